Context: an optimization exercise on an open-source flow, tuned for a short achievable clock period and few clock cycles. The choices shown serve that exercise and are no tape-out recipe. At most, simulation tests tie the RTL to the original design; equivalence was not proved. Order is by start time. A run may have started before the one above it ended, and the first run may already hold edits. The series may have gaps, and a smaller design here may also do less where the tests do not look. The RTL of run 4 was laid out without a check of its function.

## flow/run.sh

```bash
#!/bin/bash
# synth_recipe.tcl (not shown) runs the flow's synth.tcl, then flattens the netlist and writes it again
# the make line also repeats each setting of config.mk as NAME=value (left out here)
make -C /OpenROAD-flow-scripts/flow DESIGN_CONFIG=/design/flow/config.mk WORK_HOME=/design/flow/orfs CLKGATE_MAP_FILE= SYNTH_SCRIPT=/design/flow/synth_recipe.tcl finish
```

## flow/config.mk

```make
export PLATFORM = sky130hd
export DESIGN_NAME = sap2_mini_cpu
export DESIGN_NICKNAME = sap2_mini_cpu
export VERILOG_FILES = /design/flow/design.v
export SDC_FILE = /design/flow/constraint.sdc
export NUM_CORES = 4
export LEC_CHECK = 0
export CAP_MARGIN = 20
export CORE_MARGIN = 2
export CORE_UTILIZATION = 40
export SLEW_MARGIN = 20
```

## flow/constraint.sdc

```tcl
create_clock -name core_clock -period 9.0 [get_ports {clk}]
set_input_delay 1.8000 -clock core_clock [delete_from_list [all_inputs] [get_ports {clk}]]
set_output_delay 1.8000 -clock core_clock [all_outputs]
set_load 0.01 [all_outputs]
```

## flow/design.v

```verilog
package sap2_mini_pkg;
    localparam int DATA_W = 12;
    localparam int ADDR_W = 8;
    typedef enum logic [3:0] {
        OP_LDA = 4'h0, OP_ADD = 4'h1, OP_SUB = 4'h2, OP_STA = 4'h3,
        OP_LDB = 4'h4, OP_LDX = 4'h5, OP_JMP = 4'h6, OP_JAN = 4'h7,
        OP_JAZ = 4'h8, OP_JIN = 4'h9, OP_JIZ = 4'hA, OP_JMS = 4'hB,
        OP_NPC = 4'hC, OP_NPD = 4'hD, OP_NPE = 4'hE, OP_REG = 4'hF
    } opcode_t;
    typedef enum logic [3:0] {
        RG_NOP = 4'h0, RG_CLA = 4'h1, RG_XCH = 4'h2, RG_DEX = 4'h3,
        RG_INX = 4'h4, RG_CMA = 4'h5, RG_CMB = 4'h6, RG_IOR = 4'h7,
        RG_AND = 4'h8, RG_NOR = 4'h9, RG_NAN = 4'hA, RG_XOR = 4'hB,
        RG_BRB = 4'hC, RG_INP = 4'hD, RG_OUT = 4'hE, RG_HLT = 4'hF
    } regop_t;
    typedef enum logic [5:0] {
        T1 = 6'b000001, T2 = 6'b000010, T3 = 6'b000100,
        T4 = 6'b001000, T5 = 6'b010000, T6 = 6'b100000
    } tstate_t;
    typedef enum logic [3:0] {
        ALU_ADD, ALU_SUB, ALU_IOR, ALU_AND, ALU_NOR,
        ALU_NAN, ALU_XOR, ALU_CMA, ALU_CMB
    } alu_op_t;
    typedef enum logic [1:0] {BUS_MEM, BUS_PC, BUS_IN, BUS_A} bus_sel_t;
    typedef enum logic [1:0] {A_ALU, A_BUS, A_ZERO, A_X} a_sel_t;
    typedef enum logic [1:0] {X_BUS, X_A, X_DEC, X_INC} x_sel_t;
    typedef enum logic {B_BUS, B_ALU} b_sel_t;
endpackage
module sap2_mini_alu
(
    input  logic [sap2_mini_pkg::DATA_W-1:0] a,
    input  logic [sap2_mini_pkg::DATA_W-1:0] b,
    input  sap2_mini_pkg::alu_op_t           op,
    output logic [sap2_mini_pkg::DATA_W-1:0] y
);
    always_comb begin
        case (op)
            sap2_mini_pkg::ALU_ADD: y = a + b;
            sap2_mini_pkg::ALU_SUB: y = a - b;
            sap2_mini_pkg::ALU_IOR: y = a | b;
            sap2_mini_pkg::ALU_AND: y = a & b;
            sap2_mini_pkg::ALU_NOR: y = ~(a | b);
            sap2_mini_pkg::ALU_NAN: y = ~(a & b);
            sap2_mini_pkg::ALU_XOR: y = a ^ b;
            sap2_mini_pkg::ALU_CMA: y = ~a;
            sap2_mini_pkg::ALU_CMB: y = ~b;
            default: y = a + b;
        endcase
    end
endmodule
module sap2_mini_cpu
(
    input  logic              clk,
    input  logic              clr,
    input  logic              prog,
    input  logic [sap2_mini_pkg::ADDR_W-1:0] a,
    input  logic [sap2_mini_pkg::DATA_W-1:0] d,
    input  logic [sap2_mini_pkg::DATA_W-1:0] i,
    output logic [sap2_mini_pkg::DATA_W-1:0] out,
    output logic              halted
);
    logic [sap2_mini_pkg::DATA_W-1:0] mem [0:(1<<sap2_mini_pkg::ADDR_W)-1];
    logic [sap2_mini_pkg::DATA_W-1:0] areg, breg, xreg, ir;
    logic [sap2_mini_pkg::DATA_W-1:0] bus, mem_rd, alu_b, alu_y, a_next, b_next, x_next;
    logic [sap2_mini_pkg::ADDR_W-1:0] pc, mar, r;
    logic              halt, run;
    sap2_mini_pkg::tstate_t  state, state_next;
    sap2_mini_pkg::opcode_t  op;
    sap2_mini_pkg::regop_t   rop;
    sap2_mini_pkg::alu_op_t  alu_op;
    sap2_mini_pkg::bus_sel_t bus_sel;
    sap2_mini_pkg::a_sel_t   a_sel;
    sap2_mini_pkg::b_sel_t   b_sel;
    sap2_mini_pkg::x_sel_t   x_sel;
    logic ld_mar_pc, ld_mar_ir, inc_pc, ld_ir, jmp_pc, ret_pc, ld_r;
    logic ld_a, ld_b, ld_x, ld_out, set_halt, mem_we;
    assign op     = sap2_mini_pkg::opcode_t'(ir[11:8]);
    assign rop    = sap2_mini_pkg::regop_t'(ir[7:4]);
    assign run    = !prog && !halt;
    assign mem_rd = mem[mar];
    assign halted = halt;
    always_ff @(posedge clk or posedge clr) begin
        if (clr) state <= sap2_mini_pkg::T1;
        else     state <= state_next;
    end
    always_comb begin
        state_next = state;
        if (prog) begin
            state_next = sap2_mini_pkg::T1;
        end else if (!halt) begin
            case (state)
                sap2_mini_pkg::T1:      state_next = sap2_mini_pkg::T2;
                sap2_mini_pkg::T2:      state_next = sap2_mini_pkg::T3;
                sap2_mini_pkg::T3:      state_next = sap2_mini_pkg::T4;
                sap2_mini_pkg::T4:      state_next = sap2_mini_pkg::T5;
                sap2_mini_pkg::T5:      state_next = sap2_mini_pkg::T6;
                default: state_next = sap2_mini_pkg::T1;
            endcase
        end
    end
    always_comb begin
        ld_mar_pc = 1'b0; ld_mar_ir = 1'b0; inc_pc = 1'b0; ld_ir = 1'b0;
        jmp_pc    = 1'b0; ret_pc    = 1'b0; ld_r   = 1'b0;
        ld_a      = 1'b0; ld_b      = 1'b0; ld_x   = 1'b0; ld_out = 1'b0;
        set_halt  = 1'b0; mem_we    = 1'b0;
        alu_op = sap2_mini_pkg::ALU_ADD; bus_sel = sap2_mini_pkg::BUS_MEM; a_sel = sap2_mini_pkg::A_ALU; b_sel = sap2_mini_pkg::B_BUS; x_sel = sap2_mini_pkg::X_BUS;
        case (state)
            sap2_mini_pkg::T1: begin bus_sel = sap2_mini_pkg::BUS_PC; ld_mar_pc = 1'b1; end
            sap2_mini_pkg::T2: inc_pc = 1'b1;
            sap2_mini_pkg::T3: ld_ir = 1'b1;
            sap2_mini_pkg::T4: begin
                case (op)
                    sap2_mini_pkg::OP_LDA, sap2_mini_pkg::OP_ADD, sap2_mini_pkg::OP_SUB, sap2_mini_pkg::OP_STA, sap2_mini_pkg::OP_LDB, sap2_mini_pkg::OP_LDX: ld_mar_ir = 1'b1;
                    sap2_mini_pkg::OP_JMP: jmp_pc = 1'b1;
                    sap2_mini_pkg::OP_JAN: jmp_pc = areg[sap2_mini_pkg::DATA_W-1];
                    sap2_mini_pkg::OP_JAZ: jmp_pc = (areg == '0);
                    sap2_mini_pkg::OP_JIN: jmp_pc = xreg[sap2_mini_pkg::DATA_W-1];
                    sap2_mini_pkg::OP_JIZ: jmp_pc = (xreg == '0);
                    sap2_mini_pkg::OP_JMS: begin ld_r = 1'b1; jmp_pc = 1'b1; end
                    sap2_mini_pkg::OP_REG: begin
                        case (rop)
                            sap2_mini_pkg::RG_CLA: begin ld_a = 1'b1; a_sel = sap2_mini_pkg::A_ZERO; end
                            sap2_mini_pkg::RG_XCH: begin ld_a = 1'b1; a_sel = sap2_mini_pkg::A_X; ld_x = 1'b1; x_sel = sap2_mini_pkg::X_A; end
                            sap2_mini_pkg::RG_DEX: begin ld_x = 1'b1; x_sel = sap2_mini_pkg::X_DEC; end
                            sap2_mini_pkg::RG_INX: begin ld_x = 1'b1; x_sel = sap2_mini_pkg::X_INC; end
                            sap2_mini_pkg::RG_CMA: begin ld_a = 1'b1; alu_op = sap2_mini_pkg::ALU_CMA; end
                            sap2_mini_pkg::RG_CMB: begin ld_b = 1'b1; b_sel = sap2_mini_pkg::B_ALU; alu_op = sap2_mini_pkg::ALU_CMB; end
                            sap2_mini_pkg::RG_IOR: begin ld_a = 1'b1; alu_op = sap2_mini_pkg::ALU_IOR; end
                            sap2_mini_pkg::RG_AND: begin ld_a = 1'b1; alu_op = sap2_mini_pkg::ALU_AND; end
                            sap2_mini_pkg::RG_NOR: begin ld_a = 1'b1; alu_op = sap2_mini_pkg::ALU_NOR; end
                            sap2_mini_pkg::RG_NAN: begin ld_a = 1'b1; alu_op = sap2_mini_pkg::ALU_NAN; end
                            sap2_mini_pkg::RG_XOR: begin ld_a = 1'b1; alu_op = sap2_mini_pkg::ALU_XOR; end
                            sap2_mini_pkg::RG_BRB: ret_pc = 1'b1;
                            sap2_mini_pkg::RG_INP: begin bus_sel = sap2_mini_pkg::BUS_IN; ld_a = 1'b1; a_sel = sap2_mini_pkg::A_BUS; end
                            sap2_mini_pkg::RG_OUT: ld_out = 1'b1;
                            sap2_mini_pkg::RG_HLT: set_halt = 1'b1;
                            default: ;
                        endcase
                    end
                    default: ;
                endcase
            end
            sap2_mini_pkg::T5: begin
                case (op)
                    sap2_mini_pkg::OP_LDA: begin ld_a = 1'b1; a_sel = sap2_mini_pkg::A_BUS; end
                    sap2_mini_pkg::OP_ADD: ld_a = 1'b1;
                    sap2_mini_pkg::OP_SUB: begin ld_a = 1'b1; alu_op = sap2_mini_pkg::ALU_SUB; end
                    sap2_mini_pkg::OP_STA: begin bus_sel = sap2_mini_pkg::BUS_A; mem_we = 1'b1; end
                    sap2_mini_pkg::OP_LDB: ld_b = 1'b1;
                    sap2_mini_pkg::OP_LDX: ld_x = 1'b1;
                    default: ;
                endcase
            end
            default: ;
        endcase
    end
    always_comb begin
        case (bus_sel)
            sap2_mini_pkg::BUS_PC:  bus = {{(sap2_mini_pkg::DATA_W-sap2_mini_pkg::ADDR_W){1'b0}}, pc};
            sap2_mini_pkg::BUS_IN:  bus = i;
            sap2_mini_pkg::BUS_A:   bus = areg;
            default: bus = mem_rd;
        endcase
    end
    assign alu_b = (alu_op == sap2_mini_pkg::ALU_ADD || alu_op == sap2_mini_pkg::ALU_SUB) ? bus : breg;
    sap2_mini_alu u_alu (
        .a  (areg),
        .b  (alu_b),
        .op (alu_op),
        .y  (alu_y)
    );
    always_comb begin
        case (a_sel)
            sap2_mini_pkg::A_BUS:   a_next = bus;
            sap2_mini_pkg::A_ZERO:  a_next = '0;
            sap2_mini_pkg::A_X:     a_next = xreg;
            default: a_next = alu_y;
        endcase
        case (x_sel)
            sap2_mini_pkg::X_A:     x_next = areg;
            sap2_mini_pkg::X_DEC:   x_next = xreg - sap2_mini_pkg::DATA_W'(1);
            sap2_mini_pkg::X_INC:   x_next = xreg + sap2_mini_pkg::DATA_W'(1);
            default: x_next = bus;
        endcase
        b_next = (b_sel == sap2_mini_pkg::B_ALU) ? alu_y : bus;
    end
    always_ff @(posedge clk or posedge clr) begin
        if (clr) begin
            areg <= '0; breg <= '0; xreg <= '0; ir <= '0;
            pc   <= '0; mar  <= '0; r    <= '0;
            out  <= '0; halt <= 1'b0;
        end else if (run) begin
            if (ld_mar_pc) mar  <= bus[sap2_mini_pkg::ADDR_W-1:0];
            if (ld_mar_ir) mar  <= ir[sap2_mini_pkg::ADDR_W-1:0];
            if (inc_pc)    pc   <= pc + sap2_mini_pkg::ADDR_W'(1);
            if (jmp_pc)    pc   <= ir[sap2_mini_pkg::ADDR_W-1:0];
            if (ret_pc)    pc   <= r;
            if (ld_r)      r    <= pc;
            if (ld_ir)     ir   <= bus;
            if (ld_a)      areg <= a_next;
            if (ld_b)      breg <= b_next;
            if (ld_x)      xreg <= x_next;
            if (ld_out)    out  <= areg;
            if (set_halt)  halt <= 1'b1;
        end
    end
    always_ff @(posedge clk) begin
        if (prog)
            mem[a] <= d;
        else if (mem_we && run)
            mem[mar] <= bus;
    end
endmodule
```

==> out/qor.txt, run 1 <==
outcome: complete, no violations
Setup Buffers After CTS: 0
Area growth, synth to finish: 14.63%
via/cell ratio: 6.218
top_reg_cell synth: edfxtp_1
Final Skew: 0.07309 ns
Most flops, register: mem
crit end category: flop
hold violation total from the final report: 0
largest net degree at the start of global routing: 257
top post-synthesis cells by area: edfxtp_1 (73%), mux4_2 (11%), mux2i_1 (2.6%)
most frequent cells in the layout: edfxtp_1 (3,072), mux4_2 (645), buf_4 (438)
CTS Buf Count: 329
xor/xnor cell area share of the yosys netlist: 0.002246
Pins Over Slew Limit: 0
final RePlAce weighted congestion: 0.9346
Rel. slew slack: 0.1373
Hold WC Path Type: flop to flop
port buffer count: 47
arrival time of the worst setup path: 8.48 ns
Critical Path RT: 9.72 ns
CP Max Fanout: 61
number of enable flip-flop cells after synthesis: 3,072
vias in the first global route: 69,590
initial core utilization: 0.4026
Max Cap Violations: 0
critical path type: flop to flop
post-synthesis simple-gate area fraction: 0.03790
Die Y: 567.5 um
share of layout cells above drive strength 1: 0.2395
antenna violations before repair: 24
Setup Viol. Count Final: 0
register area: 94,550 um^2
Clock Sinks: 3,163
CTS root buf: clkbuf_16
IO Pins: 48
clk buf depth: 4
fmax: 128.8 MHz
Synth Register Bits: 3,163
mux cell area share after synthesis: 0.1443
Routed wire per std cell: 35.93 um
Compound-Gate Fraction of Synth Area: 0.04602
Final Critical Period: 7.762 ns
cells after synthesis: 6,655
max reg flops: 3,072
wire length of the first global-routing pass: 570,900 um
asr flop ratio synth: 0.02877
core area: 315,500 um^2
# fillers: 26,550
Post-DP HPWL: 262,300 um
sequential fraction of the synthesis area: 0.7443
Multi-input gate area: 30,340 um^2
H-tree Lvls: 5
GRT overflow: 0
Syn Std Cell Area: 127,000 um^2
Mean Syn Cell Area: 19.08 um^2
Finished Layout Cells: 11,560
Final Cycle Share: 0.8624
Routed Antenna Nets: 0
vias: 71,860
CP Launch Type: flop
Post-CTS Hold Buffers: 0
DR iter-0 viols: 10,890
Distinct cells, synth: 100
Resized cells post-CTS: 0
Layout Utilization: 0.4615
Worst-path clk slew: 0.06 ns
DRC Markers: 0
chip width: 567.5 um
most common cell after layout, fill and taps aside: edfxtp_1
Least-Margin Pin Slew: 1.284 ns
RSZ-0062 raised after global routing: no
Mapped Nets: 6,743
area fraction of the dominant cell type after synthesis: 0.7264
Placed Instances: 10,960
largest family of logic cells by synthesized area: multiplexers
TritonRoute pass-1 iters: 6
DRT Wirelength: 415,200 um
Ys Warns: 2
clock latency (worst-skew pair): 0.92 ns
nets: 7,219
Site Rows: 206
adder-cell area share of the yosys netlist: 0.005340
area leader, netlist: edfxtp_1
GRT Total Usage: 0.2537
CTS tree: done
DIE AREA: 322,000 um^2
==> cell type report <==
type	instances	area share
Clock buffer	405	0.05964
Clock inverter	178	0.01267
Tap cell	4160	0.03575
Timing Repair Buffer	532	0.03234
Antenna cell	13	0.0002235
Inverter	56	0.001513
Multi-Input combinational cell	3049	0.2084
Sequential cell	3163	0.6494
==> layer usage <==
| metal | track usage | vias up | share of wire |
|---|---|---|---|
| met2 | 0.3897 | 4592 | 0.45 |
| met4 | 0.1124 | 4 | 0.052 |
| li1 | - | 28250 | - |
| met1 | 0.3450 | 38110 | 0.38 |
| met3 | 0.06020 | 907 | 0.11 |
| met5 | 0 | - | 0.000087 |
==> through the flow <==
stage | hold WS (ns) | worst slack (ns) | area (um^2) | setup TNS, ns
finish | 0.4777 | 1.238 | 145600 | 0
global route | 0.5042 | 0.8577 | 145600 | 0
CTS | 0.4847 | 1.366 | 145500 | 0
detailed placement | 0.4721 | 1.433 | 134900 | 0
global placement | 0.4617 | 1.269 | 134900 | 0
floorplan | 0.4655 | -1.572 | 127000 | -1153.11
==> critical path, stage by stage (launching register included) <==
cell and delay, ns:
dfrtp_4 0.93, buf_12 0.47, nor2b_4 0.66, a22oi_1 0.20, nand4_1 0.16, o21ai_0 0.11, nor4_1 0.74, a41oi_1 0.46
a21oi_1 0.76, nor3_2 0.14, mux2_2 0.34, nor3_2 0.32, a31oi_1 0.15, xnor2_1 0.16, ha_1 0.37, nand3b_1 0.14
o21ai_0 0.12, nor3_1 0.15, o211ai_1 0.16, o221ai_1 0.21, a22oi_1 0.12, mux2_2 0.27, a221oi_1 0.27, a21oi_1 0.07
==> cells in the mapped netlist, drive strengths merged, types with 87 or more instances <==
| cell | number |
|---|---|
| nand2 | 348 |
| a21oi | 171 |
| nor2 | 429 |
| mux2i | 325 |
| o21ai | 160 |
| dfrtp | 90 |
| a22oi | 161 |
| mux4 | 645 |
| edfxtp | 3072 |
| nand3 | 87 |
| buf | 235 |
| clkbuf | 152 |
==> cells by family (layout without fill, tap and decap cells) <==
logic type,Yosys count,in the layout
compound gates,853,853
flops,3163,3163
mux,1019,1019
xor+xnor,31,31
other cells,0,13
fa+ha+maj,53,53
buf+inv,443,1171
simple gates,1093,1093
==> final timing paths <==
check | from | to | slack [ns] | cells after the start
setup / recovery | mar[0] | areg[10] | 1.24 | 23
max in group asynchronous | clr | out[3] | 6.40 | 3
min in group asynchronous | clr | mar[2] | 1.42 | 2
setup reg to reg | mar[0] | areg[10] | 1.24 | 23
hold / removal | out[4] | out[4] | 0.48 | 2
hold reg to reg | out[4] | out[4] | 0.48 | 2
Testbench counts, summed over its fixed seeds: cycles 85,342.
Power of run 1 is not shown: the default activity estimate is doubtful for this run.
==> run 2: changes to the inputs <==
==> flow/design.v (replaced) <==
package sap2_mini_pkg;
    localparam int DATA_W = 12;
    localparam int ADDR_W = 8;
    localparam logic [3:0] OP_LDA = 4'h0, OP_ADD = 4'h1, OP_SUB = 4'h2, OP_STA = 4'h3,
                           OP_LDB = 4'h4, OP_LDX = 4'h5, OP_JMP = 4'h6, OP_JAN = 4'h7,
                           OP_JAZ = 4'h8, OP_JIN = 4'h9, OP_JIZ = 4'hA, OP_JMS = 4'hB,
                           OP_REG = 4'hF;
    localparam logic [3:0] RG_NOP = 4'h0, RG_CLA = 4'h1, RG_XCH = 4'h2, RG_DEX = 4'h3,
                           RG_INX = 4'h4, RG_CMA = 4'h5, RG_CMB = 4'h6, RG_IOR = 4'h7,
                           RG_AND = 4'h8, RG_NOR = 4'h9, RG_NAN = 4'hA, RG_XOR = 4'hB,
                           RG_BRB = 4'hC, RG_INP = 4'hD, RG_OUT = 4'hE, RG_HLT = 4'hF;
    localparam logic [DATA_W-1:0] NOP_WORD = 12'hC00;
endpackage
module sap2_mini_alu
(
    input  logic [3:0]                       op,
    input  logic [3:0]                       rop,
    input  logic [sap2_mini_pkg::DATA_W-1:0] a,
    input  logic [sap2_mini_pkg::DATA_W-1:0] b,
    input  logic [sap2_mini_pkg::DATA_W-1:0] x,
    output logic [sap2_mini_pkg::DATA_W-1:0] a_reg,
    output logic [sap2_mini_pkg::DATA_W-1:0] x_reg
);
    always_comb begin
        a_reg = a;
        x_reg = x;
        if (op == sap2_mini_pkg::OP_REG) begin
            case (rop)
                sap2_mini_pkg::RG_CLA: a_reg = '0;
                sap2_mini_pkg::RG_XCH: begin a_reg = x; x_reg = a; end
                sap2_mini_pkg::RG_DEX: x_reg = x - 12'd1;
                sap2_mini_pkg::RG_INX: x_reg = x + 12'd1;
                sap2_mini_pkg::RG_CMA: a_reg = ~a;
                sap2_mini_pkg::RG_IOR: a_reg = a | b;
                sap2_mini_pkg::RG_AND: a_reg = a & b;
                sap2_mini_pkg::RG_NOR: a_reg = ~(a | b);
                sap2_mini_pkg::RG_NAN: a_reg = ~(a & b);
                sap2_mini_pkg::RG_XOR: a_reg = a ^ b;
                default: ;
            endcase
        end
    end
endmodule
module sap2_mini_cpu
(
    input  logic              clk,
    input  logic              clr,
    input  logic              prog,
    input  logic [sap2_mini_pkg::ADDR_W-1:0] a,
    input  logic [sap2_mini_pkg::DATA_W-1:0] d,
    input  logic [sap2_mini_pkg::DATA_W-1:0] i,
    output logic [sap2_mini_pkg::DATA_W-1:0] out,
    output logic              halted
);
    logic [sap2_mini_pkg::DATA_W-1:0] mem [0:(1<<sap2_mini_pkg::ADDR_W)-1];
    logic [sap2_mini_pkg::DATA_W-1:0] areg, breg, xreg, ir;
    logic [sap2_mini_pkg::ADDR_W-1:0] pc, r;
    logic              halt;
    assign halted = halt;
    logic [3:0]        eop, erop;
    logic [sap2_mini_pkg::ADDR_W-1:0] ead;
    logic [sap2_mini_pkg::DATA_W-1:0] mdat, a_reg, x_reg, a_next, b_next, x_next;
    logic              e_sta, e_out, a_slow, x_slow;
    assign eop   = ir[11:8];
    assign erop  = ir[7:4];
    assign ead   = ir[7:0];
    assign mdat  = mem[ead];
    assign e_sta = (eop == sap2_mini_pkg::OP_STA);
    assign e_out = (eop == sap2_mini_pkg::OP_REG) && (erop == sap2_mini_pkg::RG_OUT);
    sap2_mini_alu u_alu (
        .op    (eop),
        .rop   (erop),
        .a     (areg),
        .b     (breg),
        .x     (xreg),
        .a_reg (a_reg),
        .x_reg (x_reg)
    );
    assign a_slow = (eop == sap2_mini_pkg::OP_LDA) || (eop == sap2_mini_pkg::OP_ADD) || (eop == sap2_mini_pkg::OP_SUB) ||
                    ((eop == sap2_mini_pkg::OP_REG) && (erop == sap2_mini_pkg::RG_INP));
    assign x_slow = (eop == sap2_mini_pkg::OP_LDX);
    always_comb begin
        case (eop)
            sap2_mini_pkg::OP_LDA:  a_next = mdat;
            sap2_mini_pkg::OP_ADD:  a_next = areg + mdat;
            sap2_mini_pkg::OP_SUB:  a_next = areg - mdat;
            sap2_mini_pkg::OP_REG:  a_next = (erop == sap2_mini_pkg::RG_INP) ? i : a_reg;
            default: a_next = areg;
        endcase
        x_next = (eop == sap2_mini_pkg::OP_LDX) ? mdat : x_reg;
        if (eop == sap2_mini_pkg::OP_LDB)
            b_next = mdat;
        else if ((eop == sap2_mini_pkg::OP_REG) && (erop == sap2_mini_pkg::RG_CMB))
            b_next = ~breg;
        else
            b_next = breg;
    end
    logic [sap2_mini_pkg::DATA_W-1:0] w;
    logic [3:0]        fop;
    logic              a_neg, a_zero, x_neg, x_zero;
    logic              is_jac, is_jxc, taken, brb, jms, stall, fhlt;
    logic [sap2_mini_pkg::ADDR_W-1:0] pc_inc;
    assign w      = (e_sta && (ead == pc)) ? areg : mem[pc];
    assign fop    = w[11:8];
    assign pc_inc = pc + 8'd1;
    assign a_neg  = a_reg[sap2_mini_pkg::DATA_W-1];
    assign a_zero = (a_reg == '0);
    assign x_neg  = x_reg[sap2_mini_pkg::DATA_W-1];
    assign x_zero = (x_reg == '0);
    assign is_jac = (fop == sap2_mini_pkg::OP_JAN) || (fop == sap2_mini_pkg::OP_JAZ);
    assign is_jxc = (fop == sap2_mini_pkg::OP_JIN) || (fop == sap2_mini_pkg::OP_JIZ);
    assign jms    = (fop == sap2_mini_pkg::OP_JMS);
    assign taken  = (fop == sap2_mini_pkg::OP_JMP) || jms ||
                    ((fop == sap2_mini_pkg::OP_JAN) && a_neg) || ((fop == sap2_mini_pkg::OP_JAZ) && a_zero) ||
                    ((fop == sap2_mini_pkg::OP_JIN) && x_neg) || ((fop == sap2_mini_pkg::OP_JIZ) && x_zero);
    assign brb    = (fop == sap2_mini_pkg::OP_REG) && (w[7:4] == sap2_mini_pkg::RG_BRB);
    assign fhlt   = (fop == sap2_mini_pkg::OP_REG) && (w[7:4] == sap2_mini_pkg::RG_HLT);
    assign stall  = (is_jac && a_slow) || (is_jxc && x_slow);
    always_ff @(posedge clk or posedge clr) begin
        if (clr) begin
            areg <= '0; breg <= '0; xreg <= '0; ir <= sap2_mini_pkg::NOP_WORD;
            pc   <= '0; r    <= '0;
            out  <= '0; halt <= 1'b0;
        end else if (!halt) begin
            areg <= a_next;
            breg <= b_next;
            xreg <= x_next;
            if (e_out) out <= areg;
            if (stall) begin
                ir <= sap2_mini_pkg::NOP_WORD;
            end else begin
                ir <= w;
                if (taken)    pc <= w[sap2_mini_pkg::ADDR_W-1:0];
                else if (brb) pc <= r;
                else          pc <= pc_inc;
                if (jms)      r  <= pc_inc;
                if (fhlt)     halt <= 1'b1;
            end
        end
    end
    always_ff @(posedge clk) begin
        if (prog)
            mem[a] <= d;
        else if (e_sta && !halt)
            mem[ead] <= areg;
    end
endmodule
==> out/qor.txt, run 2 <==
Area growth, synth to finish: 13.23%
Place WS: 1.208 ns (-0.2254 ns)
GRT Total Usage: 0.2768 (+0.02307)
CTS root buf: clkbuf_16
CP Max Fanout: 62 (+1.6%)
post-synthesis simple-gate area fraction: 0.02225 (-0.01565)
asr flop ratio synth: 0.02445 (-0.004318)
Worst-path clk slew: 0.07 ns (about the same)
CTS tree: done
TritonRoute pass-1 iters: 9 (+3)
max reg flops: 3,072 (unchanged)
Resized cells post-CTS: 0 (unchanged)
H-tree Lvls: 5 (unchanged)
Compound-Gate Fraction of Synth Area: 0.02895 (-0.01707)
Critical Path RT: 9.90 ns (+0.18 ns)
Least-Margin Pin Slew: 1.403 ns (+0.1189 ns)
cells after synthesis: 7,294 (+9.6%)
register area: 94,220 um^2 (-0.35%)
DR iter-0 viols: 13,710 (+26%)
via/cell ratio: 6.779 (+9.0%)
Final Skew: 0.05934 ns (-0.01376 ns)
Routed wire per std cell: 41.22 um (+15%)
top_reg_cell synth: edfxtp_1
adder-cell area share of the yosys netlist: 0.004207 (-0.001133)
nets: 7,685 (+6.5%)
Worst Reg-to-Reg Cells: 23 (unchanged)
critical path type: flop to flop
RSZ-0062 raised after global routing: no
Syn Std Cell Area: 149,300 um^2 (+18%)
DRT Wirelength: 530,200 um (+28%)
fmax: 123.4 MHz (-4.2%)
Site Rows: 224 (+8.7%)
chip width: 615.0 um (+8.4%)
Layout Utilization: 0.4546 (-0.006889)
post-route setup TNS: 0 ns (unchanged)
Multi-input gate area: 52,440 um^2 (+73%)
most frequent cell after synthesis: edfxtp_1
final setup margin: 0.8949 ns (-0.3435 ns)
sequential fraction of the synthesis area: 0.6307 (-0.1136)
Post-CTS Hold Buffers: 0 (unchanged)
largest net degree at the start of global routing: 194 (-25%)
mux cell area share after synthesis: 0.2901 (+0.1458)
Setup Viol. Count Final: 0 (unchanged)
largest family of logic cells by synthesized area: multiplexers
final RePlAce weighted congestion: 0.9945 (+6.4%)
hold endpoint: out[5]
wire length of the first global-routing pass: 726,100 um (+27%)
Worst path max stage delay: 1.21 ns (+0.28 ns)
GRT overflow: 0 (unchanged)
Most flops, register: mem
initial core utilization: 0.4015 (-0.001086)
top post-synthesis cells by area: edfxtp_1 (62%), mux4_2 (27%), mux2i_1 (1.4%)
Clock Sinks: 3,149 (-0.44%)
share of layout cells above drive strength 1: 0.3743 (+0.1349)
area fraction of the dominant cell type after synthesis: 0.6178 (-0.1086)
reg-to-reg endpoint: areg[10]
Setup Buffers After CTS: 0 (unchanged)
Hold WS: 0.5064 ns (+0.02872 ns)
Final Critical Period: 8.105 ns (+0.3435 ns)
Mapped Nets: 7,378 (+9.4%)
Ys Warns: 2 (unchanged)
CP Launch Type: flop
# fillers: 30,900 (+16%)
Die Y: 615.0 um (+8.4%)
Distinct cells, synth: 87 (-13%)
outcome: complete, no violations
IO Pins: 48 (unchanged)
Rel. slew slack: 0.06463 (-0.07268)
worst-path cell chain: buf_12 -> mux4_2 -> mux4_2 -> mux2i_1 -> o21ai_0 -> a32o_1 -> nor3_1 -> buf_4 -> ha_1 -> nor2_1 -> xnor2_1 -> ha_1 -> nor2b_1 -> o21ai_0 -> a21oi_1 -> o21ai_0 -> a21oi_1 -> o21ai_0 -> a21boi_0 -> o21ai_0 -> a21boi_0 -> o311ai_0 -> o21a_1
Final Cycle Share: 0.9006 (+0.03816)
antenna violations before repair: 33 (+38%)
Reg2Reg Launch Point: ir[1]
DRC Markers: 0 (unchanged)
port buffer count: 47 (unchanged)
clk buf depth: 4 (unchanged)
Hold WC Path Type: flop to flop
Max Cap Violations: 0 (unchanged)
Pins Over Slew Limit: 0 (unchanged)
Hold Crit Start: out[5]
CTS Buf Count: 335 (+1.8%)
clock latency (worst-skew pair): 0.97 ns (+0.05 ns)
most common cell after layout, fill and taps aside: edfxtp_1
crit path buf inv count: 2 (+1)
synth cell count leaders: edfxtp_1 (3,072), mux4_2 (1,791), nor2_1 (352), clkbuf_1 (272), mux2i_1 (203)
DIE AREA: 378,200 um^2 (+17%)
Slowest-stage cell, CP: dfrtp_4
Post-DP HPWL: 334,300 um (+27%)
Routed Antenna Nets: 0 (unchanged)
vias: 87,180 (+21%)
Mean Syn Cell Area: 20.47 um^2 (+7.3%)
core area: 371,900 um^2 (+18%)
vias in the first global route: 86,160 (+24%)
Synth Register Bits: 3,149 (-0.44%)
xor/xnor cell area share of the yosys netlist: 0.002816 (+0.0005693)
most frequent cells in the layout: edfxtp_1 (3,072), mux4_2 (1,791), buf_4 (436)
number of enable flip-flop cells after synthesis: 3,072 (unchanged)
crit end category: flop
arrival time of the worst setup path: 9.01 ns (+0.53 ns)
most frequent CP cell: o21ai_0
hold violation total from the final report: 0 (unchanged)
Reg2Reg Setup Slack: 0.89 ns (-0.34 ns)
Hold Path Stages: 1 (-1)
Crit path max-delay family: compound AO/OA/AOI/OAI gates
area leader, netlist: edfxtp_1
-- run 2: cell families (layout without fill, tap and decap cells) --
family,after synthesis,count (layout)
other cells,0,22
buf+inv,633,1206
mux,2057,2057
flops,3149,3149
xor+xnor,48,48
fa+ha+maj,49,49
simple gates,746,746
compound gates,612,612
-- run 2: worst max path at each step --
stage | startpoint | end | slack (ns) | cells past startpoint
after floorplan | prog | mem[0][5] | -1.40 | 6
after global placement | ir[0] | areg[11] | 0.73 | 24
after detailed placement | ir[1] | areg[10] | 1.21 | 23
after CTS | ir[1] | areg[10] | 1.19 | 23
after global routing | ir[1] | areg[10] | 0.77 | 23
final | ir[1] | areg[10] | 0.89 | 23
-- run 2: routing by layer --
layer  up-vias  wire, um  global-route usage
met5         -       141                   0
met4        22     32490              0.1492
met3      1203     65960             0.08304
met2      6153    237900              0.4125
met1     47240    193700              0.3657
li1      32560         -                   -
-- run 2: through the flow --
step | instance area [um^2] | instances
2_1_floorplan | 149300 | 7294
3_3_place_gp | 157700 | 12220
3_5_place_dp | 157900 | 12230
4_1_cts | 168900 | 12840
5_1_grt | 169000 | 12840
6_report | 169100 | 12860
-- run 2: area by class of cell --
cell class              instances  area share
clock buffers                 428     0.05383
clock inverters               175     0.01095
well taps                    4972     0.03680
diodes                         22   0.0003256
multi-input cells            3512      0.3102
inverters                      56    0.001369
flip-flops and latches       3149      0.5573
repair buffers                547     0.02926
-- run 2: worst register-to-register path, cell delays in order (launching register included) --
cell and delay (ns):
dfrtp_4 1.21, buf_12 0.44, mux4_2 0.50, mux4_2 0.57, mux2i_1 0.64, o21ai_0 0.54
a32o_1 0.43, nor3_1 0.45, buf_4 0.25, ha_1 0.28, nor2_1 0.09, xnor2_1 0.13
ha_1 0.32, nor2b_1 0.14, o21ai_0 0.24, a21oi_1 0.15, o21ai_0 0.30, a21oi_1 0.16
o21ai_0 0.23, a21boi_0 0.14, o21ai_0 0.21, a21boi_0 0.12, o311ai_0 0.33, o21a_1 0.17
Testbench counts for the RTL of run 2, summed over its fixed seeds: cycles 14,501.
Power of run 2 is not shown: the default activity estimate is doubtful for this run.
==> run 3: changes to the inputs <==
--- a/flow/config.mk
+++ b/flow/config.mk
@@ -6,6 +6,8 @@
 export NUM_CORES = 4
 export LEC_CHECK = 0
+export ABC_CLOCK_PERIOD_IN_PS = 3000
 export CAP_MARGIN = 20
 export CORE_MARGIN = 2
 export CORE_UTILIZATION = 40
+export SETUP_SLACK_MARGIN = 5
 export SLEW_MARGIN = 20
==> out/qor.txt, run 3 <==
outcome: complete, no violations
IO Pins: 48 (unchanged)
synth cell count leaders: edfxtp_1 (3,072), mux4_2 (1,791), nor2_1 (352), clkbuf_1 (272), mux2i_1 (203)
Routed wire per std cell: 43.30 um (+5.0%)
Final Cycle Share: 0.6776 (-0.2229)
Max Cap Violations: 0 (unchanged)
most frequent cell after synthesis: edfxtp_1
top post-synthesis cells by area: edfxtp_1 (62%), mux4_2 (27%), mux2i_1 (1.4%)
Final Critical Period: 6.099 ns (-2.006 ns)
most frequent cells in the layout: edfxtp_1 (3,072), mux4_2 (1,791), buf_4 (534)
wire length of the first global-routing pass: 770,100 um (+6.1%)
Final Instance Area: 177,700 um^2 (+5.1%)
Worst path max stage delay: 0.70 ns (-0.51 ns)
Routed Antenna Nets: 0 (unchanged)
clock latency (worst-skew pair): 0.98 ns (about the same)
Least-Margin Pin Slew: 1.326 ns (-0.07670 ns)
Post-DP HPWL: 345,700 um (+3.4%)
post-route setup TNS: 0 ns (unchanged)
Mean Syn Cell Area: 20.47 um^2 (unchanged)
Slowest-stage cell, CP: o211ai_1
Syn Std Cell Area: 149,300 um^2 (unchanged)
DRT Wirelength: 571,600 um (+7.8%)
GRT overflow: 0 (unchanged)
Most flops, register: mem
reg-to-reg endpoint: areg[11]
RSZ-0062 raised after global routing: yes
DR iter-0 viols: 15,240 (+11%)
DIE AREA: 378,200 um^2 (unchanged)
Hold Crit Start: out[4]
Ys Warns: 2 (unchanged)
max reg flops: 3,072 (unchanged)
CTS Buf Count: 342 (+2.1%)
largest net degree at the start of global routing: 193 (-0.52%)
vias: 90,340 (+3.6%)
core area: 371,900 um^2 (unchanged)
antenna violations before repair: 39 (+18%)
crit path buf inv count: 3 (+1)
final RePlAce weighted congestion: 0.9502 (-4.5%)
Hold Path Stages: 1 (unchanged)
arrival time of the worst setup path: 6.98 ns (-2.03 ns)
crit end category: flop
Critical Path RT: 9.88 ns (-0.02 ns)
final setup margin: 2.901 ns (+2.006 ns)
via/cell ratio: 6.844 (+0.96%)
Final Skew: 0.05395 ns (-0.005390 ns)
Mapped Nets: 7,378 (unchanged)
hold violation total from the final report: 0 (unchanged)
GRT Total Usage: 0.2968 (+0.01997)
Rel. slew slack: 0.1158 (+0.05113)
top_reg_cell synth: edfxtp_1
Site Rows: 224 (unchanged)
Reg2Reg Setup Slack: 2.90 ns (+2.01 ns)
number of enable flip-flop cells after synthesis: 3,072 (unchanged)
nets: 8,033 (+4.5%)
Place WS: 1.238 ns (+0.03085 ns)
clk buf depth: 4 (unchanged)
CP Launch Type: flop
TritonRoute pass-1 iters: 6 (-3)
Hold WC Path Type: flop to flop
CP Max Fanout: 11 (-82%)
vias in the first global route: 88,520 (+2.7%)
share of layout cells above drive strength 1: 0.4413 (+0.06692)
asr flop ratio synth: 0.02445 (unchanged)
hold endpoint: out[4]
critical path type: flop to flop
Area growth, synth to finish: 19.01%
Synth Register Bits: 3,149 (unchanged)
Worst Reg-to-Reg Cells: 19 (-17%)
chip width: 615.0 um (unchanged)
most frequent CP cell: mux4_2
fmax: 164.0 MHz (+33%)
Worst-path clk slew: 0.06 ns (about the same)
Die Y: 615.0 um (unchanged)
worst-path cell chain: buf_12 -> clkbuf_16 -> buf_16 -> mux4_2 -> mux4_2 -> mux4_2 -> o211ai_1 -> nand3_2 -> nor3_4 -> a21oi_1 -> xor2_1 -> ha_1 -> and3_1 -> a21oi_1 -> o211a_1 -> o31a_1 -> nor4_2 -> nand3b_1 -> a31oi_1
Placed Area: 158,000 um^2 (about the same)
initial core utilization: 0.4015 (unchanged)
area fraction of the dominant cell type after synthesis: 0.6178 (unchanged)
Reg2Reg Launch Point: ir[0]
Pins Over Slew Limit: 0 (unchanged)
H-tree Lvls: 5 (unchanged)
most common cell after layout, fill and taps aside: edfxtp_1
cells after synthesis: 7,294 (unchanged)
CTS tree: done
sequential fraction of the synthesis area: 0.6307 (unchanged)
Setup Viol. Count Final: 0 (unchanged)
Clock Sinks: 3,149 (unchanged)
CTS root buf: clkbuf_16
port buffer count: 47 (unchanged)
Distinct cells, synth: 87 (unchanged)
area leader, netlist: edfxtp_1
DRC Markers: 0 (unchanged)
Crit path max-delay family: multiplexers
-- run 3: cell counts after synthesis --
No cell type changed its count.
-- run 3: worst max-delay path by stage --
stage | from | endpoint | slack (ns) | cells after the start
after floorplan | prog | mem[0][5] | 3.55 | 6
after global placement | ir[0] | areg[10] | 1.02 | 20
after detailed placement | ir[0] | areg[10] | 1.24 | 20
after CTS | ir[0] | areg[11] | 3.08 | 24
after global routing | ir[0] | areg[11] | 2.88 | 24
final | ir[0] | areg[11] | 2.90 | 19
-- run 3: layout make-up --
| class | instances | area [um^2] |
|---|---|---|
| Multi-Input combinational cell | 3515 | 55060 |
| Clock buffer | 406 | 8990 |
| Tap cell | 4972 | 6221 |
| Timing Repair inverter | 1 | 8.758 |
| Clock inverter | 204 | 2002 |
| Timing Repair Buffer | 884 | 10880 |
| Sequential cell | 3149 | 94220 |
| Inverter | 56 | 269.0 |
| Fill cell | 30370 | 194200 |
| Antenna cell | 13 | 32.53 |
-- run 3: per-stage QoR --
step,hold slack [ns],util,instances
CTS,0.5128,0.4726,13110
finish,0.5119,0.4778,13200
detailed placement,0.4952,0.4249,12250
floorplan,0.4800,-,7294
global placement,0.4891,0.4247,12250
global route,0.5350,0.4777,13190
-- run 3: metal layers --
metal / GRT usage / part of all wire
met1: 0.3958 / 0.36
met2: 0.4388 / 0.44
met3: 0.08831 / 0.13
met4: 0.1598 / 0.067
met5: 0 / 0.00024
-- run 3: kinds of logic (layout without fill, tap and decap cells) --
family,count (synthesis),count (layout),synth area share
AOI/OAI and AO/OA,612,613,0.02895
xor gates and xnor gates,48,48,0.002816
adders and majority gates,49,49,0.004207
buffers and inverters,633,1551,0.02088
DFF,3149,3149,0.6307
muxes,2057,2057,0.2901
other,0,13,0
and+or+nand+nor,746,748,0.02225
-- run 3: timing repair --
action                                  4_1_cts  5_1_grt
hold buffers                                  0        0
resized for setup                           674      228
endpoints found under the hold margin         0        0
endpoints found under the setup margin     6030     2347
setup buffers                               191       66
cloned                                       58       11
pin swaps                                    62       92
Power of run 3 is not shown: the default activity estimate is doubtful for this run.
==> run 4: changes to the inputs <==
--- a/flow/design.v
+++ b/flow/design.v
@@ -53,19 +53,27 @@
     output logic              halted
 );
-    logic [sap2_mini_pkg::DATA_W-1:0] mem [0:(1<<sap2_mini_pkg::ADDR_W)-1];
-    logic [sap2_mini_pkg::DATA_W-1:0] areg, breg, xreg, ir;
-    logic [sap2_mini_pkg::ADDR_W-1:0] pc, r;
-    logic              halt;
+    localparam int DW = sap2_mini_pkg::DATA_W;
+    localparam int AW = sap2_mini_pkg::ADDR_W;
+    localparam int NW = 1 << AW;
+    logic [NW-1:0][DW-1:0] mem;
+    logic [DW-1:0]         areg, breg, xreg, ir;
+    logic [AW-1:0]         pc, r;
+    logic [NW-1:0]         pc1h, r1h, ead1h;
+    logic                  halt;
     assign halted = halt;
-    logic [3:0]        eop, erop;
-    logic [sap2_mini_pkg::ADDR_W-1:0] ead;
-    logic [sap2_mini_pkg::DATA_W-1:0] mdat, a_reg, x_reg, a_next, b_next, x_next;
-    logic              e_sta, e_out, a_slow, x_slow;
+    logic [3:0]    eop, erop;
+    logic [AW-1:0] ead;
+    logic [DW-1:0] mdat, a_reg, x_reg, a_next, b_next, x_next;
+    logic          e_sta, e_out, a_slow, x_slow;
     assign eop   = ir[11:8];
     assign erop  = ir[7:4];
     assign ead   = ir[7:0];
-    assign mdat  = mem[ead];
     assign e_sta = (eop == sap2_mini_pkg::OP_STA);
     assign e_out = (eop == sap2_mini_pkg::OP_REG) && (erop == sap2_mini_pkg::RG_OUT);
+    always_comb begin
+        mdat = '0;
+        for (int k = 0; k < NW; k++)
+            mdat = mdat | (mem[k] & {DW{ead1h[k]}});
+    end
     sap2_mini_alu u_alu (
         .op    (eop),
@@ -77,14 +85,15 @@
         .x_reg (x_reg)
     );
-    assign a_slow = (eop == sap2_mini_pkg::OP_LDA) || (eop == sap2_mini_pkg::OP_ADD) || (eop == sap2_mini_pkg::OP_SUB) ||
+    assign a_slow = (eop == sap2_mini_pkg::OP_LDA) || (eop == sap2_mini_pkg::OP_ADD) ||
+                    (eop == sap2_mini_pkg::OP_SUB) ||
                     ((eop == sap2_mini_pkg::OP_REG) && (erop == sap2_mini_pkg::RG_INP));
     assign x_slow = (eop == sap2_mini_pkg::OP_LDX);
     always_comb begin
         case (eop)
-            sap2_mini_pkg::OP_LDA:  a_next = mdat;
-            sap2_mini_pkg::OP_ADD:  a_next = areg + mdat;
-            sap2_mini_pkg::OP_SUB:  a_next = areg - mdat;
-            sap2_mini_pkg::OP_REG:  a_next = (erop == sap2_mini_pkg::RG_INP) ? i : a_reg;
-            default: a_next = areg;
+            sap2_mini_pkg::OP_LDA: a_next = mdat;
+            sap2_mini_pkg::OP_ADD: a_next = areg + mdat;
+            sap2_mini_pkg::OP_SUB: a_next = areg - mdat;
+            sap2_mini_pkg::OP_REG: a_next = (erop == sap2_mini_pkg::RG_INP) ? i : a_reg;
+            default:               a_next = areg;
         endcase
         x_next = (eop == sap2_mini_pkg::OP_LDX) ? mdat : x_reg;
@@ -96,15 +105,26 @@
             b_next = breg;
     end
-    logic [sap2_mini_pkg::DATA_W-1:0] w;
-    logic [3:0]        fop;
-    logic              a_neg, a_zero, x_neg, x_zero;
-    logic              is_jac, is_jxc, taken, brb, jms, stall, fhlt;
-    logic [sap2_mini_pkg::ADDR_W-1:0] pc_inc;
-    assign w      = (e_sta && (ead == pc)) ? areg : mem[pc];
-    assign fop    = w[11:8];
-    assign pc_inc = pc + 8'd1;
-    assign a_neg  = a_reg[sap2_mini_pkg::DATA_W-1];
+    logic [DW-1:0] rd_f, w;
+    logic [3:0]    fop;
+    logic          a_neg, a_zero, x_neg, x_zero;
+    logic          is_jac, is_jxc, taken, brb, jms, stall, fhlt;
+    logic [AW-1:0] pc_inc;
+    logic [NW-1:0] tdec, pc1h_inc;
+    always_comb begin
+        rd_f = '0;
+        for (int k = 0; k < NW; k++)
+            rd_f = rd_f | (mem[k] & {DW{pc1h[k]}});
+    end
+    assign w        = (e_sta && (ead == pc)) ? areg : rd_f;
+    assign fop      = w[11:8];
+    assign pc_inc   = pc + 8'd1;
+    assign pc1h_inc = {pc1h[NW-2:0], pc1h[NW-1]};
+    always_comb begin
+        for (int k = 0; k < NW; k++)
+            tdec[k] = (w[AW-1:0] == AW'(k));
+    end
+    assign a_neg  = a_reg[DW-1];
     assign a_zero = (a_reg == '0);
-    assign x_neg  = x_reg[sap2_mini_pkg::DATA_W-1];
+    assign x_neg  = x_reg[DW-1];
     assign x_zero = (x_reg == '0);
     assign is_jac = (fop == sap2_mini_pkg::OP_JAN) || (fop == sap2_mini_pkg::OP_JAZ);
@@ -119,7 +139,8 @@
     always_ff @(posedge clk or posedge clr) begin
         if (clr) begin
-            areg <= '0; breg <= '0; xreg <= '0; ir <= sap2_mini_pkg::NOP_WORD;
-            pc   <= '0; r    <= '0;
-            out  <= '0; halt <= 1'b0;
+            areg  <= '0; breg <= '0; xreg <= '0; ir <= sap2_mini_pkg::NOP_WORD;
+            pc    <= '0; r    <= '0;
+            pc1h  <= NW'(1); r1h <= NW'(1); ead1h <= NW'(1);
+            out   <= '0; halt <= 1'b0;
         end else if (!halt) begin
             areg <= a_next;
@@ -130,18 +151,33 @@
                 ir <= sap2_mini_pkg::NOP_WORD;
             end else begin
-                ir <= w;
-                if (taken)    pc <= w[sap2_mini_pkg::ADDR_W-1:0];
-                else if (brb) pc <= r;
-                else          pc <= pc_inc;
-                if (jms)      r  <= pc_inc;
-                if (fhlt)     halt <= 1'b1;
+                ir    <= w;
+                ead1h <= tdec;
+                if (taken) begin
+                    pc   <= w[AW-1:0];
+                    pc1h <= tdec;
+                end else if (brb) begin
+                    pc   <= r;
+                    pc1h <= r1h;
+                end else begin
+                    pc   <= pc_inc;
+                    pc1h <= pc1h_inc;
+                end
+                if (jms) begin
+                    r   <= pc_inc;
+                    r1h <= pc1h_inc;
+                end
+                if (fhlt) halt <= 1'b1;
             end
         end
     end
-    always_ff @(posedge clk) begin
-        if (prog)
-            mem[a] <= d;
-        else if (e_sta && !halt)
-            mem[ead] <= areg;
+    logic          sta_run;
+    logic [DW-1:0] wdata;
+    assign sta_run = e_sta && !halt;
+    assign wdata   = sta_run ? areg : d;
+    for (genvar k = 0; k < NW; k++) begin : g_word
+        always_ff @(posedge clk) begin
+            if ((prog && (a == AW'(k))) || (sta_run && ead1h[k]))
+                mem[k] <= wdata;
+        end
     end
 endmodule
==> out/qor.txt, run 4 <==
Synth Register Bits: 3,917 (+24%)
Mapped Nets: 11,480 (+56%)
Syn Std Cell Area: 167,700 um^2 (+12%)
top_reg_cell synth: edfxtp_1
asr flop ratio synth: 0.2157 (+0.1913)
most frequent cell after synthesis: edfxtp_1
port buffer count: 47 (unchanged)
Ys Warns: 2 (unchanged)
Mean Syn Cell Area: 14.72 um^2 (-28%)
Error: [ERROR GRT-0116] Global routing finished with congestion. Check the congestion regions in the DRC Viewer.
top post-synthesis cells by area: edfxtp_1 (55%), dfrtp_1 (13%), a22o_1 (8.9%)
GRT overflow: 64,110
synth cell count leaders: edfxtp_1 (3,072), a22o_1 (1,713), a221oi_1 (1,509), dfrtp_1 (840), clkbuf_1 (719)
Site Rows: 237 (+5.8%)
wire length of the first global-routing pass: 3,112,000 um
final RePlAce weighted congestion: 2.042 (+110%)
initial core utilization: 0.4020 (+0.0005353)
CTS root buf: clkbuf_16
Post-DP HPWL: 1,545,000 um (+350%)
vias in the first global route: 214,400
clk buf depth: 4 (unchanged)
Clock Sinks: 3,917 (+24%)
area leader, netlist: edfxtp_1
sequential fraction of the synthesis area: 0.6761 (+0.04536)
Die Y: 651.5 um (+5.9%)
GRT Total Usage: 1.146
outcome: did not finish
H-tree Lvls: 5 (unchanged)
Place WS: -1.796 ns (-3.034 ns)
Distinct cells, synth: 81 (-6.9%)
CTS Buf Count: 432 (+26%)
Placed Area: 187,000 um^2 (+18%)
largest net degree at the start of global routing: 180
chip width: 651.5 um (+5.9%)
IO Pins: 48 (unchanged)
number of enable flip-flop cells after synthesis: 3,072 (unchanged)
cells after synthesis: 11,390 (+56%)
Failed at: 5_1_grt
area fraction of the dominant cell type after synthesis: 0.5500 (-0.06782)
Post-CTS Hold Buffers: 0 (unchanged)
[run 4: metal layers]
layer	overflow	GRT usage
met1	14640	1.089
met2	32380	1.337
met3	8945	1.050
met4	7252	1.079
met5	900	0.9402
[run 4: what timing repair did]
action	in CTS
setup buffers	150
cloned	7
pin swaps	59
resized for setup	555
setup endpoints to repair	4609
[run 4: worst max path at each step]
stage | from | cells past startpoint | endpoint
floorplan | clr | 1 | areg[0]
global placement | ead1h[148] | 25 | areg[11]
detailed placement | ead1h[23] | 25 | areg[11]
CTS | ead1h[89] | 27 | areg[11]
[run 4: per-stage QoR]
| step | cells | hold WS (ns) | util | TNS (ns) |
|---|---|---|---|---|
| 2_1_floorplan | 11390 | 0.4689 | - | -3706.59 |
| 3_3_place_gp | 17500 | 0.4955 | 0.4474 | -4.863 |
| 3_5_place_dp | 17510 | 0.4908 | 0.4481 | -1.796 |
| 4_1_cts | 18480 | 0.5037 | 0.4921 | 0 |
[run 4: kinds of logic after synthesis]
| kind of cell | share of synthesized area |
|---|---|
| AO/OA/AOI/OAI | 0.2039 |
| flip-flops | 0.6761 |
| AND/OR/NAND/NOR | 0.05194 |
| buffers and inverters | 0.02370 |
| multiplexers | 0.03813 |
| adder cells (fa/ha/maj) | 0.003745 |
| XOR/XNOR | 0.002506 |
==> run 5: changes to the inputs <==
==> flow/design.v (replaced) <==
package sap2_mini_pkg;
    localparam int DATA_W = 12;
    localparam int ADDR_W = 8;
    localparam logic [3:0] OP_LDA = 4'h0, OP_ADD = 4'h1, OP_SUB = 4'h2, OP_STA = 4'h3,
                           OP_LDB = 4'h4, OP_LDX = 4'h5, OP_JMP = 4'h6, OP_JAN = 4'h7,
                           OP_JAZ = 4'h8, OP_JIN = 4'h9, OP_JIZ = 4'hA, OP_JMS = 4'hB,
                           OP_REG = 4'hF;
    localparam logic [3:0] RG_NOP = 4'h0, RG_CLA = 4'h1, RG_XCH = 4'h2, RG_DEX = 4'h3,
                           RG_INX = 4'h4, RG_CMA = 4'h5, RG_CMB = 4'h6, RG_IOR = 4'h7,
                           RG_AND = 4'h8, RG_NOR = 4'h9, RG_NAN = 4'hA, RG_XOR = 4'hB,
                           RG_BRB = 4'hC, RG_INP = 4'hD, RG_OUT = 4'hE, RG_HLT = 4'hF;
    localparam logic [DATA_W-1:0] NOP_WORD = 12'hC00;
endpackage
module sap2_mini_alu
(
    input  logic [3:0]                       op,
    input  logic [3:0]                       rop,
    input  logic [sap2_mini_pkg::DATA_W-1:0] a,
    input  logic [sap2_mini_pkg::DATA_W-1:0] b,
    input  logic [sap2_mini_pkg::DATA_W-1:0] x,
    output logic [sap2_mini_pkg::DATA_W-1:0] a_reg,
    output logic [sap2_mini_pkg::DATA_W-1:0] x_reg
);
    always_comb begin
        a_reg = a;
        x_reg = x;
        if (op == sap2_mini_pkg::OP_REG) begin
            case (rop)
                sap2_mini_pkg::RG_CLA: a_reg = '0;
                sap2_mini_pkg::RG_XCH: begin a_reg = x; x_reg = a; end
                sap2_mini_pkg::RG_DEX: x_reg = x - 12'd1;
                sap2_mini_pkg::RG_INX: x_reg = x + 12'd1;
                sap2_mini_pkg::RG_CMA: a_reg = ~a;
                sap2_mini_pkg::RG_IOR: a_reg = a | b;
                sap2_mini_pkg::RG_AND: a_reg = a & b;
                sap2_mini_pkg::RG_NOR: a_reg = ~(a | b);
                sap2_mini_pkg::RG_NAN: a_reg = ~(a & b);
                sap2_mini_pkg::RG_XOR: a_reg = a ^ b;
                default: ;
            endcase
        end
    end
endmodule
module sap2_mini_cpu
(
    input  logic              clk,
    input  logic              clr,
    input  logic              prog,
    input  logic [sap2_mini_pkg::ADDR_W-1:0] a,
    input  logic [sap2_mini_pkg::DATA_W-1:0] d,
    input  logic [sap2_mini_pkg::DATA_W-1:0] i,
    output logic [sap2_mini_pkg::DATA_W-1:0] out,
    output logic              halted
);
    localparam int DW = sap2_mini_pkg::DATA_W;
    localparam int AW = sap2_mini_pkg::ADDR_W;
    logic [DW-1:0] mem [0:(1<<AW)-1];
    logic [DW-1:0] areg, breg, xreg, dir, eir, mdr;
    logic [AW-1:0] pc, r;
    logic          halt;
    assign halted = halt;
    logic          e_lda, e_arith, e_sub, e_ldb, e_ldx, e_reg, e_inp, e_sta, e_out;
    logic [3:0]    erop;
    logic [AW-1:0] ead;
    logic [DW-1:0] a_reg, x_reg, a_fast, a_next, b_next, x_next, sum;
    logic          sum_zero;
    assign erop = eir[7:4];
    assign ead  = eir[7:0];
    sap2_mini_alu u_alu_e (
        .op    (eir[11:8]),
        .rop   (erop),
        .a     (areg),
        .b     (breg),
        .x     (xreg),
        .a_reg (a_reg),
        .x_reg (x_reg)
    );
    assign sum = areg + mdr + DW'(e_sub);
    assign sum_zero = &(~(areg ^ mdr ^ {areg[DW-2:0] | mdr[DW-2:0], e_sub}));
    always_comb begin
        if (e_lda)      a_fast = mdr;
        else if (e_inp) a_fast = i;
        else if (e_reg) a_fast = a_reg;
        else            a_fast = areg;
    end
    always_comb begin
        a_next = e_arith ? sum : a_fast;
        x_next = e_ldx ? mdr : x_reg;
        if (e_ldb)
            b_next = mdr;
        else if (e_reg && (erop == sap2_mini_pkg::RG_CMB))
            b_next = ~breg;
        else
            b_next = breg;
    end
    logic [3:0]    dop, drop;
    logic [AW-1:0] dad;
    logic [DW-1:0] mdr_next, a_dreg, x_dreg;
    logic          d_sta, d_hlt, d_sub, d_reg, d_moda, d_modx, d_aslow, d_xslow;
    logic          a_neg, a_zero, x_neg, x_zero;
    assign dop   = dir[11:8];
    assign drop  = dir[7:4];
    assign dad   = dir[7:0];
    assign d_reg = (dop == sap2_mini_pkg::OP_REG);
    assign d_sta = (dop == sap2_mini_pkg::OP_STA);
    assign d_sub = (dop == sap2_mini_pkg::OP_SUB);
    assign d_hlt = d_reg && (drop == sap2_mini_pkg::RG_HLT);
    assign mdr_next = ((e_sta && (ead == dad)) ? areg : mem[dad]) ^ {DW{d_sub}};
    sap2_mini_alu u_alu_d (
        .op    (dop),
        .rop   (drop),
        .a     (a_fast),
        .b     (b_next),
        .x     (x_next),
        .a_reg (a_dreg),
        .x_reg (x_dreg)
    );
    assign d_moda = d_reg && ((drop == sap2_mini_pkg::RG_CLA) || (drop == sap2_mini_pkg::RG_XCH) ||
                              (drop == sap2_mini_pkg::RG_CMA) ||
                              ((drop >= sap2_mini_pkg::RG_IOR) && (drop <= sap2_mini_pkg::RG_XOR)));
    assign d_modx = d_reg && ((drop == sap2_mini_pkg::RG_XCH) || (drop == sap2_mini_pkg::RG_DEX) ||
                              (drop == sap2_mini_pkg::RG_INX));
    assign d_aslow = (dop == sap2_mini_pkg::OP_LDA) || (dop == sap2_mini_pkg::OP_ADD) ||
                     (dop == sap2_mini_pkg::OP_SUB) ||
                     (d_reg && (drop == sap2_mini_pkg::RG_INP)) || (d_moda && e_arith);
    assign d_xslow = (dop == sap2_mini_pkg::OP_LDX) ||
                     (d_reg && (drop == sap2_mini_pkg::RG_XCH) && e_arith);
    assign a_neg  = d_moda ? a_dreg[DW-1] : (e_arith ? sum[DW-1] : a_fast[DW-1]);
    assign a_zero = d_moda ? (a_dreg == '0) : (e_arith ? sum_zero : (a_fast == '0));
    assign x_neg  = d_modx ? x_dreg[DW-1] : x_next[DW-1];
    assign x_zero = d_modx ? (x_dreg == '0) : (x_next == '0);
    logic [DW-1:0] w;
    logic [3:0]    fop;
    logic          is_jac, is_jxc, taken, brb, jms, stall;
    logic [AW-1:0] pc_inc;
    assign w      = (e_sta && (ead == pc)) ? areg : mem[pc];
    assign fop    = w[11:8];
    assign pc_inc = pc + 8'd1;
    assign is_jac = (fop == sap2_mini_pkg::OP_JAN) || (fop == sap2_mini_pkg::OP_JAZ);
    assign is_jxc = (fop == sap2_mini_pkg::OP_JIN) || (fop == sap2_mini_pkg::OP_JIZ);
    assign jms    = (fop == sap2_mini_pkg::OP_JMS);
    assign taken  = (fop == sap2_mini_pkg::OP_JMP) || jms ||
                    ((fop == sap2_mini_pkg::OP_JAN) && a_neg) ||
                    ((fop == sap2_mini_pkg::OP_JAZ) && a_zero) ||
                    ((fop == sap2_mini_pkg::OP_JIN) && x_neg) ||
                    ((fop == sap2_mini_pkg::OP_JIZ) && x_zero);
    assign brb    = (fop == sap2_mini_pkg::OP_REG) && (w[7:4] == sap2_mini_pkg::RG_BRB);
    assign stall  = (d_sta && (dad == pc)) || (is_jac && d_aslow) || (is_jxc && d_xslow);
    always_ff @(posedge clk or posedge clr) begin
        if (clr) begin
            areg  <= '0; breg <= '0; xreg <= '0;
            dir   <= sap2_mini_pkg::NOP_WORD; eir <= sap2_mini_pkg::NOP_WORD;
            e_lda <= 1'b0; e_arith <= 1'b0; e_sub <= 1'b0; e_ldb <= 1'b0; e_ldx <= 1'b0;
            e_reg <= 1'b0; e_inp <= 1'b0; e_sta <= 1'b0; e_out <= 1'b0;
            pc    <= '0; r    <= '0;
            out   <= '0; halt <= 1'b0;
        end else if (!halt) begin
            areg    <= a_next;
            breg    <= b_next;
            xreg    <= x_next;
            if (e_out) out <= areg;
            eir     <= dir;
            e_lda   <= (dop == sap2_mini_pkg::OP_LDA);
            e_arith <= (dop == sap2_mini_pkg::OP_ADD) || d_sub;
            e_sub   <= d_sub;
            e_ldb   <= (dop == sap2_mini_pkg::OP_LDB);
            e_ldx   <= (dop == sap2_mini_pkg::OP_LDX);
            e_reg   <= d_reg;
            e_inp   <= d_reg && (drop == sap2_mini_pkg::RG_INP);
            e_sta   <= d_sta;
            e_out   <= d_reg && (drop == sap2_mini_pkg::RG_OUT);
            if (d_hlt) halt <= 1'b1;
            if (stall) begin
                dir <= sap2_mini_pkg::NOP_WORD;
            end else begin
                dir <= w;
                if (taken)    pc <= w[AW-1:0];
                else if (brb) pc <= r;
                else          pc <= pc_inc;
                if (jms)      r  <= pc_inc;
            end
        end
    end
    always_ff @(posedge clk) begin
        if (!halt) mdr <= mdr_next;
    end
    always_ff @(posedge clk) begin
        if (prog)
            mem[a] <= d;
        else if (e_sta && !halt)
            mem[ead] <= areg;
    end
endmodule
--- a/flow/config.mk
+++ b/flow/config.mk
@@ -9,5 +9,5 @@
 export CAP_MARGIN = 20
 export CORE_MARGIN = 2
-export CORE_UTILIZATION = 40
+export CORE_UTILIZATION = 50
 export SETUP_SLACK_MARGIN = 5
 export SLEW_MARGIN = 20
==> out/qor.txt, run 5 <==
outcome: complete, no violations
Routed wire per std cell: 45.96 um
GRT Total Usage: 0.3812
Setup Viol. Count Final: 0
antenna violations before repair: 44
most common cell after layout, fill and taps aside: edfxtp_1
CTS tree: done
synth cell count leaders: edfxtp_1 (3,084), mux4_2 (1,806), nor2_1 (388), nand2_1 (282), clkbuf_1 (265)
critical path type: flop to flop
port buffer count: 47 (unchanged)
post-synthesis simple-gate area fraction: 0.03077 (-0.02117)
vias in the first global route: 92,300
reg-to-reg endpoint: pc[3]
Distinct cells, synth: 107 (+32%)
Syn Std Cell Area: 153,200 um^2 (-8.7%)
Worst-path clk slew: 0.07 ns
crit end category: flop
CTS Buf Count: 349 (-19%)
Ys Warns: 2 (unchanged)
Most flops, register: mem
Final Skew: 0.04749 ns
CP Launch Type: flop
vias: 95,110
nets: 8,626
Hold Crit Start: out[11]
CTS root buf: clkbuf_16
DRT Wirelength: 593,400 um
post-route setup TNS: 0 ns
area leader, netlist: edfxtp_1
number of enable flip-flop cells after synthesis: 3,084 (+0.39%)
IO Pins: 48 (unchanged)
asr flop ratio synth: 0.03080 (-0.1849)
Area growth, synth to finish: 17.99%
area fraction of the dominant cell type after synthesis: 0.6045 (+0.05451)
largest net degree at the start of global routing: 234
Rel. slew slack: 0.1452
arrival time of the worst setup path: 5.96 ns
via/cell ratio: 7.367
hold violation total from the final report: 0
Post-CTS Hold Buffers: 0 (unchanged)
sequential fraction of the synthesis area: 0.6206 (-0.05555)
Final Critical Period: 5.060 ns
hold endpoint: out[11]
Max Cap Violations: 0
Least-Margin Pin Slew: 1.282 ns
xor/xnor cell area share of the yosys netlist: 0.005317 (+0.002810)
Reg2Reg Setup Slack: 3.94 ns
Worst Reg-to-Reg Cells: 18
CP Max Fanout: 6
Post-DP HPWL: 354,500 um (-77%)
largest family of logic cells by synthesized area: multiplexers
Synth Register Bits: 3,182 (-19%)
Pins Over Slew Limit: 0
RSZ-0062 raised after global routing: yes
share of layout cells above drive strength 1: 0.4240
DR iter-0 viols: 16,370
clk buf depth: 4 (unchanged)
Compound-Gate Fraction of Synth Area: 0.03212 (-0.1717)
Site Rows: 203 (-14%)
Critical Path RT: 9.90 ns
Die Y: 557.5 um (-14%)
Clock Sinks: 3,182 (-19%)
chip width: 557.5 um (-14%)
fmax: 197.6 MHz
clock latency (worst-skew pair): 0.98 ns
top post-synthesis cells by area: edfxtp_1 (60%), mux4_2 (27%), dfrtp_1 (1.5%)
Hold Path Stages: 1
TritonRoute pass-1 iters: 9
cells after synthesis: 7,852 (-31%)
wire length of the first global-routing pass: 799,100 um
top_reg_cell synth: edfxtp_1
H-tree Lvls: 5 (unchanged)
most frequent cell after synthesis: edfxtp_1
most frequent cells in the layout: edfxtp_1 (3,084), mux4_2 (1,806), buf_4 (584)
Reg2Reg Launch Point: eir[5]
DIE AREA: 310,800 um^2
Mapped Nets: 7,981 (-30%)
# fillers: 22,250
final RePlAce weighted congestion: 0.9971 (-51%)
core area: 305,300 um^2
max reg flops: 3,072
Final Cycle Share: 0.5622
adder-cell area share of the yosys netlist: 0.007873 (+0.004128)
Hold WC Path Type: flop to flop
initial core utilization: 0.5018 (+0.09979)
DRC Markers: 0
mux cell area share after synthesis: 0.2812 (+0.2431)
Routed Antenna Nets: 0
Mean Syn Cell Area: 19.51 um^2 (+33%)
GRT overflow: 0
[run 5: per-layer routing]
metal / vias to the layer above / global-route usage / share of wire
met5: - / 0.008799 / 0.00088
met4: 34 / 0.2151 / 0.068
met3: 1505 / 0.1162 / 0.14
met2: 7506 / 0.5467 / 0.44
met1: 50840 / 0.5210 / 0.36
li1: 35230 / - / -
[run 5: area by class of cell]
| cell class | instances | area [um^2] | share of cell area |
|---|---|---|---|
| Tap cell | 4100 | 5130 | 0.02838 |
| Sequential cell | 3182 | 95120 | 0.5262 |
| Inverter | 101 | 495.5 | 0.002741 |
| Clock buffer | 418 | 9077 | 0.05022 |
| Antenna cell | 35 | 87.58 | 0.0004845 |
| Multi-Input combinational cell | 3959 | 57650 | 0.3189 |
| Clock inverter | 211 | 2260 | 0.01250 |
| Timing Repair Buffer | 904 | 10940 | 0.06050 |
[run 5: cells by family (layout without fill, tap and decap cells)]
family	after synthesis	in the layout
xor+xnor	93	93
mux	2038	2038
compound gates	721	724
flops	3182	3182
buf+inv	716	1634
simple gates	1008	1010
fa+ha+maj	94	94
other cells	0	35
[run 5: timing repair]
action | 4_1_cts | 5_1_grt
setup buffers | 209 | 70
endpoints found under the setup margin | 4531 | 2002
endpoints found under the hold margin | 0 | 0
gates cloned | 76 | 16
resized for setup | 689 | 181
pin swaps | 88 | 62
[run 5: worst max-delay path by stage]
stage	slack [ns]	cells past startpoint	end	from
floorplan	3.78	5	mem[0][5]	prog
global placement	2.28	19	pc[4]	eir[5]
detailed placement	2.45	19	pc[3]	eir[5]
CTS	4.07	26	pc[7]	eir[5]
global route	3.81	22	pc[7]	eir[5]
finish	3.94	18	pc[3]	eir[5]
[run 5: worst max-delay path: stages (launching register included)]
cell and delay, ns:
dfrtp_4 0.53, buf_12 0.16, nor4b_4 0.27, bufinv_8 0.24, buf_4 0.13, ha_4 0.23, a21o_1 0.19, buf_4 0.16
a221oi_4 0.32, mux2i_2 0.13, o22ai_2 0.21, buf_4 0.16, nand2_1 0.04, or4_1 0.48, or4_4 0.58, and3_4 0.23
o311a_4 0.47, mux2_4 0.33, a21oi_2 0.13
[run 5: metrics by stage]
stage / instance area, um^2 / util / hold WS (ns) / cells / setup WS [ns]
after detailed placement: 160400 / 0.5253 / 0.4774 / 11870 / 2.455
after floorplan: 153400 / - / 0.4441 / 7852 / 3.779
after global placement: 160400 / 0.5252 / 0.4599 / 11870 / 2.280
after CTS: 178900 / 0.5859 / 0.5045 / 12790 / 4.067
final: 180800 / 0.5921 / 0.5059 / 12910 / 3.940
after global routing: 180700 / 0.5918 / 0.5212 / 12880 / 3.813
Testbench counts for the RTL of run 5, summed over its fixed seeds: cycles 14,757.
Power of run 5 is not shown: the default activity estimate is doubtful for this run.
==> run 6: changes to the inputs <==
==> flow/design.v (replaced) <==
package sap2_mini_pkg;
    localparam int DATA_W = 12;
    localparam int ADDR_W = 8;
    localparam logic [3:0] OP_LDA = 4'h0, OP_ADD = 4'h1, OP_SUB = 4'h2, OP_STA = 4'h3,
                           OP_LDB = 4'h4, OP_LDX = 4'h5, OP_JMP = 4'h6, OP_JAN = 4'h7,
                           OP_JAZ = 4'h8, OP_JIN = 4'h9, OP_JIZ = 4'hA, OP_JMS = 4'hB,
                           OP_REG = 4'hF;
    localparam logic [3:0] RG_NOP = 4'h0, RG_CLA = 4'h1, RG_XCH = 4'h2, RG_DEX = 4'h3,
                           RG_INX = 4'h4, RG_CMA = 4'h5, RG_CMB = 4'h6, RG_IOR = 4'h7,
                           RG_AND = 4'h8, RG_NOR = 4'h9, RG_NAN = 4'hA, RG_XOR = 4'hB,
                           RG_BRB = 4'hC, RG_INP = 4'hD, RG_OUT = 4'hE, RG_HLT = 4'hF;
    localparam logic [DATA_W-1:0] NOP_WORD = 12'hC00;
endpackage
module sap2_mini_alu
(
    input  logic [sap2_mini_pkg::DATA_W-1:0] a,
    input  logic [sap2_mini_pkg::DATA_W-1:0] b,
    input  logic [sap2_mini_pkg::DATA_W-1:0] x,
    input  logic                             keep,   
    input  logic                             xch,
    input  logic                             cma,
    input  logic                             ior,
    input  logic                             land,
    input  logic                             lnor,
    input  logic                             nan,
    input  logic                             lxor,
    output logic [sap2_mini_pkg::DATA_W-1:0] y
);
    localparam int DW = sap2_mini_pkg::DATA_W;
    assign y = ({DW{keep}} & a) | ({DW{xch}} & x) | ({DW{cma}} & ~a) |
               ({DW{ior}} & (a | b)) | ({DW{land}} & (a & b)) |
               ({DW{lnor}} & ~(a | b)) | ({DW{nan}} & ~(a & b)) |
               ({DW{lxor}} & (a ^ b));
endmodule
module sap2_mini_cpu
(
    input  logic              clk,
    input  logic              clr,
    input  logic              prog,
    input  logic [sap2_mini_pkg::ADDR_W-1:0] a,
    input  logic [sap2_mini_pkg::DATA_W-1:0] d,
    input  logic [sap2_mini_pkg::DATA_W-1:0] i,
    output logic [sap2_mini_pkg::DATA_W-1:0] out,
    output logic              halted
);
    localparam int DW = sap2_mini_pkg::DATA_W;
    localparam int AW = sap2_mini_pkg::ADDR_W;
    localparam int NW = 1 << AW;
    logic [DW-1:0] mem [0:NW-1];
    logic [DW-1:0] areg, breg, xreg, dir, mdr;
    logic [AW-1:0] ead;
    logic [15:0]   pc_lo, pc_hi, r_lo, r_hi, d_lo, d_hi, e_lo, e_hi;
    logic [15:0]   pc_lon;   
    logic          dv, halt;
    assign halted = halt;
    function automatic logic [15:0] dec4(input logic [3:0] v);
        dec4 = 16'd1 << v;
    endfunction
    logic [DW-1:0] rd_f, rd_d;
    always_comb begin
        logic [DW-1:0] gf, gd;
        rd_f = '0;
        rd_d = '0;
        for (int h = 0; h < 16; h++) begin
            gf = '0;
            gd = '0;
            for (int l = 0; l < 16; l++) begin
                gf = gf | (mem[16*h+l] & {DW{(h < 8) ? pc_lo[l] : !pc_lon[l]}});
                gd = gd | (mem[16*h+l] & {DW{d_lo[l]}});
            end
            rd_f = rd_f | (gf & {DW{pc_hi[h]}});
            rd_d = rd_d | (gd & {DW{d_hi[h]}});
        end
    end
    logic e_lda, e_arith, e_sub, e_inp, e_akeep, e_xch, e_cma, e_ior, e_and, e_nor, e_nan, e_xor;
    logic e_ldb, e_cmb, e_ldx, e_xdec, e_xinc, e_sta, e_out;
    logic [DW-1:0] a_reg, a_fast, a_next, b_next, x_next, sum, xm1, xp1;
    logic          sum_zero;
    sap2_mini_alu u_alu_e (
        .a (areg), .b (breg), .x (xreg),
        .keep (e_akeep), .xch (e_xch), .cma (e_cma), .ior (e_ior), .land (e_and),
        .lnor (e_nor), .nan (e_nan), .lxor (e_xor),
        .y (a_reg)
    );
    assign sum = areg + mdr + DW'(e_sub);
    assign sum_zero = &(~(areg ^ mdr ^ {areg[DW-2:0] | mdr[DW-2:0], e_sub}));
    assign xm1 = xreg - 12'd1;
    assign xp1 = xreg + 12'd1;
    assign a_fast = a_reg | ({DW{e_lda}} & mdr) | ({DW{e_inp}} & i);
    assign a_next = a_fast | ({DW{e_arith}} & sum);
    assign x_next = e_ldx ? mdr : e_xdec ? xm1 : e_xinc ? xp1 : e_xch ? areg : xreg;
    assign b_next = e_ldb ? mdr : e_cmb ? ~breg : breg;
    logic [3:0]    dop, drop;
    logic [DW-1:0] mdr_next, a_dreg;
    logic          d_reg, d_lda, d_add, d_sub, d_sta, d_ldb, d_ldx;
    logic          d_cla, d_xch, d_dex, d_inx, d_cma, d_cmb, d_ior, d_and, d_nor, d_nan, d_xor;
    logic          d_inp, d_out, d_hlt, d_moda, d_logic, d_aslow, d_xslow;
    assign dop   = dir[11:8];
    assign drop  = dir[7:4];
    assign d_reg = dv && (dop == sap2_mini_pkg::OP_REG);
    assign d_lda = dv && (dop == sap2_mini_pkg::OP_LDA);
    assign d_add = dv && (dop == sap2_mini_pkg::OP_ADD);
    assign d_sub = dv && (dop == sap2_mini_pkg::OP_SUB);
    assign d_sta = dv && (dop == sap2_mini_pkg::OP_STA);
    assign d_ldb = dv && (dop == sap2_mini_pkg::OP_LDB);
    assign d_ldx = dv && (dop == sap2_mini_pkg::OP_LDX);
    assign d_cla = d_reg && (drop == sap2_mini_pkg::RG_CLA);
    assign d_xch = d_reg && (drop == sap2_mini_pkg::RG_XCH);
    assign d_dex = d_reg && (drop == sap2_mini_pkg::RG_DEX);
    assign d_inx = d_reg && (drop == sap2_mini_pkg::RG_INX);
    assign d_cma = d_reg && (drop == sap2_mini_pkg::RG_CMA);
    assign d_cmb = d_reg && (drop == sap2_mini_pkg::RG_CMB);
    assign d_ior = d_reg && (drop == sap2_mini_pkg::RG_IOR);
    assign d_and = d_reg && (drop == sap2_mini_pkg::RG_AND);
    assign d_nor = d_reg && (drop == sap2_mini_pkg::RG_NOR);
    assign d_nan = d_reg && (drop == sap2_mini_pkg::RG_NAN);
    assign d_xor = d_reg && (drop == sap2_mini_pkg::RG_XOR);
    assign d_inp = d_reg && (drop == sap2_mini_pkg::RG_INP);
    assign d_out = d_reg && (drop == sap2_mini_pkg::RG_OUT);
    assign d_hlt = d_reg && (drop == sap2_mini_pkg::RG_HLT);
    assign mdr_next = ((e_sta && (ead == dir[7:0])) ? areg : rd_d) ^ {DW{d_sub}};
    assign d_logic = d_cma || d_ior || d_and || d_nor || d_nan;
    assign d_moda  = d_cla || d_xch || d_logic || d_xor;
    sap2_mini_alu u_alu_d (
        .a (a_fast), .b (b_next), .x (x_next),
        .keep (1'b0), .xch (d_xch), .cma (d_cma), .ior (d_ior), .land (d_and),
        .lnor (d_nor), .nan (d_nan), .lxor (d_xor),
        .y (a_dreg)
    );
    logic [DW-1:0] ceq;
    logic          sum_eq_b;
    assign ceq      = {(b_next[DW-2:0] & areg[DW-2:0] & mdr[DW-2:0]) |
                       (~b_next[DW-2:0] & (areg[DW-2:0] | mdr[DW-2:0])), e_sub};
    assign sum_eq_b = &(~(areg ^ mdr ^ b_next ^ ceq));
    assign d_aslow = d_lda || d_add || d_sub || d_inp || (d_logic && e_arith);
    assign d_xslow = d_ldx || (d_xch && e_arith);
    logic a_neg, a_zero, x_neg, x_zero;
    always_comb begin
        if (d_xor && e_arith) begin
            a_neg  = sum[DW-1] ^ b_next[DW-1];
            a_zero = sum_eq_b;
        end else if (d_moda) begin
            a_neg  = a_dreg[DW-1];
            a_zero = (a_dreg == '0);
        end else if (e_arith) begin
            a_neg  = sum[DW-1];
            a_zero = sum_zero;
        end else begin
            a_neg  = a_fast[DW-1];
            a_zero = (a_fast == '0);
        end
    end
    logic [DW-1:0] xm2, xp2, mm1, mp1, am1, ap1;
    logic          xz_e, xn_e, xz_m, xn_m, xz_p, xn_p;
    assign xm2 = xreg - 12'd2;
    assign xp2 = xreg + 12'd2;
    assign mm1 = mdr - 12'd1;
    assign mp1 = mdr + 12'd1;
    assign am1 = areg - 12'd1;
    assign ap1 = areg + 12'd1;
    always_comb begin
        if (e_ldx) begin
            xz_e = (mdr == '0); xn_e = mdr[DW-1];
            xz_m = (mm1 == '0); xn_m = mm1[DW-1];
            xz_p = (mp1 == '0); xn_p = mp1[DW-1];
        end else if (e_xdec) begin
            xz_e = (xm1 == '0); xn_e = xm1[DW-1];
            xz_m = (xm2 == '0); xn_m = xm2[DW-1];
            xz_p = (xreg == '0); xn_p = xreg[DW-1];
        end else if (e_xinc) begin
            xz_e = (xp1 == '0); xn_e = xp1[DW-1];
            xz_m = (xreg == '0); xn_m = xreg[DW-1];
            xz_p = (xp2 == '0); xn_p = xp2[DW-1];
        end else if (e_xch) begin
            xz_e = (areg == '0); xn_e = areg[DW-1];
            xz_m = (am1 == '0); xn_m = am1[DW-1];
            xz_p = (ap1 == '0); xn_p = ap1[DW-1];
        end else begin
            xz_e = (xreg == '0); xn_e = xreg[DW-1];
            xz_m = (xm1 == '0); xn_m = xm1[DW-1];
            xz_p = (xp1 == '0); xn_p = xp1[DW-1];
        end
    end
    always_comb begin
        if (d_xch) begin
            x_zero = (a_fast == '0); x_neg = a_fast[DW-1];
        end else if (d_dex) begin
            x_zero = xz_m; x_neg = xn_m;
        end else if (d_inx) begin
            x_zero = xz_p; x_neg = xn_p;
        end else begin
            x_zero = xz_e; x_neg = xn_e;
        end
    end
    logic [DW-1:0] w;
    logic [3:0]    fop;
    logic [15:0]   t_lo, t_hi, s_lo, s_hi;
    logic          hold_e, jan_t, jaz_t, jin_t, jiz_t;
    logic          taken, cstall, brb, jms, sel_t, sel_r, sel_s, sel_h;
    assign w   = rd_f;
    assign fop = w[11:8];
    assign hold_e = halt || p_r || (d_sta && (|(d_lo & pc_lo)) && (|(d_hi & pc_hi))) ||
                    (e_sta && (|(e_lo & pc_lo)) && (|(e_hi & pc_hi)));
    assign jan_t = a_neg  && !d_aslow;
    assign jaz_t = a_zero && !d_aslow;
    assign jin_t = x_neg  && !d_xslow;
    assign jiz_t = x_zero && !d_xslow;
    always_comb begin
        taken  = 1'b0;
        cstall = 1'b0;
        case (fop)
            sap2_mini_pkg::OP_JMP: taken = 1'b1;
            sap2_mini_pkg::OP_JMS: taken = 1'b1;
            sap2_mini_pkg::OP_JAN: begin taken = jan_t; cstall = d_aslow; end
            sap2_mini_pkg::OP_JAZ: begin taken = jaz_t; cstall = d_aslow; end
            sap2_mini_pkg::OP_JIN: begin taken = jin_t; cstall = d_xslow; end
            sap2_mini_pkg::OP_JIZ: begin taken = jiz_t; cstall = d_xslow; end
            default: ;
        endcase
    end
    assign brb   = (fop == sap2_mini_pkg::OP_REG) && (w[7:4] == sap2_mini_pkg::RG_BRB);
    assign jms   = (fop == sap2_mini_pkg::OP_JMS);
    assign sel_t = !hold_e && taken;
    assign sel_r = !hold_e && brb;
    assign sel_h = hold_e || cstall;
    assign sel_s = !hold_e && !taken && !brb && !cstall;
    assign t_lo = dec4(w[3:0]);
    assign t_hi = dec4(w[7:4]);
    assign s_lo = {pc_lo[14:0], pc_lo[15]};
    assign s_hi = pc_lo[15] ? {pc_hi[14:0], pc_hi[15]} : pc_hi;
    logic [15:0] pc_lo_next;
    assign pc_lo_next = ({16{sel_t}} & t_lo) | ({16{sel_r}} & r_lo) |
                        ({16{sel_s}} & s_lo) | ({16{sel_h}} & pc_lo);
    always_ff @(posedge clk or posedge clr) begin
        if (clr) begin
            pc_lo  <= 16'd1; pc_lon <= ~16'd1; pc_hi <= 16'd1;
            r_lo   <= 16'd1; r_hi   <= 16'd1;
            dv     <= 1'b0;
        end else begin
            pc_lo  <= pc_lo_next;
            pc_lon <= ~pc_lo_next;
            pc_hi <= ({16{sel_t}} & t_hi) | ({16{sel_r}} & r_hi) |
                     ({16{sel_s}} & s_hi) | ({16{sel_h}} & pc_hi);
            if (jms && !hold_e) begin
                r_lo <= s_lo;
                r_hi <= s_hi;
            end
            if (!halt) dv <= !sel_h;
        end
    end
    always_ff @(posedge clk or posedge clr) begin
        if (clr) begin
            areg    <= '0; breg <= '0; xreg <= '0;
            e_lda   <= 1'b0; e_arith <= 1'b0; e_sub <= 1'b0; e_inp <= 1'b0; e_akeep <= 1'b1;
            e_xch   <= 1'b0; e_cma   <= 1'b0; e_ior <= 1'b0; e_and <= 1'b0; e_nor   <= 1'b0;
            e_nan   <= 1'b0; e_xor   <= 1'b0; e_ldb <= 1'b0; e_cmb <= 1'b0; e_ldx   <= 1'b0;
            e_xdec  <= 1'b0; e_xinc  <= 1'b0; e_sta <= 1'b0; e_out <= 1'b0;
            out     <= '0; halt <= 1'b0;
        end else if (!halt) begin
            areg    <= a_next;
            breg    <= b_next;
            xreg    <= x_next;
            if (e_out) out <= areg;
            e_lda   <= d_lda;
            e_arith <= d_add || d_sub;
            e_sub   <= d_sub;
            e_inp   <= d_inp;
            e_akeep <= !(d_lda || d_add || d_sub || d_inp || d_moda);
            e_xch   <= d_xch;
            e_cma   <= d_cma;
            e_ior   <= d_ior;
            e_and   <= d_and;
            e_nor   <= d_nor;
            e_nan   <= d_nan;
            e_xor   <= d_xor;
            e_ldb   <= d_ldb;
            e_cmb   <= d_cmb;
            e_ldx   <= d_ldx;
            e_xdec  <= d_dex;
            e_xinc  <= d_inx;
            e_sta   <= d_sta;
            e_out   <= d_out;
            if (d_hlt) halt <= 1'b1;
        end
    end
    always_ff @(posedge clk) begin
        if (!halt) begin
            dir  <= w;
            d_lo <= t_lo;
            d_hi <= t_hi;
            ead  <= dir[7:0];
            e_lo <= d_lo;
            e_hi <= d_hi;
            mdr  <= mdr_next;
        end
    end
    logic          p_r, st_run;
    logic [AW-1:0] a_r;
    logic [DW-1:0] d_r, wdata;
    always_ff @(posedge clk) begin
        p_r <= prog;
        a_r <= a;
        d_r <= d;
    end
    assign st_run = e_sta && !halt;
    assign wdata  = st_run ? areg : d_r;
    for (genvar k = 0; k < NW; k++) begin : g_word
        always_ff @(posedge clk) begin
            if ((p_r && (a_r == AW'(k))) || (st_run && e_lo[k%16] && e_hi[k/16]))
                mem[k] <= wdata;
        end
    end
endmodule
--- a/flow/config.mk
+++ b/flow/config.mk
@@ -7,7 +7,7 @@
 export LEC_CHECK = 0
 export ABC_CLOCK_PERIOD_IN_PS = 3000
-export CAP_MARGIN = 20
+export CAP_MARGIN = 70
 export CORE_MARGIN = 2
 export CORE_UTILIZATION = 50
 export SETUP_SLACK_MARGIN = 5
-export SLEW_MARGIN = 20
+export SLEW_MARGIN = 70
==> out/qor.txt, run 6 <==
Synth Register Bits: 3,338 (+4.9%)
hold violation total from the final report: 0 (unchanged)
Rel. slew slack: 0.6258 (+0.4806)
GRT overflow: 0 (unchanged)
Compound-Gate Fraction of Synth Area: 0.2125 (+0.1804)
Hold WC Path Type: flop to flop
clock latency (worst-skew pair): 1.00 ns (+0.02 ns)
share of layout cells above drive strength 1: 0.2330 (-0.1910)
core area: 293,600 um^2 (-3.8%)
Mapped Nets: 10,260 (+29%)
Routed wire per std cell: 50.61 um (+10%)
vias in the first global route: 115,300 (+25%)
Distinct cells, synth: 84 (-21%)
Least-Margin Pin Slew: 0.5608 ns (-0.7214 ns)
crit end category: flop
nets: 11,040 (+28%)
Most flops, register: mem
DIE AREA: 298,900 um^2 (-3.9%)
Worst Reg-to-Reg Cells: 15 (-3)
Worst path max stage delay: 0.60 ns (+0.02 ns)
DR iter-0 viols: 27,170 (+66%)
worst-path cell chain: buf_16 -> buf_12 -> a221oi_2 -> nand4_1 -> a22oi_2 -> and4_4 -> nand4b_1 -> buf_6 -> or4b_4 -> o41ai_4 -> nor3_4 -> buf_12 -> buf_16 -> or4_4 -> nand3_2
Pins Over Slew Limit: 0 (unchanged)
TritonRoute pass-1 iters: 14 (+5)
top post-synthesis cells by area: edfxtp_1 (65%), a22o_1 (8.2%), a221oi_1 (6.6%)
CP Max Fanout: 29 (+23)
Critical Path RT: 9.89 ns (about the same)
via/cell ratio: 8.293 (+13%)
adder-cell area share of the yosys netlist: 0.008310 (+0.0004366)
number of enable flip-flop cells after synthesis: 3,168 (+2.7%)
max reg flops: 3,072 (unchanged)
Reg2Reg Launch Point: pc_lo[1]
DRC Markers: 0 (unchanged)
Final Critical Period: 4.952 ns (-0.1081 ns)
GRT Total Usage: 0.4975 (+0.1162)
Routed Antenna Nets: 0 (unchanged)
Hold Crit Start: out[0]
most frequent cell after synthesis: edfxtp_1
clk buf depth: 4 (unchanged)
final RePlAce weighted congestion: 1.077 (+8.0%)
largest family of logic cells by synthesized area: compound AO/OA/AOI/OAI gates
Post-DP HPWL: 459,400 um (+30%)
Setup Viol. Count Final: 0 (unchanged)
most common cell after layout, fill and taps aside: edfxtp_1
hold endpoint: out[0]
top_reg_cell synth: edfxtp_1
synth cell count leaders: edfxtp_1 (3,168), a22o_1 (1,372), a221oi_1 (1,111), a22oi_1 (645), clkbuf_1 (585)
DRT Wirelength: 767,400 um (+29%)
Mean Syn Cell Area: 14.53 um^2 (-26%)
post-synthesis simple-gate area fraction: 0.06550 (+0.03473)
antenna violations before repair: 63 (+43%)
Max Cap Violations: 0 (unchanged)
Reg2Reg Setup Slack: 4.05 ns (+0.11 ns)
Clock Sinks: 3,338 (+4.9%)
post-route setup TNS: 0 ns (unchanged)
area fraction of the dominant cell type after synthesis: 0.6460 (+0.04152)
chip width: 546.7 um (-1.9%)
sequential fraction of the synthesis area: 0.6744 (+0.05382)
IO Pins: 48 (unchanged)
outcome: complete, no violations
Die Y: 546.7 um (-1.9%)
Slowest-stage cell, CP: dfrtp_4
CTS Buf Count: 353 (+1.1%)
reg-to-reg endpoint: pc_hi[11]
area leader, netlist: edfxtp_1
cells after synthesis: 10,140 (+29%)
xor/xnor cell area share of the yosys netlist: 0.004877 (-0.0004398)
most frequent cells in the layout: edfxtp_1 (3,168), a22o_1 (1,210), a221oi_1 (1,087)
port buffer count: 47 (unchanged)
Site Rows: 199 (-2.0%)
mux cell area share after synthesis: 0.007214 (-0.2740)
Syn Std Cell Area: 147,300 um^2 (-3.9%)
vias: 125,800 (+32%)
critical path type: flop to flop
largest net degree at the start of global routing: 81 (-65%)
Ys Warns: 2 (unchanged)
Worst-path clk slew: 0.06 ns (about the same)
wire length of the first global-routing pass: 1,016,000 um (+27%)
Area growth, synth to finish: 23.14%
Post-CTS Hold Buffers: 0 (unchanged)
Final Skew: 0.06971 ns (+0.02222 ns)
RSZ-0062 raised after global routing: yes
CTS tree: done
Hold Path Stages: 2 (+1)
arrival time of the worst setup path: 5.85 ns (-0.11 ns)
H-tree Lvls: 5 (unchanged)
Final Cycle Share: 0.5502 (-0.01201)
CP Launch Type: flop
asr flop ratio synth: 0.04464 (+0.01384)
initial core utilization: 0.5016 (about the same)
fmax: 201.9 MHz (+2.2%)
CTS root buf: clkbuf_16
==> run 6: how the worst max path moves through the flow <==
stage	startpoint	to	slack [ns]	cells after the start
2_1_floorplan	i[6]	pc_hi[10]	4.20	17
3_3_place_gp	pc_lon[6]	pc_lon[0]	2.59	14
3_5_place_dp	i[8]	pc_hi[10]	2.98	19
4_1_cts	pc_lo[7]	pc_hi[14]	4.41	16
5_1_grt	pc_lo[9]	pc_hi[11]	4.22	16
6_report	pc_lo[1]	pc_hi[11]	4.05	15
==> run 6: area by class of cell <==
cell class                 instances  area, um^2
antenna                           38       95.09
clock buffer                     431        9395
clock inverter                   220        2396
fill                           21520      112200
inverter                          94       541.8
multi-input combinational       5787       48760
sequential                      3338       99490
tap                             3919        4903
timing repair buffer            1337       15750
timing repair inverter             1       8.758
==> run 6: logic make-up (layout without fill, tap and decap cells) <==
logic type               count (synthesis)  after routing
XOR/XNOR                                82             82
buffers and inverters                 1011           2083
flip-flops                            3338           3338
AND/OR/NAND/NOR                       1719           1719
multiplexers                           100            100
other                                    0             38
AO/OA/AOI/OAI                         3796           3796
adder cells (fa/ha/maj)                 90             90
==> run 6: per-stage QoR <==
stage | instance area, um^2 | hold slack [ns] | instances | util | setup slack (ns)
finish | 181300 | 0.4845 | 15170 | 0.6177 | 4.048
global route | 181300 | 0.4949 | 15130 | 0.6174 | 4.223
CTS | 179500 | 0.4891 | 15040 | 0.6115 | 4.408
detailed placement | 162700 | 0.4748 | 14120 | 0.5544 | 2.981
global placement | 153600 | 0.4610 | 13610 | 0.5231 | 2.592
floorplan | 147400 | 0.4244 | 10140 | - | 4.196
==> run 6: critical path, delay by kind of cell (launching register included) <==
kind                   cells  cell delay [ns]
buffers and inverters      5             0.94
flip-flops                 1             0.60
AO/OA/AOI/OAI              3             1.15
AND/OR/NAND/NOR            7             2.09
==> run 6: what timing repair did <==
item                       in CTS  in global routing
pin swaps                     109                 54
setup endpoints to repair     118                121
gates resized for setup       378                108
gates cloned                   50                  3
setup buffers                 223                 29
==> run 6: metal layers <==
| layer | track usage | vias up | part of all wire |
|---|---|---|---|
| met3 | 0.2642 | 4397 | 0.19 |
| met5 | 0.02833 | - | 0.0025 |
| li1 | - | 44890 | - |
| met4 | 0.3694 | 82 | 0.10 |
| met2 | 0.6638 | 14860 | 0.39 |
| met1 | 0.6029 | 61540 | 0.32 |
Testbench counts for the RTL of run 6, summed over its fixed seeds: cycles 14,581.
Power of run 6 is not shown: the default activity estimate is doubtful for this run.
==> run 7: changes to the inputs <==
--- a/flow/config.mk
+++ b/flow/config.mk
@@ -12,2 +12,3 @@
 export SETUP_SLACK_MARGIN = 5
 export SLEW_MARGIN = 70
+export TNS_END_PERCENT = 10
==> out/qor.txt, run 7 <==
DRT Wirelength: 759,400 um (-1.0%)
clock latency (worst-skew pair): 1.00 ns (about the same)
CTS root buf: clkbuf_16
vias: 123,900 (-1.5%)
area fraction of the dominant cell type after synthesis: 0.6460 (unchanged)
core area: 293,600 um^2 (unchanged)
GRT Total Usage: 0.4913 (-0.006227)
nets: 11,010 (-0.29%)
Most flops, register: mem
Final Skew: 0.07941 ns (+0.009701 ns)
DIE AREA: 298,900 um^2 (unchanged)
critical path type: flop to flop
# fillers: 21,760 (+1.1%)
Layout Utilization: 0.6110 (-0.006713)
fmax: 202.4 MHz (+0.22%)
Pins Over Slew Limit: 0 (unchanged)
Hold WC Path Type: flop to flop
clk buf depth: 4 (unchanged)
sequential fraction of the synthesis area: 0.6744 (unchanged)
vias in the first global route: 113,500 (-1.6%)
Setup Viol. Count Final: 0 (unchanged)
worst-path cell chain: buf_12 -> inv_12 -> buf_16 -> a2111oi_2 -> nand4_1 -> a22oi_2 -> and4_4 -> nand3_4 -> or4b_4 -> o41ai_4 -> nor3_4 -> buf_6 -> buf_8 -> buf_12 -> buf_16 -> nand3_4 -> o211ai_1
Mapped Nets: 10,260 (unchanged)
Syn Std Cell Area: 147,300 um^2 (unchanged)
Place WS: 2.789 ns (-0.1915 ns)
arrival time of the worst setup path: 5.79 ns (-0.06 ns)
Rel. slew slack: 0.6011 (-0.02467)
port buffer count: 47 (unchanged)
IO Pins: 48 (unchanged)
outcome: complete, no violations
Final Critical Period: 4.941 ns (-0.01083 ns)
Final Cycle Share: 0.5490 (-0.001203)
Placed Area: 162,500 um^2 (-0.18%)
Routed Antenna Nets: 0 (unchanged)
Synth Register Bits: 3,338 (unchanged)
DRC Markers: 0 (unchanged)
Worst-path clk slew: 0.07 ns (about the same)
initial core utilization: 0.5016 (unchanged)
Least-Margin Pin Slew: 0.5984 ns (+0.03760 ns)
Distinct cells, synth: 84 (unchanged)
post-route setup TNS: 0 ns (unchanged)
TritonRoute pass-1 iters: 14 (unchanged)
CTS Buf Count: 348 (-1.4%)
hold violation total from the final report: 0 (unchanged)
Mean Syn Cell Area: 14.53 um^2 (unchanged)
max reg flops: 3,072 (unchanged)
GRT overflow: 0 (unchanged)
crit end category: flop
Ys Warns: 2 (unchanged)
wire length of the first global-routing pass: 1,003,000 um (-1.3%)
antenna violations before repair: 63 (unchanged)
Worst path max stage delay: 0.57 ns (-0.03 ns)
Routed wire per std cell: 50.25 um (-0.71%)
Area growth, synth to finish: 21.80%
Post-CTS Hold Buffers: 0 (unchanged)
final setup margin: 4.059 ns (+0.01083 ns)
Max Cap Violations: 0 (unchanged)
via/cell ratio: 8.196 (-1.2%)
largest net degree at the start of global routing: 81 (unchanged)
most common cell after layout, fill and taps aside: edfxtp_1
RSZ-0062 raised after global routing: yes
asr flop ratio synth: 0.04464 (unchanged)
share of layout cells above drive strength 1: 0.2249 (-0.008158)
Post-DP HPWL: 463,100 um (+0.80%)
Clock Sinks: 3,338 (unchanged)
CP Max Fanout: 35 (+21%)
chip width: 546.7 um (unchanged)
Site Rows: 199 (unchanged)
Critical Path RT: 9.85 ns (-0.04 ns)
crit path buf inv count: 7 (+2)
most frequent cell after synthesis: edfxtp_1
synth cell count leaders: edfxtp_1 (3,168), a22o_1 (1,372), a221oi_1 (1,111), a22oi_1 (645), clkbuf_1 (585)
final RePlAce weighted congestion: 1.054 (-2.1%)
Crit path max-delay family: simple AND/OR/NAND/NOR gates
Slowest-stage cell, CP: dfstp_2
cells after synthesis: 10,140 (unchanged)
H-tree Lvls: 5 (unchanged)
top_reg_cell synth: edfxtp_1
DR iter-0 viols: 25,690 (-5.4%)
most frequent cells in the layout: edfxtp_1 (3,168), a22o_1 (1,212), a221oi_1 (1,093)
CTS tree: done
Final Instance Area: 179,400 um^2 (-1.1%)
top post-synthesis cells by area: edfxtp_1 (65%), a22o_1 (8.2%), a221oi_1 (6.6%)
number of enable flip-flop cells after synthesis: 3,168 (unchanged)
CP Launch Type: flop
Die Y: 546.7 um (unchanged)
area leader, netlist: edfxtp_1
run 7: final timing paths:
kind,cells past startpoint,start,end,slack [ns]
max,17,pc_lon[1],pc_lo[13],4.06
min,2,out[6],out[6],0.48
max reg2reg,17,pc_lon[1],pc_lo[13],4.06
min reg2reg,2,out[6],out[6],0.48
max in group asynchronous,6,clr,pc_hi[0],6.63
min in group asynchronous,2,clr,xreg[6],1.13
run 7: final cells by class:
type | count | area (um^2) | share of cell area
diodes | 34 | 85.08 | 0.0004744
clock buffers | 426 | 9092 | 0.05069
clock inverters | 205 | 2123 | 0.01184
inverters | 94 | 570.5 | 0.003181
multi-input cells | 5787 | 48410 | 0.2699
flip-flops and latches | 3338 | 99450 | 0.5545
well taps | 3919 | 4903 | 0.02734
repair inverters | 3 | 28.78 | 0.0001604
repair buffers | 1308 | 14700 | 0.08195
run 7: what timing repair did:
| item | CTS | global route |
|---|---|---|
| gates resized for setup | 359 | 60 |
| pin swaps | 91 | 33 |
| cloned | 31 | 7 |
| setup buffers | 213 | 30 |
| endpoints found under the setup margin | 124 | 118 |
run 7: logic make-up (layout without fill, tap and decap cells):
logic type / Yosys count / in the layout / synth area share
muxes: 100 / 100 / 0.007214
adders and majority gates: 90 / 90 / 0.008310
buffers and inverters: 1011 / 2036 / 0.02722
AOI/OAI and AO/OA: 3796 / 3796 / 0.2125
xor gates and xnor gates: 82 / 82 / 0.004877
other: 0 / 34 / 0
and+or+nand+nor: 1719 / 1719 / 0.06550
DFF: 3338 / 3338 / 0.6744
run 7: worst min-delay path: cells and delay by family, from the launching register on:
| family | cells | cell delay, ns |
|---|---|---|
| flops | 1 | 0.34 |
| compound gates | 1 | 0.06 |
| simple gates | 1 | 0.04 |
run 7: metrics by stage:
stage / hold WS [ns] / std cells
after global placement: 0.4611 / 13630
after floorplan: 0.4244 / 10140
after detailed placement: 0.4724 / 14130
final: 0.4838 / 15110
after global routing: 0.4914 / 15080
after CTS: 0.4891 / 15000
run 7: layer usage:
metal / vias to the layer above / global-route usage / share of wire
met2: 14190 / 0.6640 / 0.39
met5: - / 0.02184 / 0.0020
met3: 3826 / 0.2309 / 0.18
met4: 77 / 0.3616 / 0.097
met1: 60970 / 0.6103 / 0.33
li1: 44820 / - / -
Power of run 7 is not shown: the default activity estimate is doubtful for this run.

static timing again, ports no longer ideal:
In the flow no input, the clock included, has a driving cell. The finished layouts below were timed again as built, in two steps.
Step 1 assumes that a clkbuf_16 drives the clock port and a buf_2 every other input.
Step 2 times the ports against the registers' clock, not the clock port: input delays grow and output delays shrink by t, the midpoint of the rising clock arrivals with the driver on.
Three values: no drivers, after step 1, after step 2; two values: the first two.
run	t, ns	setup WS [ns]	worst data-port slew with drivers (ns)	cell pins on the clock port's net
run 1	0.994	1.238 / 1.238 / 1.238	0.04	1
run 2	1.044	0.895 / 0.895 / 0.895	0.23	1
run 3	1.056	2.901 / 2.901 / 2.901	0.20	1
run 5	1.050	3.940 / 3.940 / 3.087	0.05	1
run 6	1.077	4.048 / 4.048 / 3.502	0.07	1
run 7	1.063	4.059 / 4.059 / 3.388	0.08	1
After both steps every run listed still meets setup and hold. The setup slack of run 5, which loses most, moves by 0.000 ns with the drivers and by -0.853 ns with both steps.
